Source: an optimization exercise on an open RTL-to-GDS flow (aim: small area and a short achievable clock period). Production flows keep margins and buffers that such runs may drop. In this exercise RTL edits were held to simulation tests only and were not proved equivalent to the original. The runs stand in the order in which they began. Some may have run side by side, so a run need not build on the results above it, and the first need not be the original design. The series may have gaps, and a smaller design here may also do less where the tests do not look. Power is estimated from default activity; no workload was simulated.

$ cat flow/design.v
module l1_ld_responder #(
  parameter int unsigned DEPTH    = 64,
  parameter int unsigned LAT      = 2,
  parameter logic [31:0] MISS_PTE = 32'hFFFF_F000
) (
  input  logic                     clk_i,
  input  logic                     resetn_i,
  input  logic [27:0]              l1_va_i,
  input  logic                     l1_va_vld_i,
  input  logic                     l1_cancel_i,
  input  logic                     stall_i,
  output logic [31:0]              l1_pa_o,
  output logic                     l1_vld_o,
  input  logic                     fill_we_i,
  input  logic [$clog2(DEPTH)-1:0] fill_idx_i,
  input  logic [31:0]              fill_data_i,
  input  logic                     inv_all_i,
  output logic [15:0]              cancel_cnt_o,
  output logic [15:0]              miss_cnt_o
);
  localparam int unsigned IW = $clog2(DEPTH);
  localparam int unsigned DW = 32;
  localparam int unsigned CW = 16;
  logic [DW-1:0]    mem_q [DEPTH];
  logic [DEPTH-1:0] ent_vld_q, ent_vld_d;
  logic             pvld_q  [LAT];
  logic             pvld_d  [LAT];
  logic [DW-1:0]    pdata_q [LAT];
  logic [DW-1:0]    pdata_d [LAT];
  logic [CW-1:0]    cancel_cnt_q, cancel_cnt_d;
  logic [CW-1:0]    miss_cnt_q, miss_cnt_d;
  logic [IW-1:0]    rd_idx_c;
  logic             rd_hit_c;
  logic [DW-1:0]    rd_data_c;
  logic             accept_c;
  logic             cancel_c;
  logic             out_kill_c;
  logic             unused_va_c;
  assign rd_idx_c    = l1_va_i[IW+1:2];
  assign unused_va_c = ^{l1_va_i[27:IW+2], l1_va_i[1:0]};
  assign rd_hit_c  = ent_vld_q[rd_idx_c];
  assign rd_data_c = rd_hit_c ? mem_q[rd_idx_c] : MISS_PTE;
  assign accept_c   = l1_va_vld_i & ~stall_i;
  assign cancel_c   = l1_cancel_i & ~stall_i & pvld_q[0];
  assign out_kill_c = (LAT == 1) ? cancel_c : 1'b0;
  assign l1_pa_o      = pdata_q[LAT-1];
  assign l1_vld_o     = pvld_q[LAT-1] & ~out_kill_c;
  assign cancel_cnt_o = cancel_cnt_q;
  assign miss_cnt_o   = miss_cnt_q;
  always_comb begin
    ent_vld_d = ent_vld_q;
    if (inv_all_i) begin
      ent_vld_d = '0;
    end
    if (fill_we_i) begin
      ent_vld_d[fill_idx_i] = 1'b1;
    end
  end
  always_comb begin
    for (int i = 0; i < LAT; i++) begin
      pvld_d[i]  = pvld_q[i];
      pdata_d[i] = pdata_q[i];
    end
    if (!stall_i) begin
      pvld_d[0]  = accept_c;
      pdata_d[0] = rd_data_c;
      for (int i = 1; i < LAT; i++) begin
        pvld_d[i]  = pvld_q[i-1] & ~(cancel_c & (i == 1));
        pdata_d[i] = pdata_q[i-1];
      end
    end
  end
  always_comb begin
    cancel_cnt_d = cancel_cnt_q;
    miss_cnt_d   = miss_cnt_q;
    if (cancel_c && (cancel_cnt_q != '1)) begin
      cancel_cnt_d = cancel_cnt_q + CW'(1);
    end
    if (accept_c && !rd_hit_c && (miss_cnt_q != '1)) begin
      miss_cnt_d = miss_cnt_q + CW'(1);
    end
  end
  always_ff @(posedge clk_i) begin
    if (fill_we_i) begin
      mem_q[fill_idx_i] <= fill_data_i;
    end
  end
  always_ff @(posedge clk_i or negedge resetn_i) begin
    if (!resetn_i) begin
      ent_vld_q    <= '0;
      cancel_cnt_q <= '0;
      miss_cnt_q   <= '0;
      for (int i = 0; i < LAT; i++) begin
        pvld_q[i]  <= 1'b0;
        pdata_q[i] <= '0;
      end
    end else begin
      ent_vld_q    <= ent_vld_d;
      cancel_cnt_q <= cancel_cnt_d;
      miss_cnt_q   <= miss_cnt_d;
      for (int i = 0; i < LAT; i++) begin
        pvld_q[i]  <= pvld_d[i];
        pdata_q[i] <= pdata_d[i];
      end
    end
  end
endmodule
$ cat flow/run.sh
#!/bin/bash
# synth_recipe.tcl (not shown) runs the flow's synth.tcl, then flattens the netlist and writes it again
# the make line also repeats each setting of config.mk as NAME=value (left out here)
make -C /OpenROAD-flow-scripts/flow DESIGN_CONFIG=/design/flow/config.mk WORK_HOME=/design/flow/orfs CLKGATE_MAP_FILE= SYNTH_SCRIPT=/design/flow/synth_recipe.tcl finish
$ cat flow/config.mk
export PLATFORM = sky130hd
export DESIGN_NAME = l1_ld_responder
export DESIGN_NICKNAME = l1_ld_responder
export VERILOG_FILES = /design/flow/design.v
export SDC_FILE = /design/flow/constraint.sdc
export NUM_CORES = 4
export LEC_CHECK = 0
export CAP_MARGIN = 20
export CORE_MARGIN = 2
export CORE_UTILIZATION = 40
export SLEW_MARGIN = 20
$ cat flow/constraint.sdc
create_clock -name core_clock -period 4.0 [get_ports {clk_i}]
set_input_delay 0.8000 -clock core_clock [delete_from_list [all_inputs] [get_ports {clk_i}]]
set_output_delay 0.8000 -clock core_clock [all_outputs]
set_load 0.01 [all_outputs]
==> results.yml, run 1 <==
global_routing:
  use_met3: 0.0354
  grt_pass1_wl_um: 304000
  antenna_found_initial: 6
  grt_max_degree: 90
  overflow: 0
  gr-usage-met1: 0.285
  grt_pass1_vias: 41300
  grt.total_usage: 0.196
  top_usage_layer: "met2"
  met2_usage: 0.311
floorplanning:
  start_util: 0.402
  die_h_um: 465
  num_rows: 169
  dieWidth_um: 465
  coreArea_mm2: 0.212
  die-area_mm2: 0.216
  io_pins: 138
route:
  routedWlPerCell_um: 29.8
  viasPerCell: 5.78
  wl_um: 214000
  drt_iter0_drc: 4456
  drtPass1Iterations: 6
  final_antenna_net_count: 0
  vias: 41400
  drc_errors: 0
status:
  status: "no timing/DRC/antenna violations"
setup_path:
  crit_top_cell: "buf_4"
  critPathArrivalTime_ns: 3.96
  crit_path_top_delay_cell: "o21ai_0"
  end_kind: "flip-flop"
  worstSetupPathType: "primary input to flip-flop"
  cp.buffers_inverters: 5
  max_stage_delay_ns: 0.69
  required_ns: 4.69
  cp_top_family: "buffers and inverters"
  path_max_fanout: 51
  reg2reg_setup_slack_ns: 1.17
  crit_chain: "buf_8 -> buf_4 -> buf_12 -> mux4_2 -> mux2i_1 -> a21oi_1 -> o21ai_0 -> buf_4 -> a221oi_1 -> buf_4 -> a22o_1"
  critPathLaunchType: "primary input"
power:
  clock_power_share: 0.406
  power_frac_seq: 0.536
  p_leak_nw: 31.2
  power_density_mw_per_mm2: 486
  ir_drop_uv: 484
  p_comb_frac: 0.057
  switching_share: 0.215
  p_int_mw: 37.6
  total_power_mw: 47.9
  p_sw_mw: 10.3
cts:
  cts_setup_buffers: 0
  numCtsBuffers: 211
  path_clk_slew_ns: 0.07
  clockBufferDepth: 3
  cts_sinks: 2210
  clk-insertion-delay-late_ns: 0.84
  cts-root-buf: "clkbuf_16"
  cts_tree: "built"
  cts_max_level: 4
finish:
  nFillCells: 17400
  area_growth_pct: 15.7
  instances_no_fill: 7168
  final_area_mm2: 0.0985
  drive_gt1_frac: 0.280
  fin_util: 0.465
  antenna_cells: 0
  nets: 4251
synth:
  synth.most_common_cell: "edfxtp_1"
  synth-seq-cells: 2210
  synthTopCellsByArea: "edfxtp_1 72%, mux4_2 15%, dfrtp_1 4.8%"
  synth.top_cell.area_share: 0.723
  synth_edf_count: 2048
  synthTopCellsByCount: "2048 x edfxtp_1, 575 x mux4_2, 162 x dfrtp_1"
  ys.flop_type: "edfxtp_1"
  seq_area_frac_synth: 0.770
  async_flop_share: 0.0733
  yosysTopAreaCell: "edfxtp_1"
  syn-instance-count: 3850
  syn-num-nets: 3929
  syn_area_mm2: 0.0851
  ys_types: 52
  yosysWarnings: 5
  syn_avg_cell_area_um2: 22.1
placement:
  port_buffers: 115
  place_inst: 6778
  dp_hpwl_um: 114000
  dpl-instance-area_mm2: 0.0917
  gp_congestion: 0.783
sta:
  rsz0062_at_grt: "false"
  tightest_slew_ns: 1.09
  tns_ns: 0
  fin_crit_ns: 3.27
  final-hold-violation-count: 0
  fmax_mhz: 306
  relSlewSlack: 0.272
  setup_viol: 0
  final.period_utilization: 0.817
  finalMaxSlewViolations: 0
  skew_ns: 0.0569
worst_hold_path:
  hold_class: "primary input to flip-flop"
flow_run:
  cap_violations: 0
-- worst paths after layout --
path | startpoint | cells past startpoint | to
setup reg to reg | mem_q[22][1] | 9 | pdata_q[0][1]
max in group asynchronous | resetn_i | 3 | cancel_cnt_q[7]
hold / removal | fill_data_i[0] | 1 | mem_q[38][0]
min in group asynchronous | resetn_i | 2 | ent_vld_q[10]
setup / recovery | l1_va_i[4] | 11 | pdata_q[0][1]
hold reg to reg | pdata_q[1][16] | 2 | pdata_q[1][16]
-- placed cells by master, fill, tap and decap left out, drive strengths merged, types with 29 or more instances in the layout --
| cell type | instances |
|---|---|
| mux4 | 575 |
| nor2b | 37 |
| buf | 245 |
| inv | 92 |
| nand2 | 78 |
| mux2 | 30 |
| nand3 | 33 |
| clkdlybuf4s50 | 76 |
| a22oi | 63 |
| clkbuf | 287 |
| dfrtp | 162 |
| mux2i | 71 |
| a21oi | 29 |
| clkinv | 82 |
| edfxtp | 2048 |
| nor2 | 94 |
| o22ai | 82 |
-- flip-flops by register name, indices dropped and copies added, names as in the netlist --
| signal | count |
|---|---|
| mem_q | 2048 |
| ent_vld_q | 64 |
| pdata_q | 64 |
| cancel_cnt_q | 16 |
| miss_cnt_q | 16 |
| pvld_q | 2 |
-- logic make-up (layout without fill, tap and decap cells) --
family,Yosys count,in the layout,share of synthesized area
AO/OA/AOI/OAI,308,308,0.0256
XOR/XNOR,36,36,0.00370
adder cells (fa/ha/maj),6,6,0.000882
buffers and inverters,299,796,0.0175
flip-flops,2210,2210,0.770
multiplexers,676,676,0.164
AND/OR/NAND/NOR,315,315,0.0176
-- area by class of cell --
class,instances,area [um2],share of cell area
sequential,2210,65600,0.665
inverter,85,324,0.00329
clock inverter,102,866,0.00879
tap,2821,3530,0.0358
timing repair buffer,323,3760,0.0381
multi-input combinational,1341,18600,0.189
clock buffer,286,5880,0.0597
-- power by group through the flow --
| stage | Combinational [mW] | Clock [mW] | Sequential [mW] |
|---|---|---|---|
| global route | 2.94 | 20.7 | 25.7 |
| finish | 2.75 | 19.5 | 25.7 |
| detailed placement | 2.78 | 0 | 26.2 |
| floorplan | 1.44 | 0 | 26.2 |
| global placement | 2.74 | 0 | 26.2 |
| CTS | 2.79 | 19.8 | 25.7 |
-- stage by stage --
stage / setup slack, ns / hold slack [ns]
after floorplan: 0.378 / 0.448
after global placement: -0.0280 / 0.463
after detailed placement: -0.0230 / 0.473
after CTS: 0.841 / 0.311
after global routing: 0.851 / 0.332
final: 0.732 / 0.355
-- repair_timing --
item / CTS / global route
hold buffers: 1 / 0
hold endpoints to repair: 61 / 0
gates resized for setup: 0 / 0
-- routing by layer --
metal	vias to the layer above	share of wire
li1	16900	-
met1	22800	0.43
met2	1543	0.48
met3	270	0.070
met4	6	0.019
met5	-	0.00016
==> inputs of run 2 (changes only) <==
==> flow/design.v (replaced) <==
module l1_ld_responder #(
  parameter int unsigned DEPTH    = 64,
  parameter int unsigned LAT      = 2,
  parameter logic [31:0] MISS_PTE = 32'hFFFF_F000
) (
  input  logic                     clk_i,
  input  logic                     resetn_i,
  input  logic [27:0]              l1_va_i,
  input  logic                     l1_va_vld_i,
  input  logic                     l1_cancel_i,
  input  logic                     stall_i,
  output logic [31:0]              l1_pa_o,
  output logic                     l1_vld_o,
  input  logic                     fill_we_i,
  input  logic [$clog2(DEPTH)-1:0] fill_idx_i,
  input  logic [31:0]              fill_data_i,
  input  logic                     inv_all_i,
  output logic [15:0]              cancel_cnt_o,
  output logic [15:0]              miss_cnt_o
);
  localparam int unsigned IW = $clog2(DEPTH);
  localparam int unsigned DW = 32;
  localparam int unsigned CW = 16;
  logic [DW-1:0]    mem_q [DEPTH];    
  logic [DEPTH-1:0] ent_vld_q;
  logic             vld1_q, vld2_q;
  logic             hit1_q;
  logic [DW-1:0]    data1_q, data2_q;
  logic [CW-1:0]    cancel_cnt_q;
  logic [CW-1:0]    miss_cnt_q;
  logic [IW-1:0]    rd_idx_c;
  logic [DEPTH-1:0] rd_sel_c;     
  logic [DEPTH-1:0] wr_sel_c;     
  logic [DW-1:0]    rd_data_c;
  logic             rd_hit_c;
  logic             cancel_c;
  logic             miss_c;
  assign rd_idx_c = l1_va_i[IW+1:2];
  always_comb begin
    for (int i = 0; i < DEPTH; i++) begin
      rd_sel_c[i] = (rd_idx_c == IW'(i)) & ~stall_i;
      wr_sel_c[i] = (fill_idx_i == IW'(i)) & fill_we_i;
    end
  end
  always_comb begin
    rd_data_c = stall_i ? data1_q : '0;
    rd_hit_c  = stall_i & hit1_q;
    for (int i = 0; i < DEPTH; i++) begin
      rd_data_c = rd_data_c | ({DW{rd_sel_c[i]}} & mem_q[i]);
      rd_hit_c  = rd_hit_c | (rd_sel_c[i] & ent_vld_q[i]);
    end
  end
  assign miss_c   = l1_va_vld_i & ~stall_i & ~rd_hit_c;
  assign cancel_c = l1_cancel_i & ~stall_i & vld1_q;
  assign l1_pa_o      = data2_q;
  assign l1_vld_o     = vld2_q;
  assign cancel_cnt_o = cancel_cnt_q;
  assign miss_cnt_o   = miss_cnt_q;
  for (genvar i = 0; i < DEPTH; i++) begin : g_row
    logic [DW-1:0] row_q;
    always_ff @(posedge clk_i) begin
      row_q <= (row_q & {DW{~wr_sel_c[i]}}) | (fill_data_i & {DW{wr_sel_c[i]}});
    end
    assign mem_q[i] = row_q;
  end
  always_ff @(posedge clk_i) begin
    data1_q <= rd_data_c;
    hit1_q  <= rd_hit_c;
    if (!stall_i) begin
      data2_q <= hit1_q ? data1_q : MISS_PTE;
    end
  end
  always_ff @(posedge clk_i or negedge resetn_i) begin
    if (!resetn_i) begin
      ent_vld_q    <= '0;
      cancel_cnt_q <= '0;
      miss_cnt_q   <= '0;
      vld1_q       <= 1'b0;
      vld2_q       <= 1'b0;
    end else begin
      ent_vld_q <= (ent_vld_q & {DEPTH{~inv_all_i}}) | wr_sel_c;
      if (!stall_i) begin
        vld1_q <= l1_va_vld_i;
        vld2_q <= vld1_q & ~l1_cancel_i;
      end
      if (cancel_c && (cancel_cnt_q != '1)) begin
        cancel_cnt_q <= cancel_cnt_q + CW'(1);
      end
      if (miss_c && (miss_cnt_q != '1)) begin
        miss_cnt_q <= miss_cnt_q + CW'(1);
      end
    end
  end
endmodule
--- a/flow/config.mk
+++ b/flow/config.mk
@@ -8,4 +8,5 @@
 export CAP_MARGIN = 20
 export CORE_MARGIN = 2
 export CORE_UTILIZATION = 40
+export SETUP_SLACK_MARGIN = 1.5
 export SLEW_MARGIN = 20
==> run 2 against run 1 <==
Total power shrank 0.69%. Sequential power is essentially flat. Clock skew shrank 0.0053 ns. Core utilization grew 2.9 points. Clock power is essentially flat. Largest cell class unchanged. Die area shrank 5.0%. Cell count grew 14%. Via count grew 34%. First-iteration DRC count grew to 2.6 times the previous value. Cell area grew 1.1%. Flip-flop and latch count grew 1. Combinational power shrank 24%.
==> results.yml, run 2 <==
power:
  total_power_mw: 47.6
  p_leak_nw: 32.4
  ir_drop_uv: 521
  power_density_mw_per_mm2: 478
sta:
  finalMaxSlewViolations: 0
  fin_crit_ns: 2.57
  rsz0062_at_grt: "true"
  fmax_mhz: 389
  relSlewSlack: 0.213
  final-hold-violation-count: 0
  tns_ns: 0
  final.period_utilization: 0.643
  skew_ns: 0.0516
  tightest_slew_ns: 1.18
  setup_viol: 0
cts:
  clk-insertion-delay-late_ns: 0.91
  numCtsBuffers: 209
  path_clk_slew_ns: 0.06
  clockBufferDepth: 3
  cts_sinks: 2211
  cts_max_level: 4
  cts_tree: "built"
  cts-root-buf: "clkbuf_16"
setup_path:
  crit_top_cell: "buf_4"
  path_max_fanout: 20
  critPathArrivalTime_ns: 3.40
  required_ns: 4.83
  critPathLaunchType: "primary input"
  end_kind: "flip-flop"
  crit_chain: "buf_8 -> or4_1 -> buf_12 -> nor2_4 -> buf_4 -> buf_4 -> a22oi_1 -> nand4_1 -> nor4_2 -> nand3_1"
  max_stage_delay_ns: 0.64
  crit_path_top_delay_cell: "or4_1"
  worstSetupPathType: "primary input to flip-flop"
synth:
  yosysWarnings: 2
  synthTopCellsByCount: "2080 x edfxtp_1, 847 x a22oi_1, 216 x nand2_1"
  syn_area_mm2: 0.0808
  synthTopCellsByArea: "edfxtp_1 77%, a22oi_1 7.9%, dfrtp_1 3.0%"
  synth.top_cell.area_share: 0.773
  seq_area_frac_synth: 0.811
  ys_types: 69
  synth-seq-cells: 2211
  ys.flop_type: "edfxtp_1"
  async_flop_share: 0.0443
  syn-instance-count: 4621
  yosysTopAreaCell: "edfxtp_1"
  syn-num-nets: 4696
  synth_edf_count: 2080
  synth.most_common_cell: "edfxtp_1"
  syn_avg_cell_area_um2: 17.5
global_routing:
  overflow: 0
  grt_pass1_wl_um: 463000
  grt_max_degree: 65
  grt.total_usage: 0.338
  antenna_found_initial: 20
  grt_pass1_vias: 50400
finish:
  area_growth_pct: 23.2
  final_area_mm2: 0.0996
  drive_gt1_frac: 0.225
  nets: 5392
  layout_commonest_cell: "edfxtp_1"
  layout_common_cells: "2080 x edfxtp_1, 830 x a22oi_1, 450 x buf_4"
placement:
  dpl-instance-area_mm2: 0.0908
  gp_congestion: 0.931
  port_buffers: 115
  dp_hpwl_um: 207000
floorplanning:
  start_util: 0.401
  dieWidth_um: 454
  die_h_um: 454
  coreArea_mm2: 0.201
  num_rows: 165
  die-area_mm2: 0.206
  io_pins: 138
route:
  routedWlPerCell_um: 43.3
  drt_iter0_drc: 11800
  vias: 55700
  drtPass1Iterations: 8
  drc_errors: 0
  wl_um: 354000
  viasPerCell: 6.81
  final_antenna_net_count: 0
status:
  status: "no timing/DRC/antenna violations"
flow_run:
  cap_violations: 0
worst_hold_path:
  hold_class: "primary input to flip-flop"
[run 2: cell count changes after synthesis, moves of 35 or more]
cell / before / now
a222oi_1: 0 / 58
a22o_1: 18 / 86
a22oi_1: 63 / 847
clkbuf_1: 76 / 140
dfrtp_1: 162 / 98
mux2i_1: 71 / 4
mux4_2: 575 / 0
nand2_1: 78 / 216
nand3_1: 33 / 68
nand4_1: 14 / 90
nor2_1: 94 / 173
nor3_1: 15 / 52
nor4_1: 2 / 39
[run 2: final cells by class]
type | instances | area [um2]
Fill cell | 16500 | 102000
Sequential cell | 2211 | 65600
Multi-Input combinational cell | 2075 | 15600
Timing Repair Buffer | 751 | 8180
Clock buffer | 281 | 5730
Tap cell | 2672 | 3340
Clock inverter | 112 | 937
Inverter | 69 | 263
Antenna cell | 12 | 30.0
[run 2: report_power, final]
group	internal (mW)	switching, mW	leakage, nW
Combinational	0.664	1.42	8.80
Sequential	25.6	0.258	20.3
Clock	10.7	8.93	3.28
[run 2: metal layers]
metal | vias to the layer above | part of all wire | track usage
met5 | - | 0.00022 | 0
met2 | 5713 | 0.43 | 0.496
met4 | 12 | 0.089 | 0.229
li1 | 20500 | - | -
met3 | 1430 | 0.16 | 0.110
met1 | 28000 | 0.33 | 0.427
[run 2: path summary, 6_finish.rpt]
check,start,end,slack (ns),depth (start not counted)
max,l1_va_i[2],data1_q[4],1.43,10
min,fill_data_i[4],flip-flop,0.33,1
max reg2reg,ent_vld_q[49],miss_cnt_q[4],1.60,8
min reg2reg,cancel_cnt_q[8],cancel_cnt_q[8],0.49,1
max in group asynchronous,resetn_i,ent_vld_q[24],2.66,3
min in group asynchronous,resetn_i,cancel_cnt_q[2],0.43,2
[run 2: metrics by stage]
stage | hold WS (ns) | instances | setup WS [ns] | utilization
2_1_floorplan | 0.465 | 4621 | 1.13 | -
3_3_place_gp | 0.474 | 7637 | -0.284 | 0.450
3_5_place_dp | 0.487 | 7638 | -0.268 | 0.451
4_1_cts | 0.447 | 8138 | 1.43 | 0.491
5_1_grt | 0.321 | 8175 | 1.45 | 0.494
6_report | 0.328 | 8183 | 1.43 | 0.494
[run 2: critical path, delay by kind of cell]
kind,cells,cell delay (ns)
buffers and inverters,4,0.82
AND/OR/NAND/NOR,5,1.60
AO/OA/AOI/OAI,1,0.10
[run 2: timing repair]
| item | in CTS | in global routing |
|---|---|---|
| pin swaps | 37 | 33 |
| setup endpoints to repair | 209 | 75 |
| hold buffers | 1 | 0 |
| resized for setup | 173 | 54 |
| gates cloned | 4 | 0 |
| endpoints found under the hold margin | 38 | 0 |
| setup buffers | 102 | 31 |
[run 2: cell families (layout without fill, tap and decap cells)]
logic type | count (synthesis) | in the layout | synth area share
adders and majority gates | 2 | 2 | 0.000310
xor gates and xnor gates | 30 | 30 | 0.00325
buffers and inverters | 336 | 1213 | 0.0177
muxes | 11 | 11 | 0.00147
and+or+nand+nor | 781 | 782 | 0.0493
other | 0 | 12 | 0
DFF | 2211 | 2211 | 0.811
AOI/OAI and AO/OA | 1250 | 1250 | 0.117
==> inputs of run 3 (changes only) <==
--- a/flow/config.mk
+++ b/flow/config.mk
@@ -7,6 +7,8 @@
 export LEC_CHECK = 0
 export CAP_MARGIN = 20
 export CORE_MARGIN = 2
-export CORE_UTILIZATION = 40
+export CORE_UTILIZATION = 55
+export CTS_CLUSTER_DIAMETER = 50
+export CTS_CLUSTER_SIZE = 24
 export SETUP_SLACK_MARGIN = 1.5
 export SLEW_MARGIN = 20
==> run 3 against run 2 <==
Flip-flop and latch count unchanged. Hold slack worse by 0.32 ns. Fmax decreased by 4.7%. Die area shrank 27%. Critical path depth shrank 5. Non-clock buffer count up 88. Combinational power is 4% higher. Setup slack got worse by 0.13 ns. Clock skew down 0.0096 ns. Synthesized area stayed put. Register-to-register slack worse by 0.12 ns. Clock power decreased by 7%. Largest cell class unchanged.
==> results.yml, run 3 <==
cts:
  ctsHoldBuffers: 0
  numCtsBuffers: 171
  cts-root-buf: "clkbuf_16"
  cts_max_level: 4
  clk-insertion-delay-late_ns: 0.87
  cts_sinks: 2211
  path_clk_slew_ns: 0.08
  cts_tree: "built"
  clockBufferDepth: 3
setup_path:
  max_stage_delay_ns: 0.60
  crit_chain: "clkdlybuf4s50_1 -> nor2b_1 -> nand2_1 -> nor2_4 -> buf_4"
  cp_top_family: "simple AND/OR/NAND/NOR gates"
  crit_path_top_delay_cell: "clkdlybuf4s50_1"
  cp.buffers_inverters: 2
  path_max_fanout: 14
  end_kind: "flip-flop"
  worstSetupPathType: "primary input to flip-flop"
  critPathLaunchType: "primary input"
  critPathArrivalTime_ns: 3.19
  required_ns: 4.49
power:
  p_comb_frac: 0.047
  p_leak_nw: 32.5
  switching_share: 0.238
  ir_drop_uv: 417
  power_density_mw_per_mm2: 466
  clock_power_share: 0.395
  p_sw_mw: 11.0
  power_frac_seq: 0.558
  p_int_mw: 35.2
  total_power_mw: 46.3
global_routing:
  grt_max_degree: 78
  use_met3: 0.169
  antenna_found_initial: 19
  top_usage_layer: "met2"
  overflow: 0
  grt_pass1_vias: 50300
  met2_usage: 0.663
  gr-usage-met1: 0.616
  grt_pass1_wl_um: 459000
  grt.total_usage: 0.464
synth:
  ys_types: 69
  synthTopCellsByCount: "2080 x edfxtp_1, 847 x a22oi_1, 216 x nand2_1"
  synthTopCellsByArea: "edfxtp_1 77%, a22oi_1 7.9%, dfrtp_1 3.0%"
  syn-instance-count: 4621
  synth.top_cell.area_share: 0.773
  synth.most_common_cell: "edfxtp_1"
  async_flop_share: 0.0443
  synth-seq-cells: 2211
  syn_area_mm2: 0.0808
  syn-num-nets: 4696
  yosysWarnings: 2
  syn_avg_cell_area_um2: 17.5
  seq_area_frac_synth: 0.811
  yosysTopAreaCell: "edfxtp_1"
  ys.flop_type: "edfxtp_1"
  synth_edf_count: 2080
sta:
  fin_crit_ns: 2.70
  relSlewSlack: 0.229
  skew_ns: 0.0420
  final.period_utilization: 0.674
  setup_slack_ns: 1.30
  rsz0062_at_grt: "true"
  tightest_slew_ns: 1.16
  finalMaxSlewViolations: 0
  final-hold-violation-count: 0
  setup_viol: 0
  fmax_mhz: 371
worst_hold_path:
  hold_class: "primary input to async pin"
route:
  drtPass1Iterations: 9
  final_antenna_net_count: 0
  wl_um: 355000
  viasPerCell: 7.58
  vias: 56400
  drt_iter0_drc: 12300
  routedWlPerCell_um: 47.7
  drc_errors: 0
floorplanning:
  coreArea_mm2: 0.146
  start_util: 0.555
  die_h_um: 387
  die-area_mm2: 0.150
  num_rows: 140
  dieWidth_um: 387
  io_pins: 138
flow_run:
  cap_violations: 0
finish:
  drive_gt1_frac: 0.245
  area_growth_pct: 22.7
  nets: 5441
  layout_commonest_cell: "edfxtp_1"
  nFillCells: 9643
  layout_common_cells: "2080 x edfxtp_1, 817 x a22oi_1, 500 x buf_4"
status:
  status: "no timing/DRC/antenna violations"
placement:
  pre_cts_slack_ns: -0.465
  port_buffers: 115
  dp_hpwl_um: 208000
  gp_congestion: 0.938
run 3: cell families after synthesis:
logic type / share of synthesized area
compound gates: 0.117
buf+inv: 0.0177
xor+xnor: 0.00325
mux: 0.00147
fa+ha+maj: 0.000310
simple gates: 0.0493
flops: 0.811
run 3: path summary, 6_finish.rpt:
kind	start	end	slack [ns]	cells past startpoint
min in group core_clock	fill_data_i[21]	flip-flop	0.35	1
max reg2reg	ent_vld_q[57]	miss_cnt_q[4]	1.48	8
max in group asynchronous	resetn_i	ent_vld_q[22]	3.26	2
min	resetn_i	miss_cnt_q[3]	0.01	1
min reg2reg	miss_cnt_q[13]	miss_cnt_q[13]	0.49	1
max	fill_idx_i[0]	flip-flop	1.30	5
run 3: through the flow:
stage | util | area (um2) | instances | hold WS [ns] | setup TNS [ns]
final | 0.681 | 99200 | 7447 | 0.0111 | 0
after global routing | 0.680 | 99200 | 7434 | 0.0766 | 0
after CTS | 0.669 | 97600 | 7338 | 0.187 | 0
after detailed placement | 0.618 | 90100 | 6908 | 0.486 | -1.57
after global placement | 0.618 | 90000 | 6905 | 0.475 | -1.51
after floorplan | - | 81700 | 4621 | 0.465 | 0
run 3: layer usage:
metal | part of all wire | up-vias
met5 | 0.00015 | -
met3 | 0.18 | 1378
met1 | 0.32 | 28300
met4 | 0.078 | 6
met2 | 0.42 | 6129
li1 | - | 20600
run 3: power by group through the flow:
stage / sequential (mW) / combinational, mW / clock, mW
CTS: 25.8 / 2.00 / 18.2
finish: 25.8 / 2.17 / 18.3
detailed placement: 26.4 / 1.89 / 0
global route: 25.8 / 2.21 / 19.0
floorplan: 26.2 / 0.655 / 0
global placement: 26.4 / 1.85 / 0
run 3: repair_timing:
item | in CTS | in global routing
resized for setup | 153 | 120
setup buffers | 105 | 87
pin swaps | 46 | 82
gates cloned | 4 | 3
setup endpoints to repair | 644 | 264
run 3: layout make-up:
type / instances / area [um2] / area share
flip-flops and latches: 2211 / 65600 / 0.661
diodes: 16 / 40.0 / 0.000404
multi-input cells: 2074 / 15600 / 0.158
inverters: 69 / 263 / 0.00265
clock buffers: 181 / 4330 / 0.0436
repair buffers: 839 / 9300 / 0.0938
well taps: 1917 / 2400 / 0.0242
clock inverters: 140 / 1650 / 0.0167
==> inputs of run 4 (changes only) <==
--- a/flow/config.mk
+++ b/flow/config.mk
@@ -7,7 +7,7 @@
 export LEC_CHECK = 0
 export CAP_MARGIN = 20
 export CORE_MARGIN = 2
-export CORE_UTILIZATION = 55
+export CORE_UTILIZATION = 40
 export CTS_CLUSTER_DIAMETER = 50
 export CTS_CLUSTER_SIZE = 24
 export SETUP_SLACK_MARGIN = 1.5
==> run 4 against run 3 <==
Via count down 1.2%. Non-clock buffer count fell by 37. Combinational power shrank 3%. Still clean on timing, DRC and antenna. Cell count rose by 9.2%. Die area up 37%.
==> results.yml, run 4 <==
worst_hold_path:
  hold_class: "primary input to flip-flop"
  min_from: "fill_data_i[14]"
flow_run:
  cap_violations: 0
sta:
  fmax_mhz: 379
  fin_crit_ns: 2.64
  skew_ns: 0.0416
  rsz0062_at_grt: "true"
  whs_ns: 0.484
  finalMaxSlewViolations: 0
  final.period_utilization: 0.659
  tns_ns: 0
  final-hold-violation-count: 0
  tightest_slew_ns: 1.17
  relSlewSlack: 0.216
  setup_viol: 0
global_routing:
  overflow: 0
  grt_max_degree: 65
  grt_pass1_wl_um: 461000
  antenna_found_initial: 23
  grt_pass1_vias: 50200
  grt.total_usage: 0.337
route:
  drtPass1Iterations: 9
  drc_errors: 0
  final_antenna_net_count: 0
  drt_iter0_drc: 11800
  wl_um: 353000
  viasPerCell: 6.85
  vias: 55700
  routedWlPerCell_um: 43.4
cts:
  cts-root-buf: "clkbuf_16"
  clockBufferDepth: 3
  clk-insertion-delay-late_ns: 0.86
  cts_tree: "built"
  path_clk_slew_ns: 0.09
  cts_max_level: 4
  cts_sinks: 2211
  numCtsBuffers: 158
status:
  status: "no timing/DRC/antenna violations"
finish:
  register_area_mm2: 0.0656
  fin_util: 0.493
  multi_input_area_mm2: 0.0157
  drive_gt1_frac: 0.238
  nFillCells: 16400
  layout_commonest_cell: "edfxtp_1"
  final_area_mm2: 0.0994
  nets: 5391
  layout_common_cells: "2080 x edfxtp_1, 817 x a22oi_1, 481 x buf_4"
  area_growth_pct: 23.0
synth:
  ys_types: 69
  synth_compound_area_frac: 0.117
  synth_comb_area_leader: "compound AO/OA/AOI/OAI gates"
  synth.most_common_cell: "edfxtp_1"
  synthTopCellsByCount: "2080 x edfxtp_1, 847 x a22oi_1, 216 x nand2_1"
  ys.flop_type: "edfxtp_1"
  synth-seq-cells: 2211
  yosysTopAreaCell: "edfxtp_1"
  syn-instance-count: 4621
  seq_area_frac_synth: 0.811
  synth-xor-area-share: 0.00325
  syn_area_mm2: 0.0808
  synth.top_cell.area_share: 0.773
  yosys.area_share.simple: 0.0493
  syn-num-nets: 4696
  synth_mux_area_frac: 0.00147
  syn_avg_cell_area_um2: 17.5
  async_flop_share: 0.0443
  yosysWarnings: 2
  synthAdderAreaFrac: 0.000310
  synthTopCellsByArea: "edfxtp_1 77%, a22oi_1 7.9%, dfrtp_1 3.0%"
  synth_edf_count: 2080
floorplanning:
  die-area_mm2: 0.206
  num_rows: 165
  coreArea_mm2: 0.201
  dieWidth_um: 454
  start_util: 0.401
  io_pins: 138
  die_h_um: 454
setup_path:
  end_kind: "flip-flop"
  required_ns: 4.80
  worstSetupPathType: "primary input to flip-flop"
  path_max_fanout: 20
  critPathArrivalTime_ns: 3.44
  regToRegStartpoint: "miss_cnt_q[0]"
  crit_start: "l1_va_i[2]"
  critPathLaunchType: "primary input"
power:
  clock_power_share: 0.392
  p_int_mw: 35.0
  switching_share: 0.238
  p_leak_nw: 32.2
  total_power_mw: 45.9
  power_density_mw_per_mm2: 462
  power_frac_seq: 0.562
  p_comb_frac: 0.046
  p_sw_mw: 10.9
  ir_drop_uv: 477
placement:
  gp_congestion: 0.931
  dpl-instance-area_mm2: 0.0908
  port_buffers: 115
  dp_hpwl_um: 207000
-- run 4: worst max-delay path, stage by stage --
cell and delay (ns):
buf_12 0.14, or4b_2 0.89, nor2_4 0.38, buf_6 0.35
a22oi_1 0.17, nand4_1 0.19, nor4_1 0.09, and3_1 0.24
nand2_1 0.08
-- run 4: area by class of cell --
| cell class | instances | share of cell area |
|---|---|---|
| diodes | 11 | 0.000277 |
| inverters | 69 | 0.00264 |
| multi-input cells | 2074 | 0.157 |
| clock buffers | 173 | 0.0414 |
| well taps | 2672 | 0.0336 |
| flip-flops and latches | 2211 | 0.660 |
| clock inverters | 123 | 0.0169 |
| repair buffers | 802 | 0.0881 |
-- run 4: stage by stage --
step | instances | setup slack, ns
6_report | 8135 | 1.36
5_1_grt | 8128 | 1.43
4_1_cts | 8059 | 1.44
3_5_place_dp | 7638 | -0.268
3_3_place_gp | 7637 | -0.284
2_1_floorplan | 4621 | 1.13
-- run 4: worst paths after layout --
path                                         to  slack (ns)  cells after the start
worst max-delay path                 data1_q[3]        1.36                      9
worst min-delay path                  flip-flop        0.48                      1
worst max register to register   miss_cnt_q[12]        1.57                      8
worst min register to register  cancel_cnt_q[8]        0.49                      1
max in group asynchronous         ent_vld_q[19]        2.64                      3
min in group asynchronous                vld1_q        0.50                      2
-- run 4: routing by layer --
metal	track usage	part of all wire
met4	0.241	0.095
met2	0.492	0.42
met1	0.421	0.32
met3	0.112	0.16
met5	0.00210	0.00061
-- run 4: power groups by stage --
stage               registers [mW]  clock network, mW  logic, mW
floorplan                     26.2                  0      0.655
global placement              26.4                  0       1.82
detailed placement            26.4                  0       1.86
CTS                           25.8               18.0       1.98
global route                  25.8               18.7       2.16
finish                        25.8               18.0       2.11
-- run 4: cell families (layout without fill, tap and decap cells) --
kind of cell,after synthesis,after routing
adders and majority gates,2,2
DFF,2211,2211
buffers and inverters,336,1167
other,0,11
and+or+nand+nor,781,781
AOI/OAI and AO/OA,1250,1250
muxes,11,11
xor gates and xnor gates,30,30
-- run 4: timing repair --
item,CTS,global route
resized for setup,178,103
endpoints found under the hold margin,38,0
endpoints found under the setup margin,281,181
setup buffers,120,64
cloned,4,1
pin swaps,50,67
hold buffers,1,0
==> inputs of run 5 (changes only) <==
--- a/flow/design.v
+++ b/flow/design.v
@@ -38,13 +38,13 @@
   assign rd_idx_c = l1_va_i[IW+1:2];
   always_comb begin
     for (int i = 0; i < DEPTH; i++) begin
-      rd_sel_c[i] = (rd_idx_c == IW'(i)) & ~stall_i;
+      rd_sel_c[i] = (rd_idx_c == IW'(i));
       wr_sel_c[i] = (fill_idx_i == IW'(i)) & fill_we_i;
     end
   end
   always_comb begin
-    rd_data_c = stall_i ? data1_q : '0;
-    rd_hit_c  = stall_i & hit1_q;
+    rd_data_c = '0;
+    rd_hit_c  = 1'b0;
     for (int i = 0; i < DEPTH; i++) begin
       rd_data_c = rd_data_c | ({DW{rd_sel_c[i]}} & mem_q[i]);
       rd_hit_c  = rd_hit_c | (rd_sel_c[i] & ent_vld_q[i]);
@@ -64,9 +64,9 @@
     assign mem_q[i] = row_q;
   end
   always_ff @(posedge clk_i) begin
-    data1_q <= rd_data_c;
-    hit1_q  <= rd_hit_c;
     if (!stall_i) begin
+      data1_q <= rd_data_c;
+      hit1_q  <= rd_hit_c;
       data2_q <= hit1_q ? data1_q : MISS_PTE;
     end
   end
--- a/flow/config.mk
+++ b/flow/config.mk
@@ -8,7 +8,6 @@
 export CAP_MARGIN = 20
 export CORE_MARGIN = 2
 export CORE_UTILIZATION = 40
-export CTS_CLUSTER_DIAMETER = 50
-export CTS_CLUSTER_SIZE = 24
+export CTS_BUF_LIST = sky130_fd_sc_hd__clkbuf_8
 export SETUP_SLACK_MARGIN = 1.5
 export SLEW_MARGIN = 20
==> run 5 against run 4 <==
Via count shrank 4.6%. Flip-flop and latch count is the same. Global-route usage shrank 1.6 points. Routed wire length shrank 5.5%. Cell count shrank 2.0%. Sequential power is essentially flat. Critical endpoint is now miss_cnt_q[1]. Cell area shrank 2.6%. Synthesized area shrank 1.3%. Combinational power shrank 15%. Die area shrank 1.3%. Count of clock-buffer cells in the layout grew 198.
==> results.yml, run 5 <==
synth:
  synthTopCellsByArea: "edfxtp_1 80%, a22oi_1 6.2%, dfrtp_1 3.1%"
  async_flop_share: 0.0443
  ys_types: 63
  syn-num-nets: 4402
  ys.flop_type: "edfxtp_1"
  yosysTopAreaCell: "edfxtp_1"
  syn_area_mm2: 0.0798
  synth.top_cell.area_share: 0.795
  syn_avg_cell_area_um2: 18.4
  synth.most_common_cell: "edfxtp_1"
  yosysWarnings: 2
  synth_edf_count: 2113
  synthTopCellsByCount: "2113 x edfxtp_1, 663 x a22oi_1, 191 x clkbuf_1"
  seq_area_frac_synth: 0.826
  syn-instance-count: 4327
  synth-seq-cells: 2211
route:
  routedWlPerCell_um: 41.9
  drtPass1Iterations: 6
  viasPerCell: 6.67
  vias: 53200
  final_antenna_net_count: 0
  wl_um: 334000
  drt_iter0_drc: 10400
  drc_errors: 0
sta:
  final-hold-violation-count: 0
  setup_slack_ns: 1.13
  setup_viol: 0
  fmax_mhz: 348
  tns_ns: 0
  rsz0062_at_grt: "true"
  tightest_slew_ns: 1.17
  fin_crit_ns: 2.87
  finalMaxSlewViolations: 0
  final.period_utilization: 0.718
  skew_ns: 0.125
  relSlewSlack: 0.223
placement:
  port_buffers: 115
  dpl-instance-area_mm2: 0.0895
  dp_hpwl_um: 178000
  pre_cts_slack_ns: -0.401
  gp_congestion: 0.867
  place_inst: 7269
finish:
  instances_no_fill: 7976
  nFillCells: 16400
  layout_common_cells: "2113 x edfxtp_1, 662 x a22oi_1, 371 x clkbuf_8"
  final_area_mm2: 0.0969
  layout_commonest_cell: "edfxtp_1"
  drive_gt1_frac: 0.232
  area_growth_pct: 21.5
  nets: 5142
setup_path:
  crit_path_top_delay_cell: "a2111o_1"
  required_ns: 4.88
  worstSetupPathType: "flip-flop to flip-flop"
  crit_chain: "mux2i_1 -> nor3_1 -> a2111o_1 -> a2111oi_2 -> nand4_1 -> buf_4 -> or3_4 -> buf_4 -> buf_8 -> mux2_2"
  path_max_fanout: 6
  reg2reg_setup_slack_ns: 1.13
  regToRegStartpoint: "ent_vld_q[19]"
  critPathLaunchType: "flip-flop"
  crit_start: "ent_vld_q[19]"
  cp_top_family: "simple AND/OR/NAND/NOR gates"
  crit_top_cell: "buf_4"
  max_stage_delay_ns: 0.46
  critPathArrivalTime_ns: 3.75
  end_kind: "flip-flop"
  cp.buffers_inverters: 3
cts:
  clk-insertion-delay-late_ns: 1.12
  cts_sinks: 2211
  path_clk_slew_ns: 0.06
  clockBufferDepth: 4
  cts_tree: "built"
  cts_max_level: 5
  numCtsBuffers: 358
  cts-root-buf: "clkbuf_8"
global_routing:
  grt.total_usage: 0.322
  antenna_found_initial: 16
  grt_pass1_wl_um: 439000
  grt_max_degree: 77
  overflow: 0
  grt_pass1_vias: 49600
floorplanning:
  coreArea_mm2: 0.198
  die-area_mm2: 0.203
  dieWidth_um: 451
  start_util: 0.403
  num_rows: 163
  io_pins: 138
  die_h_um: 451
status:
  status: "no timing/DRC/antenna violations"
worst_hold_path:
  min_from: "fill_data_i[2]"
  hold_class: "primary input to flip-flop"
power:
  ir_drop_uv: 383
  power_density_mw_per_mm2: 470
  p_leak_nw: 31.7
flow_run:
  cap_violations: 0
==> run 5: changes by cell type in the layout (fill, tap and decap cells not counted), moves of 84 or more <==
| cell | before | now |
|---|---|---|
| clkbuf_8 | 2 | 371 |
| buf_4 | 481 | 306 |
| clkbuf_16 | 163 | 1 |
| a22oi_1 | 817 | 662 |
| nand2_1 | 210 | 76 |
| a221oi_1 | 35 | 166 |
| inv_1 | 68 | 178 |
| a22o_1 | 86 | 188 |
| nand3_1 | 63 | 147 |
==> run 5: final timing paths <==
path | cells after the start | end
max | 10 | miss_cnt_q[1]
min | 1 | flip-flop
max reg2reg | 10 | miss_cnt_q[1]
min reg2reg | 1 | cancel_cnt_q[4]
max in group asynchronous | 3 | ent_vld_q[35]
min in group asynchronous | 2 | ent_vld_q[30]
==> run 5: per-stage QoR <==
stage / util / total power, mW / hold WS, ns
4_1_cts: 0.487 / 45.4 / 0.346
5_1_grt: 0.490 / 46.6 / 0.182
6_report: 0.490 / 45.5 / 0.207
3_5_place_dp: 0.452 / 27.9 / 0.481
3_3_place_gp: 0.452 / 27.9 / 0.480
2_1_floorplan: - / 26.8 / 0.473
==> run 5: layout make-up <==
cell class,count,area (um2),area share
Multi-Input combinational cell,1811,14100,0.145
Clock buffer,371,5110,0.0527
Tap cell,2640,3300,0.0341
Clock inverter,243,1190,0.0123
Sequential cell,2211,65900,0.680
Inverter,69,262,0.00270
Timing Repair Buffer,616,7000,0.0723
Antenna cell,15,37.5,0.000387
==> run 5: cell families (layout without fill, tap and decap cells) <==
kind of cell / count (synthesis) / count (layout) / synth area share
fa+ha+maj: 2 / 2 / 0.000314
other cells: 0 / 15 / 0
buf+inv: 305 / 1299 / 0.0150
mux: 12 / 12 / 0.00173
flops: 2211 / 2211 / 0.826
compound gates: 1115 / 1115 / 0.110
simple gates: 653 / 653 / 0.0432
xor+xnor: 29 / 29 / 0.00318
==> run 5: metal layers <==
| metal | vias to the layer above | GRT usage | part of all wire |
|---|---|---|---|
| li1 | 19700 | - | - |
| met1 | 26900 | 0.415 | 0.34 |
| met2 | 5278 | 0.479 | 0.43 |
| met3 | 1287 | 0.0990 | 0.16 |
| met4 | 6 | 0.191 | 0.073 |
| met5 | - | 0 | 0.00012 |
==> run 5: where the power goes <==
| part | leakage, nW | total (mW) | internal, mW | switching (mW) |
|---|---|---|---|---|
| Sequential | 20.4 | 25.8 | 25.7 | 0.122 |
| Clock | 3.62 | 17.9 | 8.99 | 8.96 |
| Combinational | 7.69 | 1.79 | 0.553 | 1.24 |
| Total | 31.7 | 45.5 | 35.2 | 10.3 |
==> run 5: repair_timing <==
action	4_1_cts	5_1_grt
cloned	3	1
hold buffers	1	0
setup buffers	55	16
pin swaps	24	26
resized for setup	310	58
endpoints found under the setup margin	123	105
endpoints found under the hold margin	68	0
==> inputs of run 6 (changes only) <==
--- a/flow/design.v
+++ b/flow/design.v
@@ -38,13 +38,13 @@
   assign rd_idx_c = l1_va_i[IW+1:2];
   always_comb begin
     for (int i = 0; i < DEPTH; i++) begin
-      rd_sel_c[i] = (rd_idx_c == IW'(i));
+      rd_sel_c[i] = (rd_idx_c == IW'(i)) & ~stall_i;
       wr_sel_c[i] = (fill_idx_i == IW'(i)) & fill_we_i;
     end
   end
   always_comb begin
-    rd_data_c = '0;
-    rd_hit_c  = 1'b0;
+    rd_data_c = stall_i ? data1_q : '0;
+    rd_hit_c  = stall_i & hit1_q;
     for (int i = 0; i < DEPTH; i++) begin
       rd_data_c = rd_data_c | ({DW{rd_sel_c[i]}} & mem_q[i]);
       rd_hit_c  = rd_hit_c | (rd_sel_c[i] & ent_vld_q[i]);
@@ -64,9 +64,9 @@
     assign mem_q[i] = row_q;
   end
   always_ff @(posedge clk_i) begin
+    data1_q <= rd_data_c;
+    hit1_q  <= rd_hit_c;
     if (!stall_i) begin
-      data1_q <= rd_data_c;
-      hit1_q  <= rd_hit_c;
       data2_q <= hit1_q ? data1_q : MISS_PTE;
     end
   end
==> flow/flow/run.sh (new file) <==
#!/bin/bash
# Standard ORFS layout, except that the port buffers that placement inserts are
# plain buf cells (resizable by timing repair) instead of delay-buffer cells.
set -euo pipefail
# standard synthesis, unchanged
bash standard.sh synth > synth.log 2>&1
# rest of the standard flow, with the port buffer cell chosen
bash standard.sh finish "BUFFER_PORTS_ARGS=-buffer_cell sky130_fd_sc_hd__buf_4" > layout.log 2>&1
==> flow/standard.sh (new file) <==
#!/bin/bash
# synth_recipe.tcl (not shown) runs the flow's synth.tcl, then flattens the netlist and writes it again
# the make line also repeats each setting of config.mk as NAME=value (left out here)
make -C /OpenROAD-flow-scripts/flow DESIGN_CONFIG=/design/flow/config.mk WORK_HOME=/design/flow/orfs CLKGATE_MAP_FILE= SYNTH_SCRIPT=/design/flow/synth_recipe.tcl "${@:-finish}"
--- a/flow/config.mk
+++ b/flow/config.mk
@@ -8,6 +8,5 @@
 export CAP_MARGIN = 20
 export CORE_MARGIN = 2
 export CORE_UTILIZATION = 40
-export CTS_BUF_LIST = sky130_fd_sc_hd__clkbuf_8
 export SETUP_SLACK_MARGIN = 1.5
 export SLEW_MARGIN = 20
removed: flow/run.sh
==> run 6 against run 5 <==
Hold slack lost 0.083 ns. Highest routed layer unchanged. Register-to-register slack gained 0.43 ns. Fmax grew 12%. Combinational power grew 13%. Count of clock-buffer cells in the layout shrank 94. Global-route usage grew 1.2 points. Sequential share of layout area shrank 1.6 points. Flip-flop and latch count is the same. Via count grew 4.2%. Critical path type is now primary input to flip-flop. Clock skew shrank 0.086 ns.
==> results.yml, run 6 <==
sta:
  final-hold-violation-count: 0
  setup_viol: 0
  fmax_mhz: 389
  relSlewSlack: 0.221
  final.period_utilization: 0.643
  skew_ns: 0.0393
  fin_crit_ns: 2.57
  tns_ns: 0
  tightest_slew_ns: 1.16
  finalMaxSlewViolations: 0
  rsz0062_at_grt: "true"
  whs_ns: 0.124
setup_path:
  regToRegStartpoint: "ent_vld_q[63]"
  r2r_end: "miss_cnt_q[6]"
  critPathArrivalTime_ns: 3.32
  reg2regPathDepth: 8
  end_kind: "flip-flop"
  path_max_fanout: 14
  critPathLaunchType: "primary input"
  reg2reg_setup_slack_ns: 1.56
  crit_start: "l1_va_i[7]"
  required_ns: 4.75
  crit_end: "data1_q[21]"
  worstSetupPathType: "primary input to flip-flop"
power:
  switching_share: 0.221
  ir_drop_uv: 513
  power_frac_seq: 0.540
  clock_power_share: 0.417
  p_comb_frac: 0.042
  p_leak_nw: 32.0
  p_int_mw: 37.3
  power_density_mw_per_mm2: 485
  p_sw_mw: 10.6
finish:
  multi_input_area_mm2: 0.0157
  nets: 5331
  nFillCells: 16500
  layout_commonest_cell: "edfxtp_1"
  drive_gt1_frac: 0.232
  layout_common_cells: "2080 x edfxtp_1, 831 x a22oi_1, 525 x buf_4"
  area_growth_pct: 22.2
  register_area_mm2: 0.0656
route:
  vias: 55400
  drt_iter0_drc: 12400
  drc_errors: 0
  wl_um: 350000
  viasPerCell: 6.83
  routedWlPerCell_um: 43.1
  drtPass1Iterations: 8
  final_antenna_net_count: 0
floorplanning:
  io_pins: 138
  start_util: 0.401
  die-area_mm2: 0.206
  die_h_um: 454
  dieWidth_um: 454
  num_rows: 165
  coreArea_mm2: 0.201
synth:
  synth.top_cell.area_share: 0.773
  yosysWarnings: 2
  ys.flop_type: "edfxtp_1"
  synthTopCellsByCount: "2080 x edfxtp_1, 847 x a22oi_1, 216 x nand2_1"
  seq_area_frac_synth: 0.811
  syn_area_mm2: 0.0808
  syn-instance-count: 4621
  yosysTopAreaCell: "edfxtp_1"
  syn-num-nets: 4696
  synth_edf_count: 2080
  async_flop_share: 0.0443
  synthTopCellsByArea: "edfxtp_1 77%, a22oi_1 7.9%, dfrtp_1 3.0%"
  syn_avg_cell_area_um2: 17.5
  ys_types: 69
  synth.most_common_cell: "edfxtp_1"
  synth-seq-cells: 2211
global_routing:
  grt_pass1_wl_um: 459000
  overflow: 0
  grt_pass1_vias: 50100
  grt.total_usage: 0.334
  antenna_found_initial: 18
  grt_max_degree: 76
cts:
  clk-insertion-delay-late_ns: 0.88
  path_clk_slew_ns: 0.06
  cts_sinks: 2211
  cts_tree: "built"
  numCtsBuffers: 208
  cts-root-buf: "clkbuf_16"
  clockBufferDepth: 3
  cts_max_level: 4
worst_hold_path:
  hold_class: "primary input to flip-flop"
  min_from: "l1_cancel_i"
flow_run:
  cap_violations: 0
placement:
  port_buffers: 115
  gp_congestion: 0.921
  dp_hpwl_um: 202000
status:
  status: "no timing/DRC/antenna violations"
run 6: changes by cell type in the layout (fill, tap and decap cells not counted), moves of 73 or more:
cell / previous run / this run
a22oi_1: 662 / 831
nand2_1: 76 / 214
a22o_1: 188 / 86
inv_1: 178 / 68
a221oi_1: 166 / 35
nand3_1: 147 / 64
clkbuf_8: 371 / 18
buf_2: 73 / 0
buf_4: 306 / 525
clkbuf_16: 1 / 214
run 6: final cells by class:
class                   instances  share of cell area
diodes                          8            0.000203
clock buffers                 277              0.0582
clock inverters               118              0.0107
inverters                      69             0.00266
multi-input cells            2077               0.159
flip-flops and latches       2211               0.664
well taps                    2672              0.0339
repair buffers                689              0.0717
run 6: power groups by stage:
stage / clock network [mW] / logic (mW) / registers (mW)
after floorplan: 0 / 0.655 / 26.2
after global placement: 0 / 1.80 / 26.3
after detailed placement: 0 / 1.84 / 26.4
after CTS: 19.9 / 1.90 / 25.9
after global routing: 20.7 / 2.08 / 25.9
final: 20.0 / 2.03 / 25.9
run 6: critical path, stage by stage:
cell and delay (ns):
buf_6 0.15, or3b_4 0.33, buf_4 0.15, buf_4 0.14, nor2_4 0.10, buf_4 0.23
a222oi_1 0.32, nand3_1 0.20, nor3_4 0.23, nand4_1 0.20, or4_1 0.45
run 6: kinds of logic after synthesis:
group                    synth area share
AO/OA/AOI/OAI                       0.117
XOR/XNOR                          0.00325
adder cells (fa/ha/maj)          0.000310
buffers and inverters              0.0177
flip-flops                          0.811
multiplexers                      0.00147
AND/OR/NAND/NOR                    0.0493
run 6: routing by layer:
layer / track usage / up-vias / routed length, um
li1: - / 20400 / -
met1: 0.427 / 28000 / 115000
met2: 0.486 / 5627 / 149000
met3: 0.110 / 1374 / 57200
met4: 0.221 / 24 / 28600
met5: 0.00326 / - / 241
run 6: what timing repair did:
action	in CTS	in global routing
setup buffers	64	57
endpoints found under the setup margin	49	53
hold endpoints to repair	0	30
pin swaps	29	41
hold buffers	0	1
gates cloned	3	3
gates resized for setup	83	73
run 6: worst min path at each step:
stage / to / slack (ns) / cells after the start
6_report: vld2_q / 0.12 / 2
5_1_grt: vld2_q / 0.13 / 2
4_1_cts: vld2_q / 0.09 / 2
3_5_place_dp: cancel_cnt_q[8] / 0.48 / 1
3_3_place_gp: cancel_cnt_q[8] / 0.48 / 1
2_1_floorplan: data1_q[29] / 0.46 / 2
run 6: stage by stage:
| step | cells | instance area, um2 | power [mW] | setup slack (ns) | util |
|---|---|---|---|---|---|
| 2_1_floorplan | 4621 | 81700 | 26.9 | 1.13 | - |
| 5_1_grt | 8117 | 98700 | 48.7 | 1.43 | 0.490 |
| 6_report | 8121 | 98700 | 47.9 | 1.43 | 0.490 |
| 4_1_cts | 8051 | 97800 | 47.7 | 1.42 | 0.485 |
| 3_3_place_gp | 7585 | 89700 | 28.2 | 0.159 | 0.445 |
| 3_5_place_dp | 7589 | 89800 | 28.2 | 0.119 | 0.446 |
==> inputs of run 7 (changes only) <==
--- a/flow/config.mk
+++ b/flow/config.mk
@@ -8,5 +8,6 @@
 export CAP_MARGIN = 20
 export CORE_MARGIN = 2
 export CORE_UTILIZATION = 40
+export CTS_BUF_LIST = sky130_fd_sc_hd__clkbuf_8
 export SETUP_SLACK_MARGIN = 1.5
 export SLEW_MARGIN = 20
==> run 7 against run 6 <==
Fmax decreased by 5.3%. Combinational power about the same. Sequential power barely moved. Routed wire length is 0.20% lower. Sequential share of layout area grew 1.2 points. Core utilization shrank 0.84 points. Non-clock buffer count decreased by 74. Total power is 3.8% lower. Global-route usage about the same.
==> results.yml, run 7 <==
status:
  status: "no timing/DRC/antenna violations"
setup_path:
  crit_chain: "buf_6 -> or4b_2 -> nor2_4 -> buf_12 -> a22oi_1 -> o211ai_1 -> nor4_1 -> nand3_1 -> buf_4 -> or3_1"
  required_ns: 4.96
  path_max_fanout: 28
  crit_path_top_delay_cell: "or4b_2"
  critPathLaunchType: "primary input"
  critPathArrivalTime_ns: 3.67
  cp.buffers_inverters: 3
  worstSetupPathType: "primary input to flip-flop"
  end_kind: "flip-flop"
  max_stage_delay_ns: 0.79
  cp_top_family: "simple AND/OR/NAND/NOR gates"
cts:
  cts_sinks: 2211
  cts-root-buf: "clkbuf_8"
  cts_max_level: 5
  clockBufferDepth: 4
  path_clk_slew_ns: 0.06
  clk-insertion-delay-late_ns: 1.10
  numCtsBuffers: 350
  cts_tree: "built"
global_routing:
  antenna_found_initial: 21
  grt.total_usage: 0.334
  overflow: 0
  grt_pass1_vias: 51100
  grt_pass1_wl_um: 459000
  grt_max_degree: 76
route:
  viasPerCell: 6.72
  vias: 55600
  drt_iter0_drc: 12200
  wl_um: 350000
  drtPass1Iterations: 17
  drc_errors: 0
  final_antenna_net_count: 0
  routedWlPerCell_um: 42.3
finish:
  nets: 5396
  area_growth_pct: 20.1
  final_area_mm2: 0.0971
  drive_gt1_frac: 0.226
  nFillCells: 16800
  layout_common_cells: "2080 x edfxtp_1, 841 x a22oi_1, 475 x buf_4"
  layout_commonest_cell: "edfxtp_1"
power:
  power_density_mw_per_mm2: 475
  power_frac_seq: 0.562
  p_leak_nw: 31.7
  switching_share: 0.229
  p_comb_frac: 0.044
  ir_drop_uv: 416
  clock_power_share: 0.394
  p_int_mw: 35.5
  p_sw_mw: 10.5
sta:
  finalMaxSlewViolations: 0
  rsz0062_at_grt: "true"
  setup_slack_ns: 1.28
  final-hold-violation-count: 0
  setup_viol: 0
  tightest_slew_ns: 1.18
  final.period_utilization: 0.679
  skew_ns: 0.0868
  tns_ns: 0
  relSlewSlack: 0.208
  fmax_mhz: 368
  fin_crit_ns: 2.72
synth:
  ys_types: 69
  syn-num-nets: 4696
  syn_avg_cell_area_um2: 17.5
  synth_mux_area_frac: 0.00147
  synth.most_common_cell: "edfxtp_1"
  yosysWarnings: 2
  seq_area_frac_synth: 0.811
  syn-instance-count: 4621
  synth.top_cell.area_share: 0.773
  yosysTopAreaCell: "edfxtp_1"
  syn_area_mm2: 0.0808
  synth_compound_area_frac: 0.117
  async_flop_share: 0.0443
  yosys.area_share.simple: 0.0493
  synthTopCellsByArea: "edfxtp_1 77%, a22oi_1 7.9%, dfrtp_1 3.0%"
  ys.flop_type: "edfxtp_1"
  synth_comb_area_leader: "compound AO/OA/AOI/OAI gates"
  synth-xor-area-share: 0.00325
  synth_edf_count: 2080
  synthAdderAreaFrac: 0.000310
  synthTopCellsByCount: "2080 x edfxtp_1, 847 x a22oi_1, 216 x nand2_1"
  synth-seq-cells: 2211
worst_hold_path:
  hold_class: "primary input to async pin"
placement:
  dp_hpwl_um: 202000
  port_buffers: 115
  dpl-instance-area_mm2: 0.0898
  gp_congestion: 0.921
  pre_cts_slack_ns: 0.119
floorplanning:
  die-area_mm2: 0.206
  io_pins: 138
  coreArea_mm2: 0.201
  start_util: 0.401
  num_rows: 165
  dieWidth_um: 454
  die_h_um: 454
flow_run:
  cap_violations: 0
-- run 7: cell counts after synthesis --
No cell type changed its count.
-- run 7: timing repair --
item | CTS | global route
endpoints found under the setup margin | 60 | 41
pin swaps | 3 | 6
resized for setup | 38 | 28
endpoints found under the hold margin | 75 | 0
hold buffers | 3 | 0
setup buffers | 33 | 14
cloned | 1 | 0
-- run 7: final timing paths --
check                         startpoint             to  slack [ns]  depth (start not counted)
max in group asynchronous       resetn_i  ent_vld_q[36]        2.88                          4
min                             resetn_i         vld2_q        0.21                          2
min in group core_clock          stall_i         vld1_q        0.21                          4
max reg2reg                    flip-flop    data1_q[17]        1.38                          8
min reg2reg                miss_cnt_q[9]  miss_cnt_q[9]        0.50                          1
max                           l1_va_i[4]    data1_q[17]        1.28                         10
-- run 7: layout make-up --
cell class                 count  area [um2]  area share
inverter                      69         263     0.00271
tap                         2672        3340      0.0344
clock inverter               213         951     0.00980
multi-input combinational   2074       15200       0.157
timing repair buffer         615        6160      0.0635
antenna                       15        37.5    0.000387
clock buffer                 398        5480      0.0564
sequential                  2211       65600       0.676
-- run 7: power by group through the flow --
stage	Clock [mW]	Combinational [mW]	Sequential (mW)
floorplan	0	0.655	26.2
global placement	0	1.80	26.3
detailed placement	0	1.84	26.4
CTS	18.1	1.94	25.9
global route	19.1	2.07	25.9
finish	18.2	2.02	25.9
-- run 7: stage by stage --
| step | power [mW] | hold WS [ns] | utilization | std cells |
|---|---|---|---|---|
| after floorplan | 26.9 | 0.465 | - | 4621 |
| after global routing | 47.0 | 0.222 | 0.482 | 8257 |
| after detailed placement | 28.2 | 0.484 | 0.446 | 7589 |
| after CTS | 45.9 | 0.193 | 0.480 | 8237 |
| final | 46.1 | 0.208 | 0.482 | 8267 |
| after global placement | 28.2 | 0.475 | 0.445 | 7585 |
-- run 7: kinds of logic after synthesis --
logic type,after synthesis
DFF,2211
AOI/OAI and AO/OA,1250
and+or+nand+nor,781
buffers and inverters,336
xor gates and xnor gates,30
muxes,11
adders and majority gates,2
-- run 7: layer usage --
layer  routed length, um  vias up  global-route usage
li1                    -    20600                   -
met1              116000    28000               0.429
met2              149000     5573               0.489
met3               56100     1371               0.105
met4               28100       26               0.218
met5                 577        -             0.00653
==> inputs of run 8 (changes only) <==
--- a/flow/config.mk
+++ b/flow/config.mk
@@ -9,5 +9,5 @@
 export CORE_MARGIN = 2
 export CORE_UTILIZATION = 40
 export CTS_BUF_LIST = sky130_fd_sc_hd__clkbuf_8
-export SETUP_SLACK_MARGIN = 1.5
+export SETUP_SLACK_MARGIN = 1.2
 export SLEW_MARGIN = 20
==> run 8 against run 7 <==
Still clean. Via count fell by 0.57%. Critical path depth fell by 1. Synthesized cell count did not move. Die area did not move. Cell count fell by 0.51%. Sequential power barely moved.
==> results.yml, run 8 <==
route:
  viasPerCell: 6.72
  routedWlPerCell_um: 42.3
  wl_um: 348000
  vias: 55300
  final_antenna_net_count: 0
  drc_errors: 0
  drt_iter0_drc: 11000
  drtPass1Iterations: 6
global_routing:
  grt_pass1_vias: 50900
  grt_pass1_wl_um: 457000
  overflow: 0
  gr-usage-met1: 0.416
  met2_usage: 0.488
  grt.total_usage: 0.332
  use_met3: 0.114
  grt_max_degree: 81
  top_usage_layer: "met2"
  antenna_found_initial: 16
cts:
  cts_tree: "built"
  cts_sinks: 2211
  path_clk_slew_ns: 0.06
  clk-insertion-delay-late_ns: 1.13
  clockBufferDepth: 4
  cts-root-buf: "clkbuf_8"
  numCtsBuffers: 357
  cts_max_level: 5
setup_path:
  crit_chain: "buf_4 -> or4b_2 -> nor2_4 -> buf_4 -> a221oi_1 -> nand3_1 -> nor4_1 -> buf_4 -> nand3_1"
  worstSetupPathType: "primary input to flip-flop"
  end_kind: "flip-flop"
  crit_top_cell: "buf_4"
  critPathArrivalTime_ns: 3.96
  max_stage_delay_ns: 0.95
  path_max_fanout: 28
  required_ns: 5.05
  cp_top_family: "simple AND/OR/NAND/NOR gates"
  critPathLaunchType: "primary input"
  cp.buffers_inverters: 3
  crit_path_top_delay_cell: "nor2_4"
finish:
  nFillCells: 17000
  final_area_mm2: 0.0964
  multi_input_area_mm2: 0.0151
  area_growth_pct: 19.2
  instances_no_fill: 8225
  register_area_mm2: 0.0656
  nets: 5357
  layout_common_cells: "2080 x edfxtp_1, 844 x a22oi_1, 458 x buf_4"
  layout_commonest_cell: "edfxtp_1"
  fin_util: 0.478
  drive_gt1_frac: 0.214
power:
  ir_drop_uv: 428
  p_leak_nw: 31.4
  p_sw_mw: 10.6
  power_frac_seq: 0.560
  power_density_mw_per_mm2: 479
  p_int_mw: 35.5
  clock_power_share: 0.399
  p_comb_frac: 0.041
  switching_share: 0.231
  total_power_mw: 46.2
placement:
  gp_congestion: 0.928
  pre_cts_slack_ns: -0.105
  dpl-instance-area_mm2: 0.0897
  dp_hpwl_um: 201000
  place_inst: 7574
  port_buffers: 115
floorplanning:
  start_util: 0.401
  io_pins: 138
  num_rows: 165
  dieWidth_um: 454
  die-area_mm2: 0.206
  coreArea_mm2: 0.201
  die_h_um: 454
synth:
  synth-seq-cells: 2211
  syn_avg_cell_area_um2: 17.5
  yosysWarnings: 2
  synthTopCellsByArea: "edfxtp_1 77%, a22oi_1 7.9%, dfrtp_1 3.0%"
  ys.flop_type: "edfxtp_1"
  synth_edf_count: 2080
  synth.top_cell.area_share: 0.773
  syn-num-nets: 4696
  syn-instance-count: 4621
  synthTopCellsByCount: "2080 x edfxtp_1, 847 x a22oi_1, 216 x nand2_1"
  yosysTopAreaCell: "edfxtp_1"
  ys_types: 69
  syn_area_mm2: 0.0808
  seq_area_frac_synth: 0.811
  synth.most_common_cell: "edfxtp_1"
  async_flop_share: 0.0443
sta:
  tightest_slew_ns: 1.21
  fmax_mhz: 343
  finalMaxSlewViolations: 0
  setup_viol: 0
  setup_slack_ns: 1.09
  final-hold-violation-count: 0
  skew_ns: 0.0781
  final.period_utilization: 0.729
  fin_crit_ns: 2.91
  relSlewSlack: 0.194
  rsz0062_at_grt: "false"
flow_run:
  cap_violations: 0
status:
  status: "no timing/DRC/antenna violations"
worst_hold_path:
  hold_class: "primary input to flip-flop"
## run 8: cell counts after synthesis
No cell type changed its count.
## run 8: power by group through the flow
stage | Sequential, mW | Clock [mW] | Combinational (mW)
2_1_floorplan | 26.2 | 0 | 0.632
3_3_place_gp | 26.3 | 0 | 1.78
3_5_place_dp | 26.4 | 0 | 1.81
4_1_cts | 25.9 | 18.3 | 1.82
5_1_grt | 25.9 | 19.3 | 1.94
6_report | 25.9 | 18.4 | 1.89
## run 8: cell families (layout without fill, tap and decap cells)
group                      Yosys count  after routing  share of synthesized area
xor gates and xnor gates            30             30                    0.00325
DFF                               2211           2211                      0.811
muxes                               11             11                    0.00147
other                                0             10                          0
buffers and inverters              336           1258                     0.0177
and+or+nand+nor                    781            781                     0.0493
AOI/OAI and AO/OA                 1250           1250                      0.117
adders and majority gates            2              2                   0.000310
## run 8: final cells by class
cell class	count	area share
Sequential cell	2211	0.680
Timing Repair Buffer	569	0.0583
Multi-Input combinational cell	2074	0.156
Clock buffer	384	0.0548
Antenna cell	10	0.000260
Inverter	69	0.00273
Clock inverter	236	0.0124
Tap cell	2672	0.0347
## run 8: worst register-to-register path: cells and delay by family (launching register included)
family | cells | cell delay [ns]
xor+xnor | 1 | 0.15
mux | 1 | 0.27
flops | 1 | 0.38
compound gates | 3 | 0.65
simple gates | 2 | 0.96
## run 8: final timing paths
path                       cells after the start  slack [ns]          start               end
setup / recovery                               9        1.09     l1_va_i[4]        data1_q[4]
hold / removal                                 3        0.07        stall_i            vld1_q
setup reg to reg                               7        1.41  ent_vld_q[14]     miss_cnt_q[6]
hold reg to reg                                1        0.50  miss_cnt_q[9]     miss_cnt_q[9]
max in group asynchronous                      3        2.89       resetn_i  cancel_cnt_q[10]
min in group asynchronous                      2        0.29       resetn_i    miss_cnt_q[11]
## run 8: routing by layer
metal,wire [um],part of all wire,vias up
met5,129,0.00037,-
met3,56300,0.16,1396
met2,149000,0.43,5476
met1,114000,0.33,27900
li1,-,-,20500
met4,28900,0.083,18
## run 8: timing repair
item                       CTS  global route
setup buffers                0            18
gates resized for setup      2             4
hold buffers                 3             0
pin swaps                    0             3
hold endpoints to repair    81             0
setup endpoints to repair    2            12
## run 8: per-stage QoR
step / hold slack (ns) / setup TNS [ns]
detailed placement: 0.496 / -0.162
global placement: 0.477 / -0.184
CTS: 0.0155 / 0
floorplan: 0.463 / 0
global route: 0.0644 / 0
finish: 0.0714 / 0
==> inputs of run 9 (changes only) <==
--- a/flow/config.mk
+++ b/flow/config.mk
@@ -8,6 +8,5 @@
 export CAP_MARGIN = 20
 export CORE_MARGIN = 2
 export CORE_UTILIZATION = 40
-export CTS_BUF_LIST = sky130_fd_sc_hd__clkbuf_8
-export SETUP_SLACK_MARGIN = 1.2
+export SETUP_SLACK_MARGIN = 1.8
 export SLEW_MARGIN = 20
==> run 9 against run 8 <==
First-iteration DRC count grew 10%. Count of clock-buffer cells in the layout shrank 84. Cell area increased by 7.3%. Largest cell class unchanged. Flip-flop and latch count unchanged. Routed wire length is 4.7% higher. Combinational power increased by 29%. Via count rose by 3.9%. Non-clock buffer count rose by 345. Setup slack better by 0.41 ns.
==> results.yml, run 9 <==
status:
  status: "no timing/DRC/antenna violations"
power:
  power_density_mw_per_mm2: 464
  p_int_mw: 37.3
  clock_power_share: 0.410
  power_frac_seq: 0.539
  p_leak_nw: 34.0
  switching_share: 0.222
  p_comb_frac: 0.051
  total_power_mw: 47.9
  p_sw_mw: 10.6
  ir_drop_uv: 534
floorplanning:
  dieWidth_um: 454
  die-area_mm2: 0.206
  io_pins: 138
  die_h_um: 454
  start_util: 0.401
  coreArea_mm2: 0.201
  num_rows: 165
placement:
  place_inst: 7534
  gp_congestion: 0.927
  pre_cts_slack_ns: -0.0670
  dp_hpwl_um: 197000
  port_buffers: 115
finish:
  layout_commonest_cell: "edfxtp_1"
  layout_common_cells: "2080 x edfxtp_1, 740 x a22oi_1, 526 x buf_4"
  nFillCells: 16100
  drive_gt1_frac: 0.301
  nets: 5561
  multi_input_area_mm2: 0.0170
  fin_util: 0.513
  area_growth_pct: 27.9
  register_area_mm2: 0.0656
  instances_no_fill: 8355
cts:
  clockBufferDepth: 3
  numCtsBuffers: 208
  path_clk_slew_ns: 0.07
  cts_sinks: 2211
  cts_max_level: 4
  cts_tree: "built"
  clk-insertion-delay-late_ns: 0.91
  cts-root-buf: "clkbuf_16"
synth:
  synthTopCellsByArea: "edfxtp_1 77%, a22oi_1 7.9%, dfrtp_1 3.0%"
  syn-instance-count: 4621
  ys_types: 69
  async_flop_share: 0.0443
  syn_avg_cell_area_um2: 17.5
  syn-num-nets: 4696
  synth-seq-cells: 2211
  syn_area_mm2: 0.0808
  synth.top_cell.area_share: 0.773
  synthTopCellsByCount: "2080 x edfxtp_1, 847 x a22oi_1, 216 x nand2_1"
  yosysTopAreaCell: "edfxtp_1"
  ys.flop_type: "edfxtp_1"
  seq_area_frac_synth: 0.811
  synth.most_common_cell: "edfxtp_1"
  synth_edf_count: 2080
  yosysWarnings: 2
sta:
  tightest_slew_ns: 1.03
  skew_ns: 0.0473
  final-hold-violation-count: 0
  finalMaxSlewViolations: 0
  fin_crit_ns: 2.50
  setup_slack_ns: 1.50
  final.period_utilization: 0.626
  setup_viol: 0
  relSlewSlack: 0.310
  fmax_mhz: 400
  rsz0062_at_grt: "true"
setup_path:
  crit_path_top_delay_cell: "or4_1"
  end_kind: "flip-flop"
  critPathLaunchType: "primary input"
  worstSetupPathType: "primary input to flip-flop"
  critPathArrivalTime_ns: 3.25
  max_stage_delay_ns: 0.54
  required_ns: 4.74
  path_max_fanout: 8
  crit_chain: "buf_12 -> or3b_4 -> buf_8 -> nor2_4 -> buf_4 -> a22oi_2 -> nand4_1 -> nor3_2 -> o211ai_1 -> or4_1"
route:
  drt_iter0_drc: 12100
  viasPerCell: 6.87
  routedWlPerCell_um: 43.6
  drc_errors: 0
  drtPass1Iterations: 7
  final_antenna_net_count: 0
  wl_um: 364000
  vias: 57400
flow_run:
  cap_violations: 0
global_routing:
  grt_max_degree: 65
  antenna_found_initial: 18
  grt_pass1_wl_um: 466000
  grt.total_usage: 0.340
  overflow: 0
  grt_pass1_vias: 51600
worst_hold_path:
  hold_class: "primary input to flip-flop"
[run 9: cell types whose count changed in the layout (fill, tap and decap cells not counted), sizes merged, moves of 3 or more]
cell and change:
buf +335, bufbuf +4, clkbuf -76, clkinv -36, clkinvlp -3, diode +6
inv -106, nor2 +8
[run 9: logic make-up after synthesis]
| logic type | Yosys count | share of synthesized area |
|---|---|---|
| muxes | 11 | 0.00147 |
| adders and majority gates | 2 | 0.000310 |
| DFF | 2211 | 0.811 |
| AOI/OAI and AO/OA | 1250 | 0.117 |
| buffers and inverters | 336 | 0.0177 |
| and+or+nand+nor | 781 | 0.0493 |
| xor gates and xnor gates | 30 | 0.00325 |
[run 9: power by group through the flow]
stage | clock, mW | combinational [mW] | sequential [mW]
after floorplan | 0 | 0.670 | 26.2
after global placement | 0 | 1.76 | 26.4
after detailed placement | 0 | 1.80 | 26.4
after CTS | 19.6 | 2.18 | 25.8
after global routing | 20.4 | 2.49 | 25.9
final | 19.6 | 2.44 | 25.9
[run 9: path summary, 6_finish.rpt]
check	depth (start not counted)	start	to	slack, ns
worst max register to register	7	ent_vld_q[45]	miss_cnt_q[4]	1.58
max in group asynchronous	3	resetn_i	ent_vld_q[56]	2.68
worst min register to register	2	vld1_q	vld1_q	0.52
min in group asynchronous	2	resetn_i	miss_cnt_q[0]	0.49
worst min-delay path	2	l1_cancel_i	vld2_q	0.13
worst max-delay path	10	l1_va_i[7]	data1_q[20]	1.50
[run 9: cell type report]
cell class	count	share of cell area
Timing Repair Buffer	914	0.101
Multi-Input combinational cell	2082	0.165
Clock buffer	300	0.0569
Clock inverter	91	0.00749
Sequential cell	2211	0.634
Inverter	69	0.00254
Tap cell	2672	0.0323
Antenna cell	16	0.000387
[run 9: critical path, delay by kind of cell]
kind            cells  cell delay [ns]
compound gates      2             0.34
simple gates        5             1.58
buf+inv             3             0.50
[run 9: stage by stage]
| step | area (um2) | hold WS [ns] | TNS (ns) |
|---|---|---|---|
| 6_report | 103000 | 0.128 | 0 |
| 5_1_grt | 103000 | 0.138 | 0 |
| 4_1_cts | 100000 | 0.0897 | 0 |
| 3_5_place_dp | 89400 | 0.487 | -0.0670 |
| 3_3_place_gp | 89400 | 0.479 | -0.0823 |
| 2_1_floorplan | 82000 | 0.465 | 0 |
[run 9: metal layers]
layer	global-route usage	wire length, um	vias up
met5	0	294	-
met4	0.235	34100	12
met3	0.120	62200	1657
met2	0.499	152000	6076
met1	0.421	115000	28800
li1	-	-	20900
[run 9: repair_timing]
action	in CTS	in global routing
hold buffers	1	0
endpoints found under the setup margin	159	152
pin swaps	111	200
endpoints found under the hold margin	41	0
setup buffers	248	135
gates resized for setup	291	350
cloned	17	13

port drivers added, routing unchanged:
No port has a modelled driver above. Below, the same layouts with a new extraction and two added sets of constraints. Step 1: set_driving_cell puts a clkbuf_16 on clk_i and a buf_2 on each other input, an assumption about the parent block. Step 2 also shifts input and output timing later by t, the mid clock arrival at the registers, as if the neighbouring blocks saw the same clock. Three values: ideal ports, drivers, drivers and shift; two values: the first two.
| run | t, ns | setup WS [ns] | worst hold slack (ns) | worst setup path at the end | worst data-port slew with drivers (ns) |
|---|---|---|---|---|---|
| run 1 | 0.899 | 0.732 / 0.758 / -0.141 | 0.355 / 0.317 / 0.489 | input to register | 0.16 |
| run 2 | 0.966 | 1.428 / 1.420 / 0.453 | 0.328 / 0.271 / 0.487 | input to register | 0.17 |
| run 3 | 0.924 | 1.303 / 1.360 / 0.436 | 0.011 / -0.031 / 0.488 | input to register | 0.17 |
| run 4 | 0.935 | 1.364 / 1.357 / 0.422 | 0.484 / 0.424 / 0.488 | input to register | 0.17 |
| run 5 | 1.147 | 1.127 / 1.127 / 0.131 | 0.207 / 0.145 / 0.486 | input to register | 0.22 |
| run 6 | 0.953 | 1.427 / 1.349 / 0.396 | 0.124 / 0.069 / 0.492 | input to register | 0.29 |
| run 7 | 1.142 | 1.283 / 1.250 / 0.108 | 0.208 / 0.148 / 0.496 | input to register | 0.19 |
| run 8 | 1.175 | 1.085 / 1.059 / -0.115 | 0.071 / 0.021 / 0.497 | input to register | 0.13 |
| run 9 | 0.964 | 1.498 / 1.363 / 0.399 | 0.128 / 0.071 / 0.523 | input to register | 0.34 |
With both steps, setup timing fails in run 1 and run 8, where it was met with ideal ports. The setup slack of run 8, which loses most, moves by -0.026 ns with the drivers and by -1.200 ns with both steps.
